Source: an optimization exercise on an open RTL-to-GDS flow (aim: small area). Production flows keep margins and buffers that such runs may drop.
The RTL was checked by simulation tests, not by an equivalence proof against the original design.
Order is by start time. A run may have started before the one above it ended, and the first run may already hold edits.
The series may have gaps, and a smaller design here may also do less where the tests do not look.
No activity file was given, so power comes from the tool's default toggle rates.

File: design/flow/config.mk
export PLATFORM = sky130hd
export DESIGN_NAME = cmd_analysis_top
export DESIGN_NICKNAME = cmd_analysis_top
export VERILOG_FILES = /design/flow/design.v
export SDC_FILE = /design/flow/constraint.sdc
export NUM_CORES = 4
export LEC_CHECK = 0
export CAP_MARGIN = 20
export CORE_MARGIN = 2
export CORE_UTILIZATION = 45
export SLEW_MARGIN = 20
File: design/flow/constraint.sdc
create_clock -name core_clock -period 10.0 [get_ports {clk}]
set_input_delay 2.0000 -clock core_clock [delete_from_list [all_inputs] [get_ports {clk}]]
set_output_delay 2.0000 -clock core_clock [all_outputs]
set_load 0.01 [all_outputs]
File: design/flow/design.v
`timescale 1ns/1ns
`default_nettype none
module cmd_analysis_top (
  input  logic         clk,
  input  logic         rst_n,
  input  logic         wb_cyc,
  input  logic         wb_stb,
  input  logic         wb_we,
  input  logic [127:0] wb_dat_w,
  output logic         wb_ack,
  input  logic [2:0]   fifo_addr,
  input  logic         pop,
  output logic         fifo_empty,
  output logic [127:0] cmd_out,
  output logic         controller_idle
);
  localparam int NS = 25;    
  localparam int DW = 124;   
  localparam int NF = 8;
  localparam logic [NS-1:0] INS = NS'((1 << 0) | (1 << 4) | (1 << 8) | (1 << 12) |
                                      (1 << 16) | (1 << 19) | (1 << 22));
  logic [1:0]    ph;         
  logic          pend;       
  logic [DW-1:0] cap_data;
  logic [2:0]    cap_fifo;
  logic [1:0]    cap_seq;
  logic [DW-1:0] r_data [0:NS-1];
  logic [NS-1:0] r_valid;
  logic [2:0]    r_fifo [0:NS-1];
  logic [1:0]    r_seq  [0:NS-1];
  logic [2:0]    cnt  [0:NF-1];   
  logic [NF-1:0] hh;              
  logic [1:0]    hseq [0:NF-1];   
  logic       op_erase;
  logic       known;
  logic [2:0] dec_target;
  logic [2:0] dec_other;
  logic       any_af;
  logic       accept;
  logic [DW-1:0] dec_data;
  assign op_erase   = wb_dat_w[127] & wb_dat_w[126];
  assign known      = !(wb_dat_w[127] & !wb_dat_w[126]);
  assign dec_target = op_erase ? wb_dat_w[2:0]   : wb_dat_w[66:64];
  assign dec_other  = op_erase ? wb_dat_w[66:64] : wb_dat_w[2:0];
  assign dec_data   = {wb_dat_w[127:81], wb_dat_w[79:67], dec_other, wb_dat_w[63:3]};
  always_comb
  begin
    any_af = 1'b0;
    for (int f = 0; f < NF; f++)
      any_af = any_af | (cnt[f][2] & cnt[f][1]);
  end
  assign accept = wb_cyc && wb_stb && wb_we && (ph == 2'd0) && !any_af && !wb_ack;
  logic [2:0] t_cnt;
  logic       t_hh;
  logic [1:0] t_n;
  assign t_cnt = cnt[dec_target];
  assign t_hh  = hh[dec_target];
  assign t_n   = 2'((4'(t_cnt) + 4'(t_hh) + 4'd1) >> 1);
  logic [1:0]    a_hseq;
  logic          a_hh;
  logic          a_nonempty;
  logic [NS-1:0] match;
  logic          cap_match;
  logic [DW-1:0] rd;
  logic          pop_ok;
  logic          free_any;
  assign a_hseq     = hseq[fifo_addr];
  assign a_hh       = hh[fifo_addr];
  assign a_nonempty = cnt[fifo_addr] != 3'd0;
  assign pop_ok     = pop && a_nonempty;
  assign free_any   = pop_ok && a_hh;   
  always_comb
  begin
    for (int p = 0; p < NS; p++)
      match[p] = r_valid[p] && (r_fifo[p] == fifo_addr) && (r_seq[p] == a_hseq);
    cap_match = pend && (cap_fifo == fifo_addr) && (cap_seq == a_hseq);
    rd = {DW{cap_match}} & cap_data;
    for (int p = 0; p < NS; p++)
      rd = rd | ({DW{match[p]}} & r_data[p]);
  end
  logic [1:0] o_op;
  logic       o_erase;
  logic [2:0] o_other;
  assign o_op    = rd[123:122];
  assign o_erase = o_op[1] & o_op[0];
  assign o_other = rd[63:61];
  assign cmd_out = {rd[123:77], a_hh, rd[76:64],
                    o_erase ? o_other : fifo_addr,
                    rd[60:0],
                    o_erase ? fifo_addr : o_other};
  assign fifo_empty = !a_nonempty;
  logic [NS-1:0] ins;
  logic          inserted;
  logic          free_cap;
  assign free_cap = free_any && cap_match;
  always_comb
  begin
    logic taken;
    taken = 1'b0;
    ins   = '0;
    for (int p = 0; p < NS; p++)
      if (INS[p])
      begin
        ins[p] = pend && !taken && !r_valid[(p + NS - 1) % NS];
        taken  = taken | ins[p];
      end
    inserted = taken;
  end
  always_ff @(posedge clk)
  begin
    for (int p = 0; p < NS; p++)
    begin
      if (ins[p])
      begin
        r_data[p] <= cap_data;
        r_fifo[p] <= cap_fifo;
        r_seq[p]  <= cap_seq;
      end
      else
      begin
        r_data[p] <= r_data[(p + NS - 1) % NS];
        r_fifo[p] <= r_fifo[(p + NS - 1) % NS];
        r_seq[p]  <= r_seq[(p + NS - 1) % NS];
      end
    end
  end
  always_ff @(posedge clk or negedge rst_n)
  begin
    if (!rst_n)
      r_valid <= '0;
    else
      for (int p = 0; p < NS; p++)
        if (ins[p])
          r_valid[p] <= !free_cap;
        else
          r_valid[p] <= r_valid[(p + NS - 1) % NS] && !(free_any && match[(p + NS - 1) % NS]);
  end
  always_ff @(posedge clk)
  begin
    if (accept)
    begin
      cap_data <= dec_data;
      cap_fifo <= dec_target;
      cap_seq  <= hseq[dec_target] + t_n;
    end
  end
  always_ff @(posedge clk or negedge rst_n)
  begin
    if (!rst_n)
    begin
      wb_ack <= 1'b0;
      ph     <= 2'd0;
      pend   <= 1'b0;
    end
    else
    begin
      wb_ack <= accept;
      if (accept)
        ph <= known ? 2'd1 : 2'd0;
      else if (ph != 2'd0)
        ph <= ph + 2'd1;
      if (accept && known)
        pend <= 1'b1;
      else if (inserted || free_cap)
        pend <= 1'b0;
    end
  end
  always_ff @(posedge clk or negedge rst_n)
  begin
    if (!rst_n)
    begin
      for (int f = 0; f < NF; f++)
      begin
        cnt[f]  <= 3'd0;
        hseq[f] <= 2'd0;
      end
      hh <= '0;
    end
    else
    begin
      for (int f = 0; f < NF; f++)
      begin
        logic push_f;
        logic pop_f;
        push_f = ph[1] && (cap_fifo == 3'(f));
        pop_f  = pop_ok && (fifo_addr == 3'(f));
        if (push_f && !pop_f)
          cnt[f] <= cnt[f] + 3'd1;
        else if (pop_f && !push_f)
          cnt[f] <= cnt[f] - 3'd1;
        if (pop_f)
        begin
          hh[f] <= !hh[f];
          if (hh[f])
            hseq[f] <= hseq[f] + 2'd1;
        end
      end
    end
  end
  always_ff @(posedge clk or negedge rst_n)
  begin
    if (!rst_n)
      controller_idle <= 1'b0;
    else
    begin
      logic all_empty;
      all_empty = 1'b1;
      for (int f = 0; f < NF; f++)
        all_empty = all_empty & (cnt[f] == 3'd0);
      controller_idle <= all_empty;
    end
  end
endmodule
`default_nettype wire
File: design/flow/run.sh
#!/bin/bash
# synth_recipe.tcl (not shown) runs the flow's synth.tcl, then flattens the netlist and writes it again
# the make line also repeats each setting of config.mk as NAME=value (left out here)
make -C /OpenROAD-flow-scripts/flow DESIGN_CONFIG=/design/flow/config.mk WORK_HOME=/design/flow/orfs CLKGATE_MAP_FILE= SYNTH_SCRIPT=/design/flow/synth_recipe.tcl finish
==> results of run 1 <==
[worst max path at each step]
stage                 startpoint      endpoint
floorplan                 wb_stb         ph[0]
finish              fifo_addr[1]  cmd_out[125]
global route        fifo_addr[1]  cmd_out[125]
detailed placement  fifo_addr[1]  cmd_out[125]
CTS                 fifo_addr[1]  cmd_out[125]
global placement    fifo_addr[1]  cmd_out[125]
[flip-flops by register name (all words and copies together) (netlist names)]
| register | count |
|---|---|
| cap_data | 124 |
| cap_fifo | 3 |
| cap_seq | 2 |
| cnt | 24 |
| controller_idle | 1 |
| hh | 8 |
| hseq | 16 |
| pend | 1 |
| ph | 2 |
| r_data | 3100 |
| r_fifo | 75 |
| r_seq | 50 |
| r_valid | 25 |
| wb_ack | 1 |
[layer usage]
metal	share of wire, %	routed length [um]	global-route usage, %	vias up
met1	45	147000	38.5	34300
met2	45	148000	42.9	2892
met4	3.1	10000	8.96	4
met3	6.8	22200	4.10	623
met5	0.0083	27	0	-
li1	-	-	-	28900
[worst register-to-register path: stages, from the launching register on]
cell,delay (ps)
dfrtp_1,440
nor3b_1,170
a21o_1,200
o31ai_4,630
buf_4,480
xnor2_1,160
nor4b_4,830
buf_12,430
buf_4,610
nand2_1,120
a22o_1,210
[cells in the final DEF (no fill, tap or decap), types with 11 or more instances in the layout]
cell	n
nand4_1	225
clkinv_2	53
buf_12	51
mux2_2	914
clkbuf_8	69
nor2_1	87
clkbuf_1	81
or4_1	22
nor3_1	28
xnor2_1	110
bufinv_16	18
ha_1	11
a21oi_1	13
dfrtp_1	78
clkbuf_16	366
nand3_1	174
a22o_1	304
inv_1	31
a222oi_1	57
a221oi_1	299
and3_1	13
o21ai_0	26
or3_1	52
nand2_1	145
edfxtp_1	129
buf_4	92
clkinvlp_4	11
a21boi_0	18
xor2_1	45
a22oi_1	884
dfxtp_1	3225
clkdlybuf4s50_1	262
[power breakdown]
part,switching [mW],leakage [nW],internal [mW],total [mW]
combinational,0.639,12.9,0.502,1.14
clock,5.39,5.67,7.68,13.1
sequential,0.468,28.3,14.4,14.9
total,6.49,46.8,22.6,29.1
[logic make-up after synthesis]
| kind of cell | after synthesis | share of synthesized area [%] |
|---|---|---|
| buffers and inverters | 514 | 2.36 |
| AOI/OAI and AO/OA | 1668 | 13.0 |
| and+or+nand+nor | 819 | 4.49 |
| muxes | 934 | 10.2 |
| adders and majority gates | 19 | 0.289 |
| xor gates and xnor gates | 156 | 1.33 |
| DFF | 3432 | 68.2 |
[stage by stage]
stage / power (mW) / cells / utilization, % / hold WS, ps
floorplan: 15.7 / 7542 / - / 323
global placement: 16.2 / 10500 / 47.9 / 328
detailed placement: 16.3 / 10500 / 47.9 / 335
CTS: 29.2 / 11100 / 52.9 / 283
global route: 29.9 / 11100 / 52.9 / 299
finish: 29.1 / 11100 / 52.9 / 286
[area by class of cell]
type | instances | area [sq um]
fill | 19100 | 107000
multi-input combinational | 3596 | 30400
clock inverter | 104 | 1110
antenna | 4 | 10.0
sequential | 3432 | 70400
timing repair buffer | 410 | 4370
inverter | 31 | 116
tap | 3009 | 3760
clock buffer | 516 | 10400
==> metrics.md, run 1 <==
| Metric | Value |
|---|---|
| CTS tree | done |
| Worst path cell trace | buf_2, nand2b_1, o22ai_1, o31ai_4, buf_4, xnor2_1, nor4b_4, buf_12, buf_4, a221oi_1, nand4_1, clkdlybuf4s50_1 |
| Post-Place Cell Area | 109000 sq um |
| Hpwl dp | 172 mm |
| Pleak | 46.8 nW |
| R2R Setup Slk | 5630 ps |
| PortBufs | 266 |
| Maximum net fanout on the critical path | 37 |
| Largest net degree at the start of global routing | 106 |
| I/O pin cnt | 268 |
| Clock Sinks | 3432 |
| Post-synth top area cell | dfxtp_1 |
| RSZ-0062 raised after global routing | no |
| Synth Cell Area | 103000 sq um |
| Most common library cells after synthesis | dfxtp_1 (3225), mux2_2 (914), a22oi_1 (884), a22o_1 (304), a221oi_1 (299) |
| Status | timing/DRC/antenna clean |
| Worst path slowest cell | nor4b_4 |
| Share of the clock period used by the worst path | 92.7% |
| Post-CTS resize count | 0 |
| Distinct cell type count after synthesis | 79 |
| Share of layout cells above drive strength 1 | 20.5% |
| Starting DRC count in detailed routing | 6804 |
| Vias in the first global route | 68600 |
| H-tree Lvls | 5 |
| Synth top area cells | dfxtp_1 (63%), mux2_2 (10%), a22oi_1 (6.4%) |
| Post-DRT Antenna Nets | 0 |
| Hold Path Class | reg -> reg |
| Area of the die | 233000 sq um |
| Crit path top cell by count | buf_4 |
| Hold worst-path end | r_data[3][0] |
| Postcts setup bufs | 0 |
| Congestion Overflow GR | 0 |
| Final setup margin | 728 ps |
| Die width | 483 um |
| EDFF count, synth | 129 |
| VDD IR max | 0.000132 V |
| Worst slack, placed | 844 ps |
| First-pass GRT wire length | 472 mm |
| Critical path buffers and inverters | 5 |
| P&R area growth vs syn | 16.9% |
| Hold Fails Final Rpt | 0 |
| Core area | 228000 sq um |
| Most frequent cell after synthesis | dfxtp_1 |
| Pre-antenna DRT Iters | 6 |
| Worst Reg2Reg Path Length in Cells | 10 |
| Initial Util | 45.3% |
| TritonCTS Buffers | 352 |
| Finished Cell Area | 121000 sq um |
| Asr flop ratio synth | 2.27% |
| Crit end category | output port |
| Synth Instances | 7542 |
| Worst path depth | 12 |
| Clk slew on worst S/H paths | 60 ps |
| Final #Nets | 7979 |
| CP startpoint kind | input port |
| Fin Setup TNS | 0 ps |
| Final min period | 9270 ps |
| Warnings from Yosys | 6 |
| Worst r2r src | hseq[2][0] |
| Critical path's top delay family | buffers and inverters |
| Vias/cell | 6.02 |
| Initial antenna violation count | 15 |
| Cell Rows | 175 |
| Wire per inst | 29.5 um |
| Max incr delay on CP | 830 ps |
| Worst path required time | 8000 ps |
| Syn avg cell area | 13.7 sq um |
| DRC viols | 0 |
| Slew @ Worst Pin | 1190 ps |
| Slew Viols, Final | 0 |
| Clock buffer depth | 4 |
| Max-slew headroom | 20.5% |
| Share of the synthesized area in the top cell type | 62.6% |
| PwrDens | 241 nW/um^2 |
| Final weighted congestion in routability-driven placement | 0.813 |
| Number of max-cap violations | 0 |
| GRT Util Overall | 27.3% |
| Clock skew | 70.6 ps |
| Die Ht | 483 um |
| Worst reg2reg path endpoint | r_valid[16] |
| Synthesized flop and latch total | 3432 |
| Final WL | 327 mm |
| Synth Flop Type | dfxtp_1 |
| Hold depth | 0 |
| Post-synth net total | 7698 |
| Setup CP Type | in -> out |
| Via count | 66800 |
| Root Buffer | clkbuf_16 |
| # hold bufs at CTS | 0 |
| Sequential-to-total area share from yosys stat | 68.2% |
| Critical hold path startpoint | r_data[2][0] |
| Fmax | 108 MHz |
| Final Setup Violations | 0 |
| Clock insertion delay at the later pin of the skew report | 950 ps |
| Worst path arrival time | 7270 ps |
==> run 2, diff against run 1 <==
--- a/design/flow/config.mk
+++ b/design/flow/config.mk
@@ -8,4 +8,7 @@
 export CAP_MARGIN = 20
 export CORE_MARGIN = 2
-export CORE_UTILIZATION = 45
+export CORE_UTILIZATION = 70
+export CTS_BUF_LIST = sky130_fd_sc_hd__clkbuf_16
+export CTS_CLUSTER_DIAMETER = 60
+export CTS_CLUSTER_SIZE = 30
 export SLEW_MARGIN = 20
==> run 2 against run 1 <==
Effect of this change:
- still clean on timing, DRC and antenna
- register-to-register slack improved by 100 ps
- utilization rose by 24 points
- die area fell by 35%
- cell count fell by 13%
- critical path type unchanged
- highest routed layer unchanged
==> metrics.md, run 2 <==
| Metric | Value |
|---|---|
| Xor and xnor area share after synthesis | 1.33% (unchanged) |
| Die Ht | 388 um (-20%) |
| Share of the synthesized area in the top cell type | 62.6% (unchanged) |
| TritonCTS Buffers | 156 (-56%) |
| Post-CTS resize count | 0 (unchanged) |
| Asr flop ratio synth | 2.27% (unchanged) |
| GRT Util Overall | 38.4% (+11 points) |
| Area of the die | 150000 sq um (-35%) |
| Synthesized flop and latch total | 3432 (unchanged) |
| Cell Rows | 140 (-20%) |
| CP startpoint kind | input port |
| Clock power share | 32.7% (-12 points) |
| Setup CP Type | in -> out |
| Layout Cells excl Fill | 9661 (-13%) |
| PwrDens | 210 nW/um^2 (-13%) |
| Worst path arrival time | 7100 ps (-170 ps) |
| Hold Fails Final Rpt | 0 (unchanged) |
| Congestion Overflow GR | 0 (unchanged) |
| Clock buffer depth | 3 (-1) |
| Initial antenna violation count | 11 (-4) |
| Post-DRT Antenna Nets | 0 (unchanged) |
| Clock Sinks | 3432 (unchanged) |
| Layout fillers | 9155 (-52%) |
| Fmax | 110 MHz (+1.8%) |
| VDD IR max | 0.000194 V (+47%) |
| Distinct cell type count after synthesis | 79 (unchanged) |
| Final #Nets | 7772 (-2.6%) |
| Synth Cell Area | 103000 sq um (unchanged) |
| P_sw | 5.62 mW (-13%) |
| Vias/cell | 6.92 (+15%) |
| DRC viols | 0 (unchanged) |
| Post-synthesis adder-cell area fraction | 0.289% (unchanged) |
| Post-synth net total | 7698 (unchanged) |
| Slew Viols, Final | 0 (unchanged) |
| Worst hold slack | 316 ps (+30.1 ps) |
| Fin Setup TNS | 0 ps (unchanged) |
| Worst path required time | 8000 ps (about the same) |
| Clock skew | 40.1 ps (-30.5 ps) |
| Core area | 146000 sq um (-36%) |
| Crit end category | output port |
| Pleak | 43.8 nW (-6.6%) |
| Simple-gate share of the synthesized area | 4.49% (unchanged) |
| Max reg flops | 3100 (unchanged) |
| Synth Instances | 7542 (unchanged) |
| Combinational power share | 4.7% (+0.8 points) |
| PnR Total Power | 23.7 mW (-18%) |
| Final weighted congestion in routability-driven placement | 0.868 (+6.8%) |
| Most frequent cell after synthesis | dfxtp_1 |
| Power share of the sequential group | 62.6% (+12 points) |
| Status | timing/DRC/antenna clean |
| H-tree Lvls | 4 (-1) |
| Placed Cells | 9374 (-11%) |
| Clk slew on worst S/H paths | 110 ps (+50 ps) |
| Largest net degree at the start of global routing | 118 (+11%) |
| Die width | 388 um (-20%) |
| Post-synthesis mux area share | 10.2% (unchanged) |
| P&R area growth vs syn | 9.43% |
| Warnings from Yosys | 6 (unchanged) |
| Pre-antenna DRT Iters | 6 (unchanged) |
| Final WL | 297 mm (-9.1%) |
| Via count | 66800 (+0.057%) |
| Critical hold path startpoint | r_data[4][107] |
| Power Internal | 18.1 mW (-20%) |
| Root Buffer | clkbuf_16 |
| Commonest non-fill, non-tap cell in the layout | dfxtp_1 |
| Crit path launch | fifo_addr[0] |
| Final min period | 9100 ps (-168 ps) |
| Most common library cells after synthesis | dfxtp_1 (3225), mux2_2 (914), a22oi_1 (884), a22o_1 (304), a221oi_1 (299) |
| Compound-Gate Fraction of Synth Area | 13.0% (unchanged) |
| Max-slew headroom | 16.1% (-4.3 points) |
| CTS tree | done |
| Share of layout cells above drive strength 1 | 17.5% (-2.9 points) |
| Syn avg cell area | 13.7 sq um (unchanged) |
| Main combinational cell family by area after synthesis | compound AO/OA/AOI/OAI gates |
| Share of the clock period used by the worst path | 91.0% (-1.7 points) |
| Top Registers | r_data: 3100 flops, cap_data: 124 flops, r_fifo: 75 flops |
| Worst r2r src | hseq[2][0] |
| # hold bufs at CTS | 0 (unchanged) |
| Hpwl dp | 158 mm (-8.3%) |
| Clock insertion delay at the later pin of the skew report | 830 ps (-120 ps) |
| Maximum net fanout on the critical path | 33 (-11%) |
| Finished Cell Area | 113000 sq um (-6.4%) |
| Final Setup Violations | 0 (unchanged) |
| Starting DRC count in detailed routing | 8477 (+25%) |
| Sw Ratio | 23.7% (+1.4 points) |
| Initial Util | 70.7% (+25 points) |
| Synth Flop Type | dfxtp_1 |
| Sequential-to-total area share from yosys stat | 68.2% (unchanged) |
| Hold Path Class | reg -> reg |
| RSZ-0062 raised after global routing | no |
| Slew @ Worst Pin | 1250 ps (+59.8 ps) |
| First-pass GRT wire length | 435 mm (-7.9%) |
| PortBufs | 266 (unchanged) |
| Postcts setup bufs | 0 (unchanged) |
| EDFF count, synth | 129 (unchanged) |
| Number of max-cap violations | 0 (unchanged) |
| Wire per inst | 30.8 um (+4.5%) |
| Post-Place Cell Area | 108000 sq um (-1.3%) |
| Post-synth top area cell | dfxtp_1 |
| Largest Register | r_data |
| Synth top area cells | dfxtp_1 (63%), mux2_2 (10%), a22oi_1 (6.4%) |
| Vias in the first global route | 66600 (-2.9%) |
| I/O pin cnt | 268 (unchanged) |
| Most frequent cells in the layout | dfxtp_1 (3225), mux2_2 (914), a22oi_1 (884) |
==> run 2: cell counts after synthesis <==
No cell type changed its count.
==> run 2: worst paths after layout <==
path,endpoint,slack [ps],depth (start not counted)
min reg2reg,r_data[5][107],320,0
max,cmd_out[81],900,14
max reg2reg,r_valid[24],5730,8
min,r_data[5][107],320,0
min in group asynchronous,wb_ack,1210,1
max in group asynchronous,r_valid[3],8230,1
==> run 2: cell type report <==
class | count | area, sq um | area share (%)
Antenna cell | 6 | 15.0 | 0.0133
Clock buffer | 166 | 4150 | 3.68
Clock inverter | 114 | 1060 | 0.942
Inverter | 31 | 116 | 0.103
Multi-Input combinational cell | 3596 | 30400 | 26.9
Sequential cell | 3432 | 70400 | 62.4
Tap cell | 1917 | 2400 | 2.13
Timing Repair Buffer | 399 | 4330 | 3.84
==> run 2: per-stage QoR <==
stage	setup slack, ps	utilization [%]
2_1_floorplan	1270	-
3_3_place_gp	1000	73.7
3_5_place_dp	1050	73.8
4_1_cts	972	77.3
5_1_grt	756	77.3
6_report	897	77.4
==> run 2: kinds of logic (layout without fill, tap and decap cells) <==
logic type / count (synthesis) / in the layout
flip-flops: 3432 / 3432
AO/OA/AOI/OAI: 1668 / 1668
multiplexers: 934 / 934
AND/OR/NAND/NOR: 819 / 819
buffers and inverters: 514 / 710
XOR/XNOR: 156 / 156
adder cells (fa/ha/maj): 19 / 19
other: 0 / 6
==> run 2: routing by layer <==
layer  up-vias  wire [um]  GRT usage (%)
li1      28400          -              -
met3       722      29700           6.44
met4        12      11000           13.8
met2      3961     135000           60.2
met1     33700     122000           54.1
met5         -         71              0
==> run 2: power groups by stage <==
| stage | Combinational, mW | Clock (mW) | Sequential, mW |
|---|---|---|---|
| after floorplan | 0.747 | 0 | 15.0 |
| after global placement | 1.07 | 0 | 15.1 |
| after detailed placement | 1.10 | 0 | 15.1 |
| after CTS | 1.11 | 7.77 | 14.8 |
| after global routing | 1.19 | 8.25 | 14.9 |
| final | 1.12 | 7.76 | 14.9 |
==> run 2: worst max-delay path, stage by stage <==
cell	delay [ps]
buf_2	310
buf_4	350
nor2_1	160
a22o_1	250
a211oi_4	690
buf_4	370
or3_1	180
and4_4	830
buf_4	720
a22oi_1	160
nand4_1	160
nor2_1	70
nand4_1	150
clkdlybuf4s50_1	560
==> run 3, diff against run 2 <==
--- a/design/flow/design.v
+++ b/design/flow/design.v
@@ -111,9 +111,12 @@
     for (int p = 0; p < NS; p++)
     begin
-      if (ins[p])
-      begin
-        r_data[p] <= cap_data;
-        r_fifo[p] <= cap_fifo;
-        r_seq[p]  <= cap_seq;
+      if (INS[p])
+      begin
+        r_data[p] <= ({DW{r_valid[(p + NS - 1) % NS]}} & r_data[(p + NS - 1) % NS]) |
+                     ({DW{ins[p]}} & cap_data);
+        r_fifo[p] <= ({3{r_valid[(p + NS - 1) % NS]}} & r_fifo[(p + NS - 1) % NS]) |
+                     ({3{ins[p]}} & cap_fifo);
+        r_seq[p]  <= ({2{r_valid[(p + NS - 1) % NS]}} & r_seq[(p + NS - 1) % NS]) |
+                     ({2{ins[p]}} & cap_seq);
       end
       else
@@ -136,9 +139,12 @@
           r_valid[p] <= r_valid[(p + NS - 1) % NS] && !(free_any && match[(p + NS - 1) % NS]);
   end
+  logic cap_hold;
+  assign cap_hold = pend && !inserted && !free_cap;
   always_ff @(posedge clk)
+    cap_data <= ({DW{cap_hold}} & cap_data) | ({DW{accept}} & dec_data);
+  always_ff @(posedge clk)
   begin
     if (accept)
     begin
-      cap_data <= dec_data;
       cap_fifo <= dec_target;
       cap_seq  <= hseq[dec_target] + t_n;
==> design/flow/flow/run.sh (new file) <==
#!/bin/bash
# The standard layout, with the port buffers made from the smallest
# buffer cell instead of the one buffer_ports picks by default.
set -euo pipefail
bash standard.sh "BUFFER_PORTS_ARGS=-buffer_cell sky130_fd_sc_hd__buf_1" finish > standard.log 2>&1
==> design/flow/standard.sh (new file) <==
#!/bin/bash
# synth_recipe.tcl (not shown) runs the flow's synth.tcl, then flattens the netlist and writes it again
# the make line also repeats each setting of config.mk as NAME=value (left out here)
make -C /OpenROAD-flow-scripts/flow DESIGN_CONFIG=/design/flow/config.mk WORK_HOME=/design/flow/orfs CLKGATE_MAP_FILE= SYNTH_SCRIPT=/design/flow/synth_recipe.tcl "${@:-finish}"
--- a/design/flow/config.mk
+++ b/design/flow/config.mk
@@ -10,5 +10,5 @@
 export CORE_UTILIZATION = 70
 export CTS_BUF_LIST = sky130_fd_sc_hd__clkbuf_16
-export CTS_CLUSTER_DIAMETER = 60
+export CTS_CLUSTER_DIAMETER = 80
 export CTS_CLUSTER_SIZE = 30
 export SLEW_MARGIN = 20
removed: design/flow/run.sh
==> run 3 against run 2 <==
Effect of this change:
- routed wire length is 10% higher
- cell count grew 1.2%
- worst hold slack improved by 21 ps
- critical path type unchanged
- critical endpoint is now cmd_out[69]
- largest cell class unchanged
==> metrics.md, run 3 <==
| Metric | Value |
|---|---|
| Status | timing/DRC/antenna clean |
| Share of the synthesized area in the top cell type | 66.4% (+3.8 points) |
| P&R area growth vs syn | 5.74% |
| Share of the clock period used by the worst path | 89.0% (-2.0 points) |
| Worst path slowest cell | and2_4 |
| EDFF count, synth | 5 (-96%) |
| Clock insertion delay at the later pin of the skew report | 840 ps (about the same) |
| Worst slack, placed | 1200 ps (+149 ps) |
| Initial Util | 70.4% (-0.29 points) |
| Placed Cells | 9596 (+2.4%) |
| VDD IR max | 0.000182 V (-6.2%) |
| Met3 wire length | 42.1 mm (+42%) |
| Final min period | 8900 ps (-203 ps) |
| DRC viols | 0 (unchanged) |
| GRT Util Overall | 43.3% (+4.9 points) |
| Crit path top cell by count | buf_4 |
| Worst reg2reg path endpoint | r_data[19][16] |
| I/O pin cnt | 268 (unchanged) |
| # hold bufs at CTS | 0 (unchanged) |
| Post-CTS resize count | 0 (unchanged) |
| Die Ht | 384 um (-1.0%) |
| Most frequent cell after synthesis | dfxtp_1 |
| Layout Cells excl Fill | 9780 (+1.2%) |
| CTS tree | done |
| Final #Nets | 7987 (+2.8%) |
| Setup CP Type | in -> out |
| Cell Rows | 139 (-0.71%) |
| Postcts setup bufs | 0 (unchanged) |
| Vias in the first global route | 70900 (+6.4%) |
| Final setup margin | 1100 ps (+203 ps) |
| Critical path endpoint | cmd_out[69] |
| Post-DRT Antenna Nets | 0 (unchanged) |
| Most common library cells after synthesis | dfxtp_1 (3349), a22o_1 (1069), a22oi_1 (682), clkbuf_1 (464), nand2_1 (432) |
| Synthesized flop and latch total | 3432 (unchanged) |
| PortBufs | 266 (unchanged) |
| Post-synth net total | 8193 (+6.4%) |
| R2R Setup Slk | 4720 ps (-1010 ps) |
| Slew Viols, Final | 0 (unchanged) |
| PwrDens | 212 nW/um^2 (+0.66%) |
| Worst path cell trace | clkbuf_2, mux2_1, a221o_1, o22ai_4, buf_4, xnor2_1, nor3_1, and2_4, buf_4, a222oi_1, nand4_1, or3_1, buf_1 |
| Starting DRC count in detailed routing | 12000 (+42%) |
| Metal2 WL | 146 mm (+8.4%) |
| Root Buffer | clkbuf_16 |
| Via count | 72200 (+8.1%) |
| Syn avg cell area | 12.6 sq um (-8.1%) |
| Largest Register | r_data |
| Post-synth top area cell | dfxtp_1 |
| Most frequent cells in the layout | dfxtp_1 (3349), a22o_1 (1069), a22oi_1 (682) |
| Synth Instances | 8037 (+6.6%) |
| Layout Utilization | 74.4% (-2.9 points) |
| Max reg flops | 3100 (unchanged) |
| Core area | 143000 sq um (-1.7%) |
| Fin Setup TNS | 0 ps (unchanged) |
| Worst path required time | 8000 ps (about the same) |
| H-tree Lvls | 4 (unchanged) |
| Congestion Overflow GR | 0 (unchanged) |
| Largest net degree at the start of global routing | 149 (+26%) |
| Highest metal used | met5 |
| Crit end category | output port |
| TritonCTS Buffers | 136 (-13%) |
| Die width | 384 um (-1.0%) |
| Distinct cell type count after synthesis | 67 (-15%) |
| Max incr delay on CP | 730 ps (-100 ps) |
| Hpwl dp | 168 mm (+5.9%) |
| Synth Flop Type | dfxtp_1 |
| Synth Cell Area | 101000 sq um (-2.1%) |
| RSZ-0062 raised after global routing | no |
| Fmax | 112 MHz (+2.3%) |
| Max-slew headroom | 18.3% (+2.1 points) |
| M1 wire length | 123 mm (+1.5%) |
| Maximum net fanout on the critical path | 26 (-21%) |
| Asr flop ratio synth | 2.27% (unchanged) |
| Pleak | 39.4 nW (-9.9%) |
| Final Setup Violations | 0 (unchanged) |
| Share of layout cells above drive strength 1 | 4.82% (-13 points) |
| Area of the die | 147000 sq um (-2.0%) |
| Clock buffer depth | 3 (unchanged) |
| Layout fillers | 9693 (+5.9%) |
| Hold Fails Final Rpt | 0 (unchanged) |
| Warnings from Yosys | 6 (unchanged) |
| Final WL | 328 mm (+10%) |
| Clock Sinks | 3432 (unchanged) |
| Vias/cell | 7.39 (+6.8%) |
| Worst path arrival time | 6900 ps (-200 ps) |
| Worst r2r src | r_valid[7] |
| First-pass GRT wire length | 474 mm (+9.0%) |
| Pre-antenna DRT Iters | 10 (+4) |
| Number of max-cap violations | 0 (unchanged) |
| Wire per inst | 33.6 um (+9.1%) |
| CP startpoint kind | input port |
| Clk slew on worst S/H paths | 110 ps (about the same) |
| Top Registers | r_data: 3100 flops, cap_data: 124 flops, r_fifo: 75 flops |
| Initial antenna violation count | 13 (+2) |
| Sequential-to-total area share from yosys stat | 68.5% (+0.21 points) |
| Commonest non-fill, non-tap cell in the layout | dfxtp_1 |
| Synth top area cells | dfxtp_1 (66%), a22o_1 (9.3%), a22oi_1 (5.1%) |
| Worst Reg2Reg Path Length in Cells | 8 (unchanged) |
| Clock skew | 30.7 ps (-9.41 ps) |
| Final weighted congestion in routability-driven placement | 0.878 (+1.1%) |
| Slew @ Worst Pin | 1230 ps (-26.8 ps) |
| Hold depth | 0 (unchanged) |
| Hold Path Class | reg -> reg |
| Crit path launch | fifo_addr[2] |
## run 3: cell types whose count changed after synthesis, moves of 120 or more
cell,change
nand2_1,+287
dfxtp_1,+124
a22oi_1,-202
clkbuf_1,+296
a222oi_1,+287
o21ai_0,+120
edfxtp_1,-124
mux2_2,-902
a22o_1,+765
## run 3: layout make-up
| class | instances | area [sq um] | share of cell area [%] |
|---|---|---|---|
| sequential | 3432 | 69200 | 64.8 |
| multi-input combinational | 3811 | 28700 | 26.9 |
| clock buffer | 141 | 3530 | 3.30 |
| timing repair buffer | 405 | 2590 | 2.42 |
| tap | 1903 | 2380 | 2.23 |
| clock inverter | 34 | 249 | 0.233 |
| inverter | 45 | 169 | 0.158 |
| antenna | 9 | 22.5 | 0.0211 |
## run 3: logic make-up after synthesis
| kind of cell | Yosys count | share of synthesized area (%) |
|---|---|---|
| DFF | 3432 | 68.5 |
| and+or+nand+nor | 1077 | 5.25 |
| xor gates and xnor gates | 180 | 1.58 |
| muxes | 37 | 0.462 |
| buffers and inverters | 794 | 3.35 |
| adders and majority gates | 19 | 0.295 |
| AOI/OAI and AO/OA | 2498 | 20.6 |
## run 3: power breakdown
part	switching [mW]	leakage [nW]	total [mW]	internal, mW
clock	4.09	1.88	6.71	2.62
combinational	1.29	9.60	1.70	0.408
sequential	0.362	27.9	14.2	13.8
total	5.74	39.4	22.6	16.9
## run 3: routing by layer
metal  vias up  GRT usage [%]
met2      5624           66.6
li1      29800              -
met4        16           20.4
met1     35700           58.2
met5         -              0
met3      1090           10.1
## run 3: critical path, delay by kind of cell
kind / cells / cell delay [ps]
muxes: 1 / 390
buffers and inverters: 4 / 1480
xor gates and xnor gates: 1 / 90
and+or+nand+nor: 4 / 1740
AOI/OAI and AO/OA: 3 / 1120
## run 3: stage by stage
step                      hold WS (ps)  total power [mW]  area (sq um)
final                              337              22.6        107000
after global routing               352              23.1        107000
after global placement             332              16.1        103000
after detailed placement           335              16.1        103000
after floorplan                    323              15.3        101000
after CTS                          339              22.5        107000
## run 3: worst min path at each step
stage | start | to | slack [ps]
after floorplan | r_data[9][123] | r_data[10][123] | 320
after global placement | r_data[23][24] | r_data[24][24] | 330
after detailed placement | r_data[2][22] | r_data[3][22] | 330
after CTS | r_data[22][15] | r_data[23][15] | 340
after global routing | r_data[22][15] | r_data[23][15] | 350
final | r_data[5][3] | r_data[6][3] | 340
==> run 4, diff against run 3 <==
--- a/design/flow/design.v
+++ b/design/flow/design.v
@@ -15,9 +15,9 @@
   output logic         controller_idle
 );
-  localparam int NS = 25;    
+  localparam int NS = 24;    
   localparam int DW = 124;   
   localparam int NF = 8;
-  localparam logic [NS-1:0] INS = NS'((1 << 0) | (1 << 4) | (1 << 8) | (1 << 12) |
-                                      (1 << 16) | (1 << 19) | (1 << 22));
+  localparam logic [NS-1:0] INS = NS'((1 << 0) | (1 << 3) | (1 << 6) | (1 << 9) |
+                                      (1 << 12) | (1 << 15) | (1 << 18) | (1 << 21));
   logic [1:0]    ph;         
   logic          pend;       
@@ -94,16 +94,27 @@
   logic          free_cap;
   assign free_cap = free_any && cap_match;
+  logic [NS-1:0] freeing;   
+  logic [NS-1:0] keep;      
+  assign freeing = {NS{free_any}} & match;
+  assign keep    = r_valid & ~freeing;
+  logic [NS-1:0] ins_free;
+  logic          any_free;
   always_comb
   begin
     logic taken;
-    taken = 1'b0;
-    ins   = '0;
+    taken    = 1'b0;
+    ins_free = '0;
     for (int p = 0; p < NS; p++)
       if (INS[p])
       begin
-        ins[p] = pend && !taken && !r_valid[(p + NS - 1) % NS];
-        taken  = taken | ins[p];
-      end
-    inserted = taken;
+        ins_free[p] = !taken && !r_valid[(p + NS - 1) % NS];
+        taken       = taken | ins_free[p];
+      end
+    any_free = taken;
+    ins      = '0;
+    for (int p = 0; p < NS; p++)
+      if (INS[p])
+        ins[p] = pend && (ins_free[p] || (!any_free && freeing[(p + NS - 1) % NS]));
+    inserted = |ins;
   end
   always_ff @(posedge clk)
@@ -113,9 +124,9 @@
       if (INS[p])
       begin
-        r_data[p] <= ({DW{r_valid[(p + NS - 1) % NS]}} & r_data[(p + NS - 1) % NS]) |
+        r_data[p] <= ({DW{keep[(p + NS - 1) % NS]}} & r_data[(p + NS - 1) % NS]) |
                      ({DW{ins[p]}} & cap_data);
-        r_fifo[p] <= ({3{r_valid[(p + NS - 1) % NS]}} & r_fifo[(p + NS - 1) % NS]) |
+        r_fifo[p] <= ({3{keep[(p + NS - 1) % NS]}} & r_fifo[(p + NS - 1) % NS]) |
                      ({3{ins[p]}} & cap_fifo);
-        r_seq[p]  <= ({2{r_valid[(p + NS - 1) % NS]}} & r_seq[(p + NS - 1) % NS]) |
+        r_seq[p]  <= ({2{keep[(p + NS - 1) % NS]}} & r_seq[(p + NS - 1) % NS]) |
                      ({2{ins[p]}} & cap_seq);
       end
@@ -137,5 +148,5 @@
           r_valid[p] <= !free_cap;
         else
-          r_valid[p] <= r_valid[(p + NS - 1) % NS] && !(free_any && match[(p + NS - 1) % NS]);
+          r_valid[p] <= keep[(p + NS - 1) % NS];
   end
   logic cap_hold;
==> design/flow/run.sh (new file) <==
#!/bin/bash
# synth_recipe.tcl (not shown) runs the flow's synth.tcl, then flattens the netlist and writes it again
# the make line also repeats each setting of config.mk as NAME=value (left out here)
make -C /OpenROAD-flow-scripts/flow DESIGN_CONFIG=/design/flow/config.mk WORK_HOME=/design/flow/orfs CLKGATE_MAP_FILE= SYNTH_SCRIPT=/design/flow/synth_recipe.tcl finish
removed: design/flow/flow/run.sh
removed: design/flow/standard.sh
==> run 4 against run 3 <==
Effect of this change:
- still clean
- routed wire length increased by 1.6%
- clock power is 1% lower
- fmax is 1.3% lower
- critical path depth rose by 1
- flip-flop and latch count shrank 130
- via count increased by 2.3%
- worst hold slack improved by 5.5 ps
- cell count up 0.93%
- total power is 5.9% lower
- clock-buffer cell count decreased by 1
- sequential share of layout area shrank 3.0 points
- first-iteration DRC count is 5.1% lower
- critical path type unchanged
==> metrics.md, run 4 <==
| Metric | Value |
|---|---|
| Status | timing/DRC/antenna clean |
| Sequential-to-total area share from yosys stat | 66.8% (-1.7 points) |
| Max incr delay on CP | 730 ps (about the same) |
| Worst path arrival time | 7020 ps (+120 ps) |
| Combinational power share | 5.4% (-2.1 points) |
| Post-DRT Antenna Nets | 0 (unchanged) |
| Area of the multi-input gates | 30400 sq um (+5.9%) |
| Die Ht | 381 um (-0.65%) |
| Worst path cell trace | buf_2, buf_4, nand4b_1, o221a_2, nand2_2, xor2_1, nor4b_4, buf_4, a22oi_1, nand3_1, nor2_1, nand4_1, mux2_1, clkdlybuf4s50_1 |
| Crit end category | output port |
| Slew Viols, Final | 0 (unchanged) |
| Hold depth | 0 (unchanged) |
| Cell Rows | 138 (-0.72%) |
| CTS tree | done |
| Fmax | 111 MHz (-1.3%) |
| P_sw | 4.96 mW (-14%) |
| Max reg flops | 2976 (-4.0%) |
| Largest Register | r_data |
| Worst r2r src | hseq[6][1] |
| VDD IR max | 0.000188 V (+3.0%) |
| Syn avg cell area | 12.2 sq um (-2.6%) |
| Clock skew | 28.9 ps (-1.79 ps) |
| Vias/cell | 7.49 (+1.4%) |
| I/O pin cnt | 268 (unchanged) |
| Vias in the first global route | 72300 (+2.0%) |
| Hold worst-path end | r_data[22][62] |
| Hold Path Class | reg -> reg |
| Synthesized flop and latch total | 3302 (-3.8%) |
| Asr flop ratio synth | 2.33% (+0.059 points) |
| Fin Setup TNS | 0 ps (unchanged) |
| CP startpoint kind | input port |
| Starting DRC count in detailed routing | 11400 (-5.1%) |
| Share of the synthesized area in the top cell type | 64.7% (-1.7 points) |
| Hpwl dp | 168 mm (+0.15%) |
| Warnings from Yosys | 6 (unchanged) |
| Hold Fails Final Rpt | 0 (unchanged) |
| GRT Util Overall | 44.3% (+0.99 points) |
| Pre-antenna DRT Iters | 9 (-1) |
| P&R area growth vs syn | 8.06% |
| Post-Place Cell Area | 104000 sq um (+0.83%) |
| Finished Cell Area | 108000 sq um (+0.85%) |
| First-pass GRT wire length | 481 mm (+1.5%) |
| Pleak | 39.8 nW (+0.95%) |
| Final weighted congestion in routability-driven placement | 0.871 (-0.82%) |
| Power share of the sequential group | 63.4% (+0.6 points) |
| Worst path required time | 8000 ps (about the same) |
| Final Setup Violations | 0 (unchanged) |
| Maximum net fanout on the critical path | 36 (+38%) |
| DRC viols | 0 (unchanged) |
| Critical hold path startpoint | r_data[21][62] |
| Synth top area cells | dfxtp_1 (65%), a22o_1 (11%), a22oi_1 (5.5%) |
| Crit path top cell by count | buf_4 |
| Wire per inst | 33.8 um (+0.67%) |
| Most frequent cell after synthesis | dfxtp_1 |
| Setup CP Type | in -> out |
| Synth Flop Type | dfxtp_1 |
| Post-synth top area cell | dfxtp_1 |
| Critical path buffers and inverters | 4 (unchanged) |
| PortBufs | 266 (unchanged) |
| Initial antenna violation count | 15 (+2) |
| R2R Setup Slk | 4240 ps (-480 ps) |
| EDFF count, synth | 5 (unchanged) |
| Clock power share | 31.2% (+1.5 points) |
| Slew @ Worst Pin | 1180 ps (-42.4 ps) |
| Post-synth net total | 8297 (+1.3%) |
| Most common library cells after synthesis | dfxtp_1 (3220), a22o_1 (1307), a22oi_1 (733), clkbuf_1 (543), nand2_1 (337) |
| Power Internal | 16.3 mW (-3.3%) |
| Final min period | 9020 ps (+118 ps) |
| Synth Instances | 8141 (+1.3%) |
| RSZ-0062 raised after global routing | no |
| Final #Nets | 8081 (+1.2%) |
| Final WL | 334 mm (+1.6%) |
| Die width | 381 um (-0.65%) |
| Critical path's top delay family | buffers and inverters |
| Post-CTS resize count | 0 (unchanged) |
| Distinct cell type count after synthesis | 79 (+18%) |
| Worst Reg2Reg Path Length in Cells | 13 (+5) |
| # hold bufs at CTS | 0 (unchanged) |
| H-tree Lvls | 4 (unchanged) |
| Area of the die | 145000 sq um (-1.3%) |
| Layout fillers | 9290 (-4.2%) |
| Clock buffer depth | 3 (unchanged) |
| Max-slew headroom | 21.1% (+2.8 points) |
| Sequential Area | 66500 sq um (-3.8%) |
| Clock insertion delay at the later pin of the skew report | 820 ps (-20 ps) |
| Initial Util | 70.5% (+0.092 points) |
| Number of max-cap violations | 0 (unchanged) |
| Sw Ratio | 23.3% (-2.1 points) |
| Worst path slowest cell | buf_4 |
| Clk slew on worst S/H paths | 110 ps (about the same) |
| TritonCTS Buffers | 131 (-3.7%) |
| Congestion Overflow GR | 0 (unchanged) |
| Core area | 141000 sq um (-1.4%) |
| Top Registers | r_data: 2976 flops, cap_data: 124 flops, r_fifo: 72 flops |
| PwrDens | 197 nW/um^2 (-6.7%) |
| Postcts setup bufs | 0 (unchanged) |
| Largest net degree at the start of global routing | 130 (-13%) |
| Share of layout cells above drive strength 1 | 4.87% (+0.049 points) |
| Root Buffer | clkbuf_16 |
| Commonest non-fill, non-tap cell in the layout | dfxtp_1 |
| Share of the clock period used by the worst path | 90.2% (+1.2 points) |
| Most frequent cells in the layout | dfxtp_1 (3220), a22o_1 (1307), a22oi_1 (733) |
| Via count | 73900 (+2.3%) |
| Synth Cell Area | 99700 sq um (-1.3%) |
| Clock Sinks | 3302 (-3.8%) |
| Worst reg2reg path endpoint | cap_data[28] |
## run 4: changes by cell type after synthesis, moves of 52 or more
cell      change
a221oi_1    +127
a222oi_1    -219
a22o_1      +238
buf_1       +104
buf_2       -145
clkbuf_1     +79
dfxtp_1     -129
nand2_1      -95
nand3_1     +107
nand4_1      -56
nor2_1       +57
or3_1        -52
## run 4: logic make-up after synthesis
group | count (synthesis) | synth area share (%)
simple gates | 1081 | 5.42
xor+xnor | 150 | 1.32
mux | 39 | 0.452
fa+ha+maj | 19 | 0.299
flops | 3302 | 66.8
compound gates | 2752 | 22.6
buf+inv | 798 | 3.16
## run 4: power by group through the flow
stage / clock [mW] / combinational [mW] / sequential [mW]
floorplan: 0 / 0.640 / 13.7
global placement: 0 / 1.09 / 13.8
detailed placement: 0 / 1.11 / 13.8
CTS: 6.59 / 1.12 / 13.5
global route: 7.04 / 1.19 / 13.5
finish: 6.63 / 1.16 / 13.5
## run 4: how the worst max path moves through the flow
stage	startpoint	to	slack (ps)	cells past startpoint
6_report	fifo_addr[0]	cmd_out[64]	980	14
5_1_grt	fifo_addr[2]	cmd_out[64]	870	13
3_5_place_dp	fifo_addr[1]	cmd_out[64]	1110	14
3_3_place_gp	fifo_addr[1]	cmd_out[69]	1010	14
4_1_cts	fifo_addr[1]	cmd_out[64]	1110	14
2_1_floorplan	fifo_addr[1]	cmd_out[115]	2970	14
## run 4: layout make-up
cell class,count,share of cell area (%)
antenna,8,0.0186
multi-input combinational,4041,28.2
clock inverter,41,0.307
inverter,31,0.108
timing repair buffer,418,4.13
sequential,3302,61.8
clock buffer,140,3.25
tap,1890,2.20
## run 4: stage by stage
step / utilization [%] / power, mW / hold WS (ps) / cells / setup WS (ps)
3_5_place_dp: 73.4 / 14.9 / 335 / 9682 / 1110
4_1_cts: 76.2 / 21.2 / 339 / 9863 / 1110
5_1_grt: 76.2 / 21.7 / 348 / 9864 / 865
2_1_floorplan: - / 14.3 / 330 / 8141 / 2970
6_report: 76.2 / 21.3 / 342 / 9871 / 981
3_3_place_gp: 73.4 / 14.9 / 333 / 9679 / 1010
## run 4: layer usage
| layer | wire, um | share of wire, % | vias up | global-route usage, % |
|---|---|---|---|---|
| met2 | 145000 | 44 | 5996 | 66.9 |
| li1 | - | - | 30200 | - |
| met5 | 145 | 0.043 | - | 0 |
| met1 | 124000 | 37 | 36400 | 59.8 |
| met4 | 18500 | 5.5 | 22 | 21.9 |
| met3 | 45300 | 14 | 1304 | 10.9 |
## run 4: worst register-to-register path: stages (launching register included)
cell	delay, ps
dfrtp_1	430
mux2_2	290
a2bb2oi_1	310
nand2_2	570
xor2_1	360
nor4b_4	590
buf_12	640
nand4_1	300
a21oi_4	740
or4_2	300
nor4_4	50
buf_4	320
buf_4	460
a22o_1	310
==> run 5, diff against run 4 <==
==> design/flow/flow/run.sh (new file) <==
#!/bin/bash
# The standard layout, with the port buffers made from the smallest
# buffer cell instead of the one buffer_ports picks by default.
set -euo pipefail
bash standard.sh "BUFFER_PORTS_ARGS=-buffer_cell sky130_fd_sc_hd__buf_1" finish > standard.log 2>&1
==> design/flow/standard.sh (new file) <==
#!/bin/bash
# synth_recipe.tcl (not shown) runs the flow's synth.tcl, then flattens the netlist and writes it again
# the make line also repeats each setting of config.mk as NAME=value (left out here)
make -C /OpenROAD-flow-scripts/flow DESIGN_CONFIG=/design/flow/config.mk WORK_HOME=/design/flow/orfs CLKGATE_MAP_FILE= SYNTH_SCRIPT=/design/flow/synth_recipe.tcl "${@:-finish}"
removed: design/flow/run.sh
==> run 5 against run 4 <==
Effect of this change:
- setup slack improved by 200 ps
- global-route usage about the same
- clock power increased by 1%
- register-to-register slack worse by 190 ps
- combinational power fell by 5%
- sequential share of layout area increased by 1.0 points
- critical path type unchanged
- critical endpoint is now cmd_out[1]
==> metrics.md, run 5 <==
| Metric | Value |
|---|---|
| Number of max-cap violations | 0 (unchanged) |
| Critical path buffers and inverters | 3 (-1) |
| Setup CP Type | in -> out |
| Worst path required time | 8000 ps (about the same) |
| Layout Cells excl Fill | 9861 (-0.10%) |
| Final WL | 333 mm (about the same) |
| Maximum net fanout on the critical path | 82 (+130%) |
| Critical path's top delay family | simple AND/OR/NAND/NOR gates |
| GRT Util Overall | 44.3% (about the same) |
| CTS tree | done |
| Final setup margin | 1180 ps (+198 ps) |
| Synth Cell Area | 99700 sq um (unchanged) |
| Core area | 141000 sq um (unchanged) |
| Synth top area cells | dfxtp_1 (65%), a22o_1 (11%), a22oi_1 (5.5%) |
| Clk slew on worst S/H paths | 110 ps (about the same) |
| Syn avg cell area | 12.2 sq um (unchanged) |
| Clock insertion delay at the later pin of the skew report | 820 ps (about the same) |
| Worst path slowest cell | buf_12 |
| Finished Cell Area | 106000 sq um (-1.7%) |
| Max-slew headroom | 19.0% (-2.1 points) |
| Synth Instances | 8141 (unchanged) |
| Share of layout cells above drive strength 1 | 4.82% (-0.044 points) |
| Slew @ Worst Pin | 1210 ps (+31.6 ps) |
| Pleak | 39.1 nW (-1.8%) |
| Wire per inst | 33.8 um (about the same) |
| Combinational power share | 5.2% (-0.2 points) |
| Post-Place Cell Area | 102000 sq um (-1.8%) |
| Most frequent cells in the layout | dfxtp_1 (3220), a22o_1 (1307), a22oi_1 (733) |
| Hold Fails Final Rpt | 0 (unchanged) |
| Postcts setup bufs | 0 (unchanged) |
| Commonest non-fill, non-tap cell in the layout | dfxtp_1 |
| Warnings from Yosys | 6 (unchanged) |
| Final Setup Violations | 0 (unchanged) |
| CP startpoint kind | input port |
| Worst slack, placed | 1310 ps (+191 ps) |
| Post-DRT Antenna Nets | 0 (unchanged) |
| Cell Rows | 138 (unchanged) |
| Largest Register | r_data |
| Synthesized flop and latch total | 3302 (unchanged) |
| Final min period | 8820 ps (-198 ps) |
| Post-CTS resize count | 0 (unchanged) |
| Clock power share | 31.5% (+0.3 points) |
| # hold bufs at CTS | 0 (unchanged) |
| First-pass GRT wire length | 481 mm (about the same) |
| Synth Flop Type | dfxtp_1 |
| I/O pin cnt | 268 (unchanged) |
| TritonCTS Buffers | 132 (+0.76%) |
| Most frequent cell after synthesis | dfxtp_1 |
| Asr flop ratio synth | 2.33% (unchanged) |
| PortBufs | 266 (unchanged) |
| Area of the die | 145000 sq um (unchanged) |
| Distinct cell type count after synthesis | 79 (unchanged) |
| Initial antenna violation count | 12 (-3) |
| PwrDens | 201 nW/um^2 (+1.8%) |
| Fmax | 113 MHz (+2.2%) |
| Via count | 73900 (-0.084%) |
| Final weighted congestion in routability-driven placement | 0.865 (-0.65%) |
| Placed Cells | 9675 (-0.072%) |
| Share of the clock period used by the worst path | 88.2% (-2.0 points) |
| Post-synth top area cell | dfxtp_1 |
| Die width | 381 um (unchanged) |
| RSZ-0062 raised after global routing | no |
| Slew Viols, Final | 0 (unchanged) |
| Hold Path Class | reg -> reg |
| Power Internal | 16.3 mW (about the same) |
| Sequential-to-total area share from yosys stat | 66.8% (unchanged) |
| Largest net degree at the start of global routing | 130 (unchanged) |
| Hpwl dp | 167 mm (-0.30%) |
| Fin Setup TNS | 0 ps (unchanged) |
| Vias in the first global route | 72000 (-0.45%) |
| Worst path cell trace | clkbuf_2, or2_1, o221a_2, nand2_2, xor2_1, nor4b_4, buf_12, a22oi_1, nand3_1, nor2_1, a31oi_2, mux2_1, buf_1 |
| Top Registers | r_data: 2976 flops, cap_data: 124 flops, r_fifo: 72 flops |
| Post-synth net total | 8297 (unchanged) |
| Final #Nets | 8075 (-0.074%) |
| Clock skew | 36.7 ps (+7.82 ps) |
| Congestion Overflow GR | 0 (unchanged) |
| EDFF count, synth | 5 (unchanged) |
| Status | timing/DRC/antenna clean |
| Share of the synthesized area in the top cell type | 64.7% (unchanged) |
| Power share of the sequential group | 63.4% (about the same) |
| H-tree Lvls | 4 (unchanged) |
| P_sw | 4.98 mW (+0.37%) |
| Vias/cell | 7.49 (about the same) |
| Die Ht | 381 um (unchanged) |
| Crit end category | output port |
| Max incr delay on CP | 670 ps (-60 ps) |
| Clock buffer depth | 3 (unchanged) |
| Initial Util | 70.5% (unchanged) |
| DRC viols | 0 (unchanged) |
| VDD IR max | 0.000230 V (+23%) |
| Root Buffer | clkbuf_16 |
| Sw Ratio | 23.4% (+0.068 points) |
| P&R area growth vs syn | 6.27% |
| Clock Sinks | 3302 (unchanged) |
| Worst path arrival time | 6820 ps (-200 ps) |
| Most common library cells after synthesis | dfxtp_1 (3220), a22o_1 (1307), a22oi_1 (733), clkbuf_1 (543), nand2_1 (337) |
| Max reg flops | 2976 (unchanged) |
| Starting DRC count in detailed routing | 12100 (+6.2%) |
| Pre-antenna DRT Iters | 14 (+5) |
run 5: power groups by stage:
stage,combinational [mW],clock (mW),sequential (mW)
3_3_place_gp,1.03,0,13.8
6_report,1.10,6.70,13.5
4_1_cts,1.07,6.66,13.5
5_1_grt,1.14,7.11,13.5
3_5_place_dp,1.06,0,13.8
2_1_floorplan,0.640,0,13.7
run 5: layer usage:
layer	global-route usage, %	wire length, um	vias to the layer above
met5	0	86	-
met4	20.4	17400	12
met3	10.1	44600	1214
met2	67.1	146000	6012
met1	60.7	125000	36400
li1	-	-	30200
run 5: through the flow:
step	utilization, %	power (mW)	hold slack, ps
after global routing	74.9	21.8	349
after detailed placement	72.1	14.8	335
after floorplan	-	14.3	330
after global placement	72.1	14.8	331
after CTS	74.9	21.2	339
final	74.9	21.3	344
run 5: final cells by class:
cell class              instances  area [sq um]
well taps                    1890          2360
fillers                      9522         35500
clock inverters                37           365
clock buffers                 141          3530
diodes                          8          20.0
repair buffers                411          2600
multi-input cells            4041         30400
flip-flops and latches       3302         66500
inverters                      31           116
run 5: cell families (layout without fill, tap and decap cells):
logic type / after synthesis / count (layout) / share of synthesized area [%]
other cells: 0 / 8 / 0
xor+xnor: 150 / 150 / 1.32
buf+inv: 798 / 620 / 3.16
mux: 39 / 39 / 0.452
compound gates: 2752 / 2752 / 22.6
fa+ha+maj: 19 / 19 / 0.299
flops: 3302 / 3302 / 66.8
simple gates: 1081 / 1081 / 5.42
run 5: path summary, 6_finish.rpt:
check	start	end	slack (ps)	cells past startpoint
setup reg to reg	hseq[6][1]	cap_data[72]	4050	12
hold reg to reg	r_data[16][78]	r_data[17][78]	340	0
max in group asynchronous	rst_n	r_valid[17]	8120	2
setup / recovery	fifo_addr[0]	cmd_out[1]	1180	13
hold / removal	r_data[16][78]	r_data[17][78]	340	0
min in group asynchronous	rst_n	cnt[7][0]	1330	2
run 5: worst register-to-register path, stage by stage, from the launching register on:
cell,delay [ps]
dfrtp_1,430
mux2_2,290
a2bb2oi_1,300
nand2_2,550
xor2_1,460
nor4_4,150
buf_12,310
nand3_4,340
nand4_1,110
or4_2,750
nor4_4,1010
buf_4,800
a22o_1,400
==> run 6, diff against run 5 <==
--- a/design/flow/config.mk
+++ b/design/flow/config.mk
@@ -8,5 +8,5 @@
 export CAP_MARGIN = 20
 export CORE_MARGIN = 2
-export CORE_UTILIZATION = 70
+export CORE_UTILIZATION = 85
 export CTS_BUF_LIST = sky130_fd_sc_hd__clkbuf_16
 export CTS_CLUSTER_DIAMETER = 80
==> run 6 against run 5 <==
Effect of this change:
- via count rose by 6.0%
- sequential share of layout area increased by 0.79 points
- critical path depth stayed put
- routed wire length grew 1.0%
- design area down 1.2%
- fmax decreased by 4.0%
==> metrics.md, run 6 <==
| Metric | Value |
|---|---|
| Status | timing/DRC/antenna clean |
| Final WL | 337 mm (+1.0%) |
| Final Setup Violations | 0 (unchanged) |
| Main combinational cell family by area after synthesis | compound AO/OA/AOI/OAI gates |
| Hold Path Class | reg -> reg |
| RSZ-0062 raised after global routing | no |
| Share of layout cells above drive strength 1 | 4.09% (-0.73 points) |
| Area of the die | 120000 sq um (-17%) |
| Commonest non-fill, non-tap cell in the layout | dfxtp_1 |
| PwrDens | 198 nW/um^2 (-1.6%) |
| Clk slew on worst S/H paths | 110 ps (about the same) |
| Top Registers | r_data: 2976 flops, cap_data: 124 flops, r_fifo: 72 flops |
| Warnings from Yosys | 6 (unchanged) |
| First-pass GRT wire length | 490 mm (+1.9%) |
| Highest metal used | met5 |
| Initial Util | 85.8% (+15 points) |
| I/O pin cnt | 268 (unchanged) |
| CTS tree | done |
| Largest net degree at the start of global routing | 132 (+1.5%) |
| Setup CP Type | in -> out |
| Synthesized flop and latch total | 3302 (unchanged) |
| Layout fillers | 4903 (-49%) |
| Post-synthesis adder-cell area fraction | 0.299% (unchanged) |
| M1 wire length | 110 mm (-13%) |
| P&R area growth vs syn | 4.94% |
| Fmax | 109 MHz (-4.0%) |
| Most common library cells after synthesis | dfxtp_1 (3220), a22o_1 (1307), a22oi_1 (733), clkbuf_1 (543), nand2_1 (337) |
| Syn avg cell area | 12.2 sq um (unchanged) |
| Largest Register | r_data |
| Starting DRC count in detailed routing | 16700 (+38%) |
| Cell Rows | 125 (-9.4%) |
| Die width | 346 um (-9.2%) |
| Clock Sinks | 3302 (unchanged) |
| VDD IR max | 0.000215 V (-6.8%) |
| Xor and xnor area share after synthesis | 1.32% (unchanged) |
| Simple-gate share of the synthesized area | 5.42% (unchanged) |
| Post-DRT Antenna Nets | 0 (unchanged) |
| Vias in the first global route | 78100 (+8.5%) |
| Sequential Area | 66500 sq um (unchanged) |
| # hold bufs at CTS | 0 (unchanged) |
| Synth Instances | 8141 (unchanged) |
| Number of max-cap violations | 0 (unchanged) |
| Distinct cell type count after synthesis | 79 (unchanged) |
| Sequential-to-total area share from yosys stat | 66.8% (unchanged) |
| TritonCTS Buffers | 120 (-9.1%) |
| Slew Viols, Final | 0 (unchanged) |
| Core area | 116000 sq um (-18%) |
| GRT Util Overall | 54.0% (+9.7 points) |
| Hold Fails Final Rpt | 0 (unchanged) |
| Fin Setup TNS | 0 ps (unchanged) |
| Root Buffer | clkbuf_16 |
| Area of the multi-input gates | 30400 sq um (about the same) |
| Crit end category | output port |
| H-tree Lvls | 3 (-1) |
| Worst slack, placed | 1290 ps (-13.9 ps) |
| Final #Nets | 8035 (-0.50%) |
| Post-synth top area cell | dfxtp_1 |
| Synth Cell Area | 99700 sq um (unchanged) |
| Via count | 78300 (+6.0%) |
| CP startpoint kind | input port |
| Die Ht | 346 um (-9.2%) |
| Synth Flop Type | dfxtp_1 |
| Final setup margin | 815 ps (-364 ps) |
| Compound-Gate Fraction of Synth Area | 22.6% (unchanged) |
| Met3 wire length | 58.4 mm (+31%) |
| Max reg flops | 2976 (unchanged) |
| Synth top area cells | dfxtp_1 (65%), a22o_1 (11%), a22oi_1 (5.5%) |
| Maximum net fanout on the critical path | 50 (-39%) |
| Most frequent cell after synthesis | dfxtp_1 |
| Final weighted congestion in routability-driven placement | 0.889 (+2.8%) |
| Final min period | 9180 ps (+364 ps) |
| Asr flop ratio synth | 2.33% (unchanged) |
| DRC viols | 0 (unchanged) |
| Pleak | 38.6 nW (-1.2%) |
| Most frequent cells in the layout | dfxtp_1 (3220), a22o_1 (1307), a22oi_1 (733) |
| Metal2 WL | 141 mm (-3.4%) |
| Vias/cell | 8.31 (+11%) |
| Post-synthesis mux area share | 0.452% (unchanged) |
| Wire per inst | 35.7 um (+5.7%) |
| Congestion Overflow GR | 0 (unchanged) |
| PortBufs | 266 (unchanged) |
| Initial antenna violation count | 14 (+2) |
| Share of the clock period used by the worst path | 91.8% (+3.6 points) |
| EDFF count, synth | 5 (unchanged) |
| Hpwl dp | 166 mm (-0.99%) |
| Post-CTS resize count | 0 (unchanged) |
| Postcts setup bufs | 0 (unchanged) |
| Clock skew | 36.2 ps (-0.510 ps) |
| Slew @ Worst Pin | 1260 ps (+49.2 ps) |
| Layout Utilization | 90.0% (+15 points) |
| Max-slew headroom | 15.7% (-3.3 points) |
| Pre-antenna DRT Iters | 10 (-4) |
| Worst path arrival time | 7180 ps (+360 ps) |
| Worst path required time | 8000 ps (about the same) |
| Share of the synthesized area in the top cell type | 64.7% (unchanged) |
| Clock insertion delay at the later pin of the skew report | 810 ps (about the same) |
| Post-synth net total | 8297 (unchanged) |
| Clock buffer depth | 3 (unchanged) |
==> run 6: cell counts after synthesis <==
No cell type changed its count.
==> run 6: final timing paths <==
path                           startpoint        endpoint  slack [ps]  depth (start not counted)
setup / recovery             fifo_addr[0]      cmd_out[1]         820                         13
hold / removal             r_data[1][121]  r_data[2][121]         330                          0
setup reg to reg                cnt[3][0]   r_data[0][22]        4010                         11
hold reg to reg            r_data[1][121]  r_data[2][121]         330                          0
max in group asynchronous           rst_n           ph[1]        8150                          2
min in group asynchronous           rst_n       cnt[6][2]        1350                          2
==> run 6: cell type report <==
class	instances	share of cell area (%)
Sequential cell	3302	63.6
Multi-Input combinational cell	4041	29.1
Clock buffer	123	2.94
Timing Repair Buffer	383	2.34
Tap cell	1524	1.82
Inverter	31	0.111
Clock inverter	13	0.0897
Antenna cell	10	0.0239
==> run 6: per-layer routing <==
| metal | up-vias | GRT usage, % |
|---|---|---|
| met4 | 16 | 37.0 |
| met1 | 37100 | 68.1 |
| met5 | - | 0.760 |
| li1 | 30100 | - |
| met3 | 2407 | 18.4 |
| met2 | 8731 | 78.9 |
==> run 6: through the flow <==
stage          cell area [sq um]  cells  hold WS [ps]  total power [mW]
2_1_floorplan              99700   8141           330              14.3
6_report                  105000   9427           334              20.7
3_3_place_gp              101000   9278           332              14.8
3_5_place_dp              101000   9278           336              14.8
5_1_grt                   105000   9420           328              21.0
4_1_cts                   105000   9414           335              20.5
==> run 6: kinds of logic after synthesis <==
kind of cell / Yosys count
flip-flops: 3302
AO/OA/AOI/OAI: 2752
AND/OR/NAND/NOR: 1081
buffers and inverters: 798
XOR/XNOR: 150
multiplexers: 39
adder cells (fa/ha/maj): 19
==> run 6: worst max-delay path, stage by stage <==
cell and delay (ps):
clkbuf_2 490, buf_4 450, nor2b_1 220, a2bb2oi_1 350
nand2_2 500, xnor2_1 450, and4_4 1090, a22oi_1 280
nand2_1 190, nor4_1 140, a31oi_2 440, mux2_1 380
buf_1 140
==> run 6: report_power, final <==
group | leakage, nW | switching (mW) | internal [mW]
combinational | 10.1 | 0.791 | 0.307
sequential | 26.9 | 0.218 | 13.3
clock | 1.59 | 3.87 | 2.23
total | 38.6 | 4.88 | 15.8
==> run 7, diff against run 6 <==
--- a/design/flow/design.v
+++ b/design/flow/design.v
@@ -20,4 +20,5 @@
   localparam logic [NS-1:0] INS = NS'((1 << 0) | (1 << 3) | (1 << 6) | (1 << 9) |
                                       (1 << 12) | (1 << 15) | (1 << 18) | (1 << 21));
+  localparam logic [NS-1:0] POL = NS'(24'b111000111000111000111000);
   logic [1:0]    ph;         
   logic          pend;       
@@ -75,7 +76,4 @@
       match[p] = r_valid[p] && (r_fifo[p] == fifo_addr) && (r_seq[p] == a_hseq);
     cap_match = pend && (cap_fifo == fifo_addr) && (cap_seq == a_hseq);
-    rd = {DW{cap_match}} & cap_data;
-    for (int p = 0; p < NS; p++)
-      rd = rd | ({DW{match[p]}} & r_data[p]);
   end
   logic [1:0] o_op;
@@ -118,4 +116,35 @@
     inserted = |ins;
   end
+  logic [NS-1:0] col   [0:DW-1];
+  logic [NS-1:0] col_d [0:DW-1];
+  logic [DW-1:0] ins_d [0:NS-1];
+  always_comb
+    for (int b = 0; b < DW; b++)
+      for (int p = 0; p < NS; p++)
+      begin
+        col[b][p]   = r_data[p][b];
+        ins_d[p][b] = col_d[b][p];
+      end
+  for (genvar b = 0; b < DW; b++)
+  begin : g_bit
+    cmd_rd_bit #(.NS(NS), .POL(POL)) u_rd (
+      .d    (col[b]),
+      .m    (match),
+      .mn   (~match),
+      .c    (cap_data[b]),
+      .cm   (cap_match),
+      .y    (rd[b])
+    );
+    cmd_ins_bit #(.NS(NS), .POL(POL), .INS(INS)) u_ins (
+      .d    (col[b]),
+      .k    (keep),
+      .kn   (~keep),
+      .i    (ins),
+      .in_n (~ins),
+      .c    (cap_data[b]),
+      .cn   (!cap_data[b]),
+      .nd   (col_d[b])
+    );
+  end
   always_ff @(posedge clk)
   begin
@@ -124,6 +153,5 @@
       if (INS[p])
       begin
-        r_data[p] <= ({DW{keep[(p + NS - 1) % NS]}} & r_data[(p + NS - 1) % NS]) |
-                     ({DW{ins[p]}} & cap_data);
+        r_data[p] <= ins_d[p];
         r_fifo[p] <= ({3{keep[(p + NS - 1) % NS]}} & r_fifo[(p + NS - 1) % NS]) |
                      ({3{ins[p]}} & cap_fifo);
@@ -229,3 +257,47 @@
   end
 endmodule
+module cmd_rd_bit #(
+  parameter int            NS  = 24,
+  parameter logic [NS-1:0] POL = '0
+) (
+  input  logic [NS-1:0] d,      
+  input  logic [NS-1:0] m,      
+  input  logic [NS-1:0] mn,
+  input  logic          c,      
+  input  logic          cm,     
+  output logic          y
+);
+  always_comb
+  begin
+    y = c & cm;
+    for (int p = 0; p < NS; p++)
+      if (POL[p])
+        y = y | !(mn[p] | d[p]);
+      else
+        y = y | (m[p] & d[p]);
+  end
+endmodule
+module cmd_ins_bit #(
+  parameter int            NS  = 24,
+  parameter logic [NS-1:0] POL = '0,
+  parameter logic [NS-1:0] INS = '0
+) (
+  input  logic [NS-1:0] d,      
+  input  logic [NS-1:0] k,      
+  input  logic [NS-1:0] kn,
+  input  logic [NS-1:0] i,      
+  input  logic [NS-1:0] in_n,
+  input  logic          c,      
+  input  logic          cn,
+  output logic [NS-1:0] nd      
+);
+  always_comb
+    for (int p = 0; p < NS; p++)
+      if (!INS[p])
+        nd[p] = 1'b0;
+      else if (POL[p])
+        nd[p] = !((d[(p + NS - 1) % NS] & k[(p + NS - 1) % NS]) | (c & i[p]));
+      else
+        nd[p] = !((d[(p + NS - 1) % NS] | kn[(p + NS - 1) % NS]) & (cn | in_n[p]));
+endmodule
 `default_nettype wire
--- a/design/flow/config.mk
+++ b/design/flow/config.mk
@@ -8,7 +8,9 @@
 export CAP_MARGIN = 20
 export CORE_MARGIN = 2
-export CORE_UTILIZATION = 85
+export CORE_UTILIZATION = 70
 export CTS_BUF_LIST = sky130_fd_sc_hd__clkbuf_16
 export CTS_CLUSTER_DIAMETER = 80
 export CTS_CLUSTER_SIZE = 30
 export SLEW_MARGIN = 20
+export SYNTH_HIERARCHICAL = 1
+export SYNTH_MINIMUM_KEEP_SIZE = 0
==> run 7 against run 6 <==
Effect of this change:
- critical path type unchanged
- non-clock buffer count fell by 18
- design area fell by 2.3%
- clock skew fell by 5.2 ps
- synthesized cell count fell by 9.5%
- utilization fell by 13 points
- critical endpoint is now cmd_out[65]
- setup slack improved by 180 ps
- die area rose by 14%
- via count fell by 7.1%
- combinational power rose to 2.6 times the previous value
- critical path depth rose by 3
- sequential share of layout area rose by 1.5 points
- synthesized area fell by 5.6%
==> metrics.md, run 7 <==
| Metric | Value |
|---|---|
| Status | timing/DRC/antenna clean |
| Maximum net fanout on the critical path | 49 (-2.0%) |
| Synth Instances | 7371 (-9.5%) |
| Layout Cells excl Fill | 9605 (+1.9%) |
| Hold Fails Final Rpt | 0 (unchanged) |
| Clock Sinks | 3302 (unchanged) |
| DRC viols | 0 (unchanged) |
| Post-synth net total | 7527 (-9.3%) |
| Syn avg cell area | 12.8 sq um (+4.3%) |
| Vias/cell | 7.57 (-8.8%) |
| Final #Nets | 7947 (-1.1%) |
| VDD IR max | 0.000458 V (+110%) |
| Post-DRT Antenna Nets | 0 (unchanged) |
| Largest net degree at the start of global routing | 131 (-0.76%) |
| Postcts setup bufs | 0 (unchanged) |
| Fin Setup TNS | 0 ps (unchanged) |
| Max-slew headroom | 16.4% (+0.72 points) |
| Share of layout cells above drive strength 1 | 4.28% (+0.19 points) |
| Initial antenna violation count | 17 (+3) |
| Crit end category | output port |
| Die width | 371 um (+7.0%) |
| Worst path required time | 8000 ps (about the same) |
| Clock skew | 31.0 ps (-5.19 ps) |
| Congestion Overflow GR | 0 (unchanged) |
| P&R area growth vs syn | 8.60% |
| Pleak | 34.4 nW (-11%) |
| Die Ht | 371 um (+7.0%) |
| Slew Viols, Final | 0 (unchanged) |
| Setup CP Type | in -> out |
| First-pass GRT wire length | 462 mm (-5.7%) |
| Final Setup Violations | 0 (unchanged) |
| Synth Cell Area | 94100 sq um (-5.6%) |
| Initial Util | 70.5% (-15 points) |
| Final min period | 9010 ps (-177 ps) |
| Wire per inst | 33.7 um (-5.5%) |
| Share of the clock period used by the worst path | 90.1% (-1.8 points) |
| RSZ-0062 raised after global routing | no |
| Clk slew on worst S/H paths | 110 ps (about the same) |
| Commonest non-fill, non-tap cell in the layout | dfxtp_1 |
| TritonCTS Buffers | 131 (+9.2%) |
| Max reg flops | 2976 (unchanged) |
| Warnings from Yosys | 24 (+18) |
| Area of the die | 137000 sq um (+14%) |
| Clock buffer depth | 3 (unchanged) |
| Combinational power share | 11.8% (+6.5 points) |
| Worst slack, placed | 1160 ps (-128 ps) |
| Top Registers | r_data: 2976 flops, cap_data: 124 flops, r_fifo: 72 flops |
| Hpwl dp | 161 mm (-2.8%) |
| Cell Rows | 134 (+7.2%) |
| GRT Util Overall | 45.8% (-8.3 points) |
| Fmax | 111 MHz (+2.0%) |
| CP startpoint kind | input port |
| Root Buffer | clkbuf_16 |
| Final WL | 324 mm (-3.8%) |
| PortBufs | 266 (unchanged) |
| Pre-antenna DRT Iters | 10 (unchanged) |
| Hold Path Class | reg -> reg |
| Clock power share | 27.6% (-1.9 points) |
| PwrDens | 235 nW/um^2 (+19%) |
| Final weighted congestion in routability-driven placement | 0.869 (-2.3%) |
| Slew @ Worst Pin | 1250 ps (-10.9 ps) |
| PnR Total Power | 24.0 mW (+16%) |
| Layout Utilization | 76.6% (-13 points) |
| Core area | 133000 sq um (+15%) |
| Via count | 72700 (-7.1%) |
| CTS tree | done |
| Power Internal | 17.2 mW (+8.7%) |
| Largest Register | r_data |
| Worst path arrival time | 7010 ps (-170 ps) |
| P_sw | 6.79 mW (+39%) |
| Vias in the first global route | 71300 (-8.7%) |
| Clock insertion delay at the later pin of the skew report | 820 ps (about the same) |
| # hold bufs at CTS | 0 (unchanged) |
| I/O pin cnt | 268 (unchanged) |
| Most frequent cells in the layout | dfxtp_1 (3220), o22ai_1 (1119), a22oi_1 (499) |
| Final setup margin | 992 ps (+177 ps) |
| Starting DRC count in detailed routing | 11600 (-31%) |
| Power share of the sequential group | 60.6% (-4.6 points) |
| Sw Ratio | 28.3% (+4.8 points) |
| Post-CTS resize count | 0 (unchanged) |
| H-tree Lvls | 4 (+1) |
| Placed Cells | 9426 (+1.6%) |
| Number of max-cap violations | 0 (unchanged) |
-- run 7: power by group through the flow --
stage	clock [mW]	sequential, mW	combinational [mW]
after global placement	0	14.8	2.59
final	6.62	14.5	2.83
after floorplan	0	14.6	1.23
after detailed placement	0	14.8	2.62
after CTS	6.58	14.5	2.63
after global routing	7.03	14.6	2.76
-- run 7: path summary, 6_finish.rpt --
check	cells past startpoint	startpoint	to	slack [ps]
worst max-delay path	16	fifo_addr[2]	cmd_out[65]	990
worst min-delay path	0	r_data[16][63]	r_data[17][63]	330
worst max register to register	12	hseq[1][0]	r_data[0][28]	3540
worst min register to register	0	r_data[16][63]	r_data[17][63]	330
max in group asynchronous	2	rst_n	hseq[4][1]	8130
min in group asynchronous	2	rst_n	r_valid[20]	1370
-- run 7: through the flow --
stage	hold WS, ps	instance area [sq um]
CTS	337	102000
floorplan	326	94100
finish	333	102000
global route	337	102000
detailed placement	330	98300
global placement	328	98300
-- run 7: layout make-up --
| type | instances | area [sq um] |
|---|---|---|
| diodes | 12 | 30.0 |
| clock buffers | 143 | 3580 |
| clock inverters | 24 | 260 |
| fillers | 8844 | 31300 |
| inverters | 193 | 860 |
| multi-input cells | 3798 | 26700 |
| flip-flops and latches | 3302 | 66500 |
| well taps | 1768 | 2210 |
| repair buffers | 365 | 2040 |
-- run 7: per-layer routing --
metal	up-vias	wire [um]	global-route usage [%]
li1	29800	-	-
met1	35200	117000	60.8
met2	6175	137000	67.9
met3	1562	49800	13.8
met4	16	20500	23.8
met5	-	110	0
-- run 7: worst max-delay path, stage by stage --
cell and delay [ps]:
clkbuf_2 230, buf_4 340, nor2_1 130, a32o_1 250, o32ai_4 810, buf_4 290
xor2_1 70, and3_1 250, inv_8 410, buf_4 640, o22ai_1 120, a2111oi_0 400
and3_1 230, nand4_1 210, mux2_2 350, buf_1 130
==> run 8, diff against run 7 <==
--- a/design/flow/config.mk
+++ b/design/flow/config.mk
@@ -8,5 +8,5 @@
 export CAP_MARGIN = 20
 export CORE_MARGIN = 2
-export CORE_UTILIZATION = 70
+export CORE_UTILIZATION = 85
 export CTS_BUF_LIST = sky130_fd_sc_hd__clkbuf_16
 export CTS_CLUSTER_DIAMETER = 80
==> run 8 against run 7 <==
Effect of this change:
- still clean
- highest routed layer unchanged
- largest cell class unchanged
- clock skew increased by 2.9 ps
- critical endpoint is now cmd_out[45]
- largest power group unchanged
- die area fell by 17%
- utilization grew 15 points
==> metrics.md, run 8 <==
| Metric | Value |
|---|---|
| Clock insertion delay at the later pin of the skew report | 820 ps (about the same) |
| Largest net degree at the start of global routing | 131 (unchanged) |
| P&R area growth vs syn | 7.50% |
| Sw Ratio | 28.8% (+0.50 points) |
| Power Internal | 16.7 mW (-2.8%) |
| Hold Path Class | reg -> reg |
| Final WL | 342 mm (+5.4%) |
| Clock buffer depth | 3 (unchanged) |
| Finished Cell Area | 101000 sq um (-1.0%) |
| Slew Viols, Final | 0 (unchanged) |
| Post-CTS resize count | 0 (unchanged) |
| Pleak | 34.1 nW (-0.89%) |
| PortBufs | 266 (unchanged) |
| Pre-antenna DRT Iters | 10 (unchanged) |
| PwrDens | 232 nW/um^2 (-1.1%) |
| Via count | 77800 (+7.0%) |
| Synth Instances | 7371 (unchanged) |
| Clock skew | 34.0 ps (+2.94 ps) |
| Congestion Overflow GR | 0 (unchanged) |
| Die width | 337 um (-9.2%) |
| Initial antenna violation count | 23 (+6) |
| Vias/cell | 8.37 (+11%) |
| Fmax | 107 MHz (-3.8%) |
| Clk slew on worst S/H paths | 120 ps (about the same) |
| Max-slew headroom | 5.15% (-11 points) |
| Commonest non-fill, non-tap cell in the layout | dfxtp_1 |
| Clock Sinks | 3302 (unchanged) |
| Vias in the first global route | 79700 (+12%) |
| Status | timing/DRC/antenna clean |
| Hpwl dp | 170 mm (+5.4%) |
| H-tree Lvls | 3 (-1) |
| Top Registers | r_data: 2976 flops, cap_data: 124 flops, r_fifo: 72 flops |
| TritonCTS Buffers | 120 (-8.4%) |
| Cell Rows | 122 (-9.0%) |
| First-pass GRT wire length | 496 mm (+7.3%) |
| Final min period | 9360 ps (+351 ps) |
| Setup CP Type | in -> out |
| Most frequent cells in the layout | dfxtp_1 (3220), o22ai_1 (1119), a22oi_1 (499) |
| Slew @ Worst Pin | 1420 ps (+169 ps) |
| Hold Fails Final Rpt | 0 (unchanged) |
| GRT Util Overall | 58.9% (+13 points) |
| Area of the die | 113000 sq um (-17%) |
| Core area | 110000 sq um (-17%) |
| Clock power share | 25.8% (-1.8 points) |
| Maximum net fanout on the critical path | 45 (-8.2%) |
| Warnings from Yosys | 24 (unchanged) |
| Share of the clock period used by the worst path | 93.6% (+3.5 points) |
| Area of the multi-input gates | 26700 sq um (unchanged) |
| Synth Cell Area | 94100 sq um (unchanged) |
| Max reg flops | 2976 (unchanged) |
| Number of max-cap violations | 0 (unchanged) |
| Worst path arrival time | 7360 ps (+350 ps) |
| Wire per inst | 36.7 um (+8.8%) |
| RSZ-0062 raised after global routing | no |
| Sequential Area | 66500 sq um (unchanged) |
| Final weighted congestion in routability-driven placement | 0.916 (+5.4%) |
| Post-Place Cell Area | 97900 sq um (-0.41%) |
| Starting DRC count in detailed routing | 16200 (+40%) |
| Share of layout cells above drive strength 1 | 3.90% (-0.38 points) |
| P_sw | 6.76 mW (-0.38%) |
| Final #Nets | 7937 (-0.13%) |
| Postcts setup bufs | 0 (unchanged) |
| Syn avg cell area | 12.8 sq um (unchanged) |
| VDD IR max | 0.000240 V (-48%) |
| CTS tree | done |
| Die Ht | 337 um (-9.2%) |
| Fin Setup TNS | 0 ps (unchanged) |
| # hold bufs at CTS | 0 (unchanged) |
| I/O pin cnt | 268 (unchanged) |
| Power share of the sequential group | 62.1% (+1.5 points) |
| Initial Util | 85.4% (+15 points) |
| Final Setup Violations | 0 (unchanged) |
| DRC viols | 0 (unchanged) |
| Crit end category | output port |
| Combinational power share | 12.1% (+0.3 points) |
| Worst path required time | 8000 ps (about the same) |
| Post-synth net total | 7527 (unchanged) |
| Largest Register | r_data |
| Layout fillers | 3961 (-55%) |
| Post-DRT Antenna Nets | 0 (unchanged) |
| Root Buffer | clkbuf_16 |
| CP startpoint kind | input port |
==> run 8: cell count changes in the layout (fill, tap and decap cells not counted), moves of 2 or more <==
cell / previous run / this run
clkbuf_16: 143 / 122
inv_1: 178 / 183
buf_4: 75 / 79
diode_2: 12 / 16
buf_12: 22 / 19
bufinv_16: 3 / 0
clkinv_2: 3 / 0
clkinv_1: 5 / 3
clkinv_4: 2 / 0
inv_6: 1 / 3
inv_8: 20 / 18
==> run 8: critical path, stage by stage <==
cell      delay (ps)
clkbuf_2         560
inv_1            320
o32ai_1          550
o22ai_4          300
buf_4            310
xor2_1           230
and3_4           890
buf_4            920
a221oi_1         290
and3_1           270
nand4_1          140
buf_1            450
==> run 8: per-stage QoR <==
| stage | worst slack, ps | util, % | hold WS, ps | cells | power, mW |
|---|---|---|---|---|---|
| floorplan | 554 | - | 326 | 7371 | 15.8 |
| global placement | 1330 | 88.8 | 326 | 9145 | 17.2 |
| detailed placement | 1150 | 88.8 | 330 | 9145 | 17.3 |
| CTS | 1070 | 91.7 | 343 | 9283 | 23.0 |
| global route | 754 | 91.8 | 355 | 9291 | 23.7 |
| finish | 641 | 91.8 | 327 | 9301 | 23.5 |
==> run 8: area by class of cell <==
cell class	instances	area share, %
Clock inverter	16	0.105
Sequential cell	3302	65.8
Clock buffer	122	3.02
Tap cell	1488	1.84
Inverter	193	0.847
Multi-Input combinational cell	3798	26.4
Timing Repair Buffer	366	2.00
Antenna cell	16	0.0396
==> run 8: worst paths after layout <==
check,slack (ps),cells after the start,from,to
setup / recovery,640,12,fifo_addr[2],cmd_out[45]
hold / removal,330,0,r_data[15][6],r_data[16][6]
setup reg to reg,4430,12,hseq[1][0],cap_data[121]
hold reg to reg,330,0,r_data[15][6],r_data[16][6]
max in group asynchronous,8250,1,rst_n,r_valid[19]
min in group asynchronous,1240,1,rst_n,controller_idle
==> run 8: power groups by stage <==
stage          Clock (mW)  Combinational, mW  Sequential [mW]
6_report             6.06               2.83             14.6
3_3_place_gp            0               2.49             14.7
3_5_place_dp            0               2.52             14.8
4_1_cts              5.91               2.53             14.5
5_1_grt              6.37               2.71             14.6
2_1_floorplan           0               1.23             14.6
==> run 8: routing by layer <==
layer  track usage [%]  vias up  routed length, um
li1                  -    29800                  -
met1              71.5    35700             102000
met2              82.5     8939             137000
met3              24.8     3371              65700
met4              46.9       16              37000
met5             0.255        -                257
==> run 9, diff against run 8 <==
--- a/design/flow/design.v
+++ b/design/flow/design.v
@@ -180,6 +180,17 @@
   logic cap_hold;
   assign cap_hold = pend && !inserted && !free_cap;
+  logic [DW-1:0] cap_next;
+  for (genvar b = 0; b < DW; b++)
+  begin : g_cap
+    cmd_cap_bit u_cap (
+      .q (cap_data[b]),
+      .h (cap_hold),
+      .d (dec_data[b]),
+      .a (accept),
+      .y (cap_next[b])
+    );
+  end
   always_ff @(posedge clk)
-    cap_data <= ({DW{cap_hold}} & cap_data) | ({DW{accept}} & dec_data);
+    cap_data <= cap_next;
   always_ff @(posedge clk)
   begin
@@ -301,3 +312,12 @@
         nd[p] = !((d[(p + NS - 1) % NS] | kn[(p + NS - 1) % NS]) & (cn | in_n[p]));
 endmodule
+module cmd_cap_bit (
+  input  logic q,
+  input  logic h,
+  input  logic d,
+  input  logic a,
+  output logic y
+);
+  assign y = (q & h) | (d & a);
+endmodule
 `default_nettype wire
==> run 9 against run 8 <==
Effect of this change:
- critical path type unchanged
- cell count up 0.74%
- synthesized cell count up 0.34%
- largest power group unchanged
- largest cell class unchanged
- synthesized area down 0.13%
- flip-flop and latch count unchanged
- clock-buffer cell count up 1
- routed wire length up 5.0%
==> metrics.md, run 9 <==
| Metric | Value |
|---|---|
| Status | timing/DRC/antenna clean |
| Clk slew on worst S/H paths | 120 ps (about the same) |
| Root Buffer | clkbuf_16 |
| Clock skew | 49.5 ps (+15.6 ps) |
| CP startpoint kind | input port |
| VDD IR max | 0.000211 V (-12%) |
| DRC viols | 0 (unchanged) |
| Crit end category | output port |
| Final weighted congestion in routability-driven placement | 0.921 (+0.52%) |
| Maximum net fanout on the critical path | 31 (-31%) |
| PnR Total Power | 22.1 mW (-5.9%) |
| Layout fillers | 3568 (-9.9%) |
| Critical path's top delay family | compound AO/OA/AOI/OAI gates |
| Post-synth net total | 7552 (+0.33%) |
| Slew @ Worst Pin | 1320 ps (-98.1 ps) |
| Warnings from Yosys | 24 (unchanged) |
| PwrDens | 218 nW/um^2 (-6.2%) |
| # hold bufs at CTS | 0 (unchanged) |
| Clock buffer depth | 3 (unchanged) |
| PortBufs | 266 (unchanged) |
| Synth Instances | 7396 (+0.34%) |
| Final min period | 9710 ps (+353 ps) |
| Hpwl dp | 174 mm (+2.2%) |
| Area of the die | 113000 sq um (-0.13%) |
| Initial Util | 86.0% (+0.59 points) |
| Worst path slowest cell | o32ai_4 |
| Core area | 109000 sq um (-0.82%) |
| Vias/cell | 8.58 (+2.5%) |
| Worst hold slack | 341 ps (+14.8 ps) |
| Final #Nets | 8009 (+0.91%) |
| TritonCTS Buffers | 120 (unchanged) |
| Hold Fails Final Rpt | 0 (unchanged) |
| GRT Util Overall | 61.3% (+2.4 points) |
| Cell Rows | 121 (-0.82%) |
| Layout Cells excl Fill | 9370 (+0.74%) |
| Placed Cells | 9206 (+0.67%) |
| P&R area growth vs syn | 7.93% |
| Fmax | 103 MHz (-3.6%) |
| Setup CP Type | in -> out |
| Final Setup Violations | 0 (unchanged) |
| Critical hold path startpoint | r_data[22][37] |
| Final WL | 359 mm (+5.0%) |
| Commonest non-fill, non-tap cell in the layout | dfxtp_1 |
| Pre-antenna DRT Iters | 22 (+12) |
| Share of layout cells above drive strength 1 | 4.17% (+0.27 points) |
| Critical path buffers and inverters | 4 (-1) |
| Clock insertion delay at the later pin of the skew report | 830 ps (about the same) |
| Die width | 336 um (about the same) |
| Clock Sinks | 3302 (unchanged) |
| Congestion Overflow GR | 0 (unchanged) |
| Wire per inst | 38.3 um (+4.3%) |
| I/O pin cnt | 268 (unchanged) |
| Post-DRT Antenna Nets | 0 (unchanged) |
| Max incr delay on CP | 830 ps (-90 ps) |
| Largest net degree at the start of global routing | 126 (-3.8%) |
| RSZ-0062 raised after global routing | no |
| Max-slew headroom | 11.7% (+6.5 points) |
| Syn avg cell area | 12.7 sq um (-0.47%) |
| Slew Viols, Final | 0 (unchanged) |
| Share of the clock period used by the worst path | 97.1% (+3.5 points) |
| Number of max-cap violations | 0 (unchanged) |
| Crit path launch | fifo_addr[0] |
| Worst path cell trace | clkbuf_2, inv_4, a32o_2, o32ai_4, buf_4, xnor2_1, a211o_4, o22ai_1, a221oi_1, nand4_1, mux2_2, buf_1 |
| Starting DRC count in detailed routing | 18700 (+15%) |
| Max reg flops | 2976 (unchanged) |
| CTS tree | done |
| Worst path required time | 8000 ps (about the same) |
| Vias in the first global route | 82600 (+3.6%) |
| Initial antenna violation count | 33 (+43%) |
| Pleak | 34.7 nW (+1.7%) |
| Post-CTS resize count | 0 (unchanged) |
| Synth Cell Area | 94000 sq um (-0.13%) |
| Via count | 80400 (+3.3%) |
| Die Ht | 336 um (about the same) |
| Top Registers | r_data: 2976 flops, cap_data: 124 flops, r_fifo: 72 flops |
| H-tree Lvls | 3 (unchanged) |
| Most frequent cells in the layout | dfxtp_1 (3220), o22ai_1 (1116), a22oi_1 (498) |
| Worst path arrival time | 7710 ps (+350 ps) |
| Hold Path Class | reg -> reg |
| Largest Register | r_data |
| Postcts setup bufs | 0 (unchanged) |
| First-pass GRT wire length | 513 mm (+3.5%) |
| Worst r2r src | hseq[1][1] |
## run 9: area by class of cell
type | instances | area [sq um] | area share (%)
inverter | 201 | 882 | 0.870
antenna | 24 | 60.1 | 0.0592
clock buffer | 123 | 3080 | 3.03
timing repair buffer | 375 | 2200 | 2.17
sequential | 3302 | 66500 | 65.6
clock inverter | 16 | 108 | 0.106
multi-input combinational | 3853 | 26700 | 26.3
tap | 1476 | 1850 | 1.82
## run 9: path summary, 6_finish.rpt
path | end | slack (ps) | depth (start not counted)
max in group asynchronous | hh[0] | 8080 | 2
worst max register to register | cap_data[80] | 4080 | 12
worst max-delay path | cmd_out[65] | 290 | 12
min in group asynchronous | cnt[6][1] | 1350 | 2
worst min register to register | r_data[23][37] | 340 | 0
worst min-delay path | r_data[23][37] | 340 | 0
## run 9: routing by layer
metal,vias to the layer above,wire length (um),track usage [%]
li1,29900,-,-
met1,36400,106000,72.7
met2,9951,140000,83.6
met3,4098,71800,30.1
met4,28,40900,51.4
met5,-,233,0
## run 9: stage by stage
stage	cell area [sq um]	TNS [ps]	setup WS (ps)	utilization (%)
3_3_place_gp	98100	0	1260	89.8
3_5_place_dp	98100	0	1090	89.8
4_1_cts	101000	0	973	92.7
6_report	101000	0	288	92.8
5_1_grt	101000	0	427	92.7
2_1_floorplan	94100	-372320	-3000	-
## run 9: worst register-to-register path, stage by stage (launching register included)
cell and delay, ps:
dfrtp_1 420, nand2b_1 160, a32o_2 290, o32ai_4 830, xnor2_1 230, or3_4 970
buf_4 540, o31ai_4 110, a22o_1 280, nor3_2 240, buf_4 530, buf_4 930
a22o_1 340
## run 9: where the power goes
part / internal (mW) / leakage [nW] / switching (mW)
clock: 2.23 / 1.60 / 3.88
combinational: 0.558 / 5.79 / 1.26
sequential: 13.7 / 27.3 / 0.474
total: 16.5 / 34.7 / 5.61

## port drivers added, routing unchanged
The results above use ideal ports. As a check the final layouts listed here were re-extracted and re-timed, cells and wires unchanged.
Step 1, drivers: a clkbuf_16 drives clk and a buf_2 each remaining input, both assumed.
Step 2 also shifts input and output timing later by t, the mid clock arrival at the registers, as if the neighbouring blocks saw the same clock.
Three values: ideal, step 1, step 2; two values: the first two.
run	shift t [ns]	setup slack, ns	worst register clock-pin slew, ns
run 1	1.006	0.728 / 0.702 / 0.702	0.07 / 0.07
run 2	0.896	0.897 / 0.868 / 0.868	0.11 / 0.11
run 3	0.915	1.099 / 1.078 / 1.078	0.11 / 0.11
run 4	0.895	0.981 / 0.960 / 0.960	0.12 / 0.12
run 5	0.891	1.180 / 1.143 / 1.143	0.11 / 0.11
run 6	0.873	0.815 / 0.777 / 0.777	0.12 / 0.12
run 7	0.889	0.992 / 0.971 / 0.971	0.11 / 0.11
run 8	0.887	0.641 / 0.616 / 0.616	0.12 / 0.12
run 9	0.889	0.288 / 0.255 / 0.255	0.12 / 0.12
After both steps every run listed still meets setup and hold. For run 6, which loses most, drivers alone change the setup slack by -0.038 ns; drivers and shift together by -0.038 ns.
